This design comes from an exercise in tuning for small area on the open sky130 flow, not from production work. Only simulation tests tie the RTL to the original design; equivalence was not proved. Order is by start time. A run may have started before the one above it ended, and the first run may already hold edits. Not every run is shown, and edits may drop behaviour that the tests do not exercise. No activity file was given, so power comes from the tool's default toggle rates.

==> design.v <==
package mr_ctl_pkg;
    typedef struct packed {
        logic [3-1:0]      chnl;
        logic [5-1:0] local_tag;
    } mr_tag_fields_t;
    typedef union packed {
        logic [8-1:0] flat;
        mr_tag_fields_t         f;
    } mr_tag_u;
    localparam int CHNL_SQ      = 0;
    localparam int CHNL_RQ      = 1;
    localparam int CHNL_TX_REQ  = 2;
    localparam int CHNL_RX_REQ  = 3;
    localparam int CHNL_RX_RESP = 4;
endpackage
`timescale 1ns/100ps
module mr_ctl_top (
    input  logic                                                 clk,
    input  logic                                                 rst,
    input  logic                                                 cfg_wr_en,
    input  logic [4-1:0]                               cfg_key,
    input  logic                                                 cfg_key_valid,
    input  logic [48-1:0]                            cfg_base,
    input  logic [32-1:0]                          cfg_len,
    input  logic [5-1:0]                              req_valid,
    input  logic [5-1:0][8-1:0]             req_qpn,
    input  logic [5-1:0][4-1:0]             req_key,
    input  logic [5-1:0][32-1:0]        req_offset,
    output logic [5-1:0]                              req_ready,
    output logic [5-1:0]                              rsp_valid,
    output logic [5-1:0][16-1:0]     rsp_head,
    output logic [5-1:0][49-1:0]     rsp_data,
    input  logic [5-1:0]                              rsp_ready
);
    localparam int NCH = 5;
    localparam int CL  = 3;
    localparam int LTL = 5;
    localparam int QL  = 8;
    localparam int KL  = 4;
    localparam int KN  = 1 << KL;
    localparam int OW  = 32;
    localparam int AW  = 48;
    localparam int DW  = 49;
    localparam logic [CL-1:0] ST_IDLE = CL'(NCH);
    logic [KN-1:0]   tbl_valid;
    logic [AW-1:0]   tbl_base [KN];
    logic [OW-1:0]   tbl_len  [KN];
    always_ff @(posedge clk or posedge rst) begin
        if (rst) begin
            tbl_valid <= '0;
        end else if (cfg_wr_en) begin
            tbl_valid[cfg_key] <= cfg_key_valid;
        end
    end
    always_ff @(posedge clk) begin
        if (cfg_wr_en) begin
            tbl_base[cfg_key] <= cfg_base;
            tbl_len[cfg_key]  <= cfg_len;
        end
    end
    logic [CL-1:0]   rr_ptr;
    logic            iss_v;
    logic [KL-1:0]   iss_key;
    logic [OW-1:0]   iss_off;
    logic [QL-1:0]   iss_qpn;
    logic [CL-1:0]   iss_ch;
    logic            s1_v;
    logic [DW-1:0]   s1_data;
    logic [QL-1:0]   s1_qpn;
    logic [CL-1:0]   s1_ch;
    logic            s2_v;
    logic [DW-1:0]   s2_data;
    logic [QL-1:0]   s2_qpn;
    logic [CL-1:0]   s2_ch;
    logic [CL-1:0]   state;
    logic [DW-1:0]   lat_data;
    logic [QL-1:0]   lat_qpn;
    logic [NCH-1:0][LTL-1:0] rel_cnt;
    logic            idle;
    logic            stall;
    logic            issue_free;
    logic            grant_found;
    logic [CL-1:0]   grant_chnl;
    assign idle       = (state == ST_IDLE);
    assign stall      = s2_v && !idle;
    assign issue_free = !iss_v || !stall;
    always_comb begin
        int idx;
        grant_found = 1'b0;
        grant_chnl  = '0;
        for (int i = 0; i < NCH; i++) begin
            idx = (int'(rr_ptr) + i) % NCH;
            if (!grant_found && req_valid[idx]) begin
                grant_found = 1'b1;
                grant_chnl  = CL'(idx);
            end
        end
        grant_found = grant_found && issue_free;
    end
    assign req_ready = grant_found ? (NCH'(1) << grant_chnl) : '0;
    logic            ent_valid;
    logic [AW-1:0]   ent_base;
    logic [OW-1:0]   ent_len;
    logic            x_err;
    logic [AW-1:0]   x_addr;
    assign ent_valid = tbl_valid[iss_key];
    assign ent_base  = tbl_base[iss_key];
    assign ent_len   = tbl_len[iss_key];
    assign x_err     = !ent_valid || (iss_off >= ent_len);
    assign x_addr    = ent_base + {{(AW - OW){1'b0}}, iss_off};
    always_ff @(posedge clk or posedge rst) begin
        if (rst) begin
            rr_ptr <= '0;
            iss_v  <= 1'b0;
            s1_v   <= 1'b0;
            s2_v   <= 1'b0;
            state  <= ST_IDLE;
        end else begin
            if (grant_found) begin
                rr_ptr <= (grant_chnl == CL'(NCH - 1)) ? '0 : grant_chnl + 1'b1;
            end
            if (issue_free) begin
                iss_v <= grant_found;
            end
            if (!stall) begin
                s1_v <= iss_v;
                s2_v <= s1_v;
            end
            if (idle) begin
                if (s2_v) begin
                    state <= s2_ch;
                end
            end else if (rsp_ready[state]) begin
                state <= ST_IDLE;
            end
        end
    end
    always_ff @(posedge clk) begin
        if (issue_free) begin
            iss_key <= req_key[grant_chnl];
            iss_off <= req_offset[grant_chnl];
            iss_qpn <= req_qpn[grant_chnl];
            iss_ch  <= grant_chnl;
        end
        if (!stall) begin
            s1_data <= x_err ? {1'b1, {AW{1'b0}}} : {1'b0, x_addr};
            s1_qpn  <= iss_qpn;
            s1_ch   <= iss_ch;
            s2_data <= s1_data;
            s2_qpn  <= s1_qpn;
            s2_ch   <= s1_ch;
        end
        if (idle) begin
            lat_data <= s2_data;
            lat_qpn  <= s2_qpn;
        end
    end
    always_ff @(posedge clk or posedge rst) begin
        if (rst) begin
            rel_cnt <= '0;
        end else begin
            for (int c = 0; c < NCH; c++) begin
                if (rsp_valid[c] && rsp_ready[c]) begin
                    rel_cnt[c] <= rel_cnt[c] + 1'b1;
                end
            end
        end
    end
    for (genvar c = 0; c < NCH; c++) begin : g_chnl
        assign rsp_valid[c] = (state == CL'(c));
        assign rsp_head[c]  = {lat_qpn, {(8 - LTL){1'b0}}, rel_cnt[c]};
        assign rsp_data[c]  = lat_data;
    end
endmodule
==> run.sh <==
#!/bin/bash
# synth_recipe.tcl (not shown) runs the flow's synth.tcl, then flattens the netlist and writes it again
# the make line also repeats each setting of config.mk as NAME=value (left out here)
make -C /OpenROAD-flow-scripts/flow DESIGN_CONFIG=/design/flow/config.mk WORK_HOME=/design/flow/orfs CLKGATE_MAP_FILE= SYNTH_SCRIPT=/design/flow/synth_recipe.tcl finish
==> config.mk <==
export PLATFORM = sky130hd
export DESIGN_NAME = mr_ctl_top
export DESIGN_NICKNAME = mr_ctl_top
export VERILOG_FILES = /design/flow/design.v
export SDC_FILE = /design/flow/constraint.sdc
export NUM_CORES = 4
export LEC_CHECK = 0
export CAP_MARGIN = 20
export CORE_MARGIN = 2
export CORE_UTILIZATION = 40
export SLEW_MARGIN = 20
==> constraint.sdc <==
create_clock -name core_clock -period 12.0 [get_ports {clk}]
set_input_delay 2.4000 -clock core_clock [delete_from_list [all_inputs] [get_ports {clk}]]
set_output_delay 2.4000 -clock core_clock [all_outputs]
set_load 0.01 [all_outputs]
==> results of run 1 <==
[worst paths after layout]
kind / startpoint / end / cells past startpoint / slack (ns)
setup / recovery: rr_ptr[1]$_DFFE_PP0P_ / req_ready[3] / 22 / 1.80
hold reg to reg: s2_data[1]$_DFFE_PN_ / lat_data[1]$_DFFE_PP_ / 0 / 0.40
hold / removal: s2_data[1]$_DFFE_PN_ / lat_data[1]$_DFFE_PP_ / 0 / 0.40
max in group asynchronous: rst / rel_cnt[5]$_DFFE_PP0P_ / 3 / 9.33
setup reg to reg: rr_ptr[1]$_DFFE_PP0P_ / iss_qpn[5]$_DFFE_PN_ / 20 / 4.15
min in group asynchronous: rst / rr_ptr[1]$_DFFE_PP0P_ / 3 / 2.08
[metrics by stage]
stage | instance area [um^2] | cells | power (W) | setup WS, ns | hold slack (ns)
2_1_floorplan | 65900 | 3433 | 0.0153 | 3.05 | 0.400
3_3_place_gp | 73100 | 5914 | 0.0188 | 2.59 | 0.401
3_5_place_dp | 73200 | 5916 | 0.0189 | 2.60 | 0.405
4_1_cts | 78600 | 6215 | 0.0240 | 1.69 | 0.401
5_1_grt | 78600 | 6220 | 0.0250 | 1.25 | 0.403
6_report | 78600 | 6222 | 0.0238 | 1.80 | 0.402
[power by group through the flow]
| stage | logic, W | registers (W) | clock network (W) |
|---|---|---|---|
| 3_3_place_gp | 0.0108 | 0.00797 | 0 |
| 5_1_grt | 0.0118 | 0.00788 | 0.00539 |
| 3_5_place_dp | 0.0109 | 0.00798 | 0 |
| 2_1_floorplan | 0.00787 | 0.00744 | 0 |
| 4_1_cts | 0.0110 | 0.00788 | 0.00517 |
| 6_report | 0.0109 | 0.00782 | 0.00508 |
[registers in the layout (all words and copies together) (netlist names), named ones only]
register   flops
s2_qpn         8
iss_key        4
s2_v           1
tbl_valid     16
s2_ch          3
tbl_base     768
lat_qpn        8
rel_cnt       25
state          3
iss_qpn        8
tbl_len      512
iss_off       32
s1_qpn         8
s1_ch          3
s2_data       49
iss_ch         3
lat_data      49
iss_v          1
rr_ptr         3
s1_data       49
s1_v           1
[synth_stat cells (17+ instances only)]
cell                       instances  share of area
sky130_fd_sc_hd__nand2b_1         18         0.0017
sky130_fd_sc_hd__ha_1             99          0.019
sky130_fd_sc_hd__nand3_1          19         0.0014
sky130_fd_sc_hd__nor2_1          122         0.0070
sky130_fd_sc_hd__a21o_1           28         0.0032
sky130_fd_sc_hd__inv_1            71         0.0040
sky130_fd_sc_hd__nand4_1          25         0.0024
sky130_fd_sc_hd__a21oi_1          65         0.0049
sky130_fd_sc_hd__mux4_2          409           0.14
sky130_fd_sc_hd__xnor2_1          38         0.0051
sky130_fd_sc_hd__mux2_2           59          0.010
sky130_fd_sc_hd__mux2i_1          63         0.0096
sky130_fd_sc_hd__buf_2            48         0.0036
sky130_fd_sc_hd__a211oi_1         17         0.0019
sky130_fd_sc_hd__dfrtp_1          48          0.018
sky130_fd_sc_hd__nor3_1           24         0.0018
sky130_fd_sc_hd__buf_4           256          0.029
sky130_fd_sc_hd__and2_1           24         0.0023
sky130_fd_sc_hd__xor2_1           24         0.0032
sky130_fd_sc_hd__a221o_1          42         0.0064
sky130_fd_sc_hd__nand2_1          71         0.0040
sky130_fd_sc_hd__clkbuf_1         73         0.0042
sky130_fd_sc_hd__edfxtp_1       1504           0.69
sky130_fd_sc_hd__o21ai_0          60         0.0046
[layer usage]
layer | share of wire | up-vias | routed length, um
li1 | - | 14600 | -
met1 | 0.41 | 18300 | 74600
met2 | 0.49 | 1527 | 89300
met3 | 0.079 | 252 | 14500
met4 | 0.023 | 20 | 4120
met5 | 0.00073 | - | 134
[worst max-delay path, delay by kind of cell (launching register included)]
family	cells	cell delay (ns)
buffers and inverters	6	1.46
DFF	1	0.72
and+or+nand+nor	4	0.64
adders and majority gates	5	1.78
AOI/OAI and AO/OA	7	2.35
[final cells by class]
type	instances	area (um^2)	area share
well taps	2175	2720	0.0346
inverters	77	292	0.00371
multi-input cells	1405	16700	0.213
clock inverters	105	1190	0.0151
clock buffers	194	4220	0.0536
flip-flops and latches	1558	46500	0.591
repair buffers	702	6980	0.0887
diodes	6	15.0	0.000191
[cell families after synthesis]
family                     count (synthesis)  share of synthesized area
AOI/OAI and AO/OA                        313                     0.0341
xor gates and xnor gates                  63                    0.00849
adders and majority gates                100                     0.0191
buffers and inverters                    470                     0.0431
DFF                                     1558                      0.706
muxes                                    533                      0.160
other                                      1                  0.0000569
and+or+nand+nor                          381                     0.0291
==> impl_metrics.csv, run 1 <==
group,metric,value,unit
global_route,first_global_vias,34100,
job,timing.max_cap.violations,0,
floorplan,rows,148,
timing,finalWorstPathRequiredPeriod,10.20,ns
critical_path,critical-path-slowest-cell,"sky130_fd_sc_hd__ha_1",
route,via_count,34700,
timing,final_critical_path_share_of_the_clock_period,0.850,
clocking,number_of_clock_buffers_inserted_by_tritoncts,163,
cells_and_area,layout.nets,4325,
logic_synthesis,synth_cell_types,100,
clocking,clock_tree.root_cell,"sky130_fd_sc_hd__clkbuf_16",
logic_synthesis,synth_edf_count,1504,
logic_synthesis,avgSynthCellArea,19.3,um^2
global_route,grt.busiest_layer,"met2",
critical_path,setup.worst_path.start_class,"flip-flop",
critical_path,timing.critical_path.mode_cell,"sky130_fd_sc_hd__ha_1",
pwr,seqPwrFrac,0.329,
clocking,htree_levels,4,
pwr,power_leakage,25.9,nW
timing,worst_pin_slew,1.17,ns
route,drt-initial-drc-count,4119,
worst_hold_path,hold_path_class,"reg2reg",
placed_design,portBuffers,637,
floorplan,chipHeight,410,um
placed_design,hpwlAfterDp,112,mm
clocking,clock_sinks,1558,
route,route.final.wire_length,183,mm
global_route,use_met3,0.0446,
global_route,grt_util_met2,0.352,
critical_path,cp_max_fo,21,
timing,hold_viol,0,
floorplan,die-area,168000,um^2
cells_and_area,drive_gt1_frac,0.205,
route,avgRoutedWirePerCell,29.4,um
timing,worst_clock_skew,0.0640,ns
global_route,initial_antenna_violation_count,35,
clocking,worst_setup_hold_path_clk_slew,0.06,ns
timing,final_max_slew_viol_count,0,
logic_synthesis,synth-seq-cells,1558,
cells_and_area,finish.utilization,0.482,
route,firstDrtPassIters,5,
logic_synthesis,synthesis.area,65900,um^2
cells_and_area,num-fill-cells,13400,
clocking,clock_path_buffers,3,
critical_path,path_class,"reg2out",
floorplan,pin_count,653,
pwr,power_density,303,nW/um^2
global_route,globalRouteMet1Util,0.294,
placed_design,gp_routability_congestion,0.857,
cells_and_area,layout-area-overhead-vs-synth,19.4,%
route,route.antenna.remaining_nets,0,
pwr,power.share.switching,0.372,
global_route,gr-total-overflow,0,
pwr,ir_worst_vdd,0.000778,V
timing,achievable-frequency,98.0,MHz
critical_path,data_arrival_time_of_the_critical_path,7.80,ns
route,drc,0,
floorplan,core,163000,um^2
timing,relSlewSlack,0.223,
timing,report.final.setup_viol,0,
critical_path,cp.required,9.60,ns
clocking,tritoncts,"done",
logic_synthesis,ys.flop_type,"sky130_fd_sc_hd__edfxtp_1",
floorplan,starting_density_of_the_core,0.404,
logic_synthesis,netlist_instances,3419,
clocking,cts_post_setup_buffers_inserted,0,
cells_and_area,layout_common_cells,"1504 x sky130_fd_sc_hd__edfxtp_1, 637 x sky130_fd_sc_hd__clkdlybuf4s50_1, 409 x sky130_fd_sc_hd__mux4_2, 163 x sky130_fd_sc_hd__clkbuf_16, 109 x sky130_fd_sc_hd__nor2_1",
clocking,hold_buffers,0,
global_route,grt_max_degree,104,
global_route,grt.total_usage,0.215,
global_route,grt_first_pass_wirelength,256,mm
logic_synthesis,yosysWarnings,1,
pwr,switching_power,0.00886,W
route,via_per_inst,5.58,
cells_and_area,layout.cells.most_common,"sky130_fd_sc_hd__edfxtp_1",
floorplan,dieWidth,410,um
pwr,power_frac_clock,0.213,
timing,tns,0,ns
critical_path,critical_path.max_stage_delay,0.75,ns
logic_synthesis,synth-seq-area-share,0.706,
run_status,status,"complete, no violations",
critical_path,crit_path_end_kind,"primary output",
logic_synthesis,synth_async_sr_flop_share,0.0321,
pwr,share_comb_of_total_power,0.458,
clocking,post_cts.resized_instances,0,
pwr,p_int,0.0149,W
clocking,clk-insertion-delay-late,0.82,ns
critical_path,worstPathCellList,"inv_2 > ha_1 > inv_1 > ha_1 > a221o_1 > nand2_1 > inv_1 > ha_1 > inv_1 > o221ai_1 > a21o_1 > a211o_1 > a211o_1 > a221o_1 > nand4_1 > nand2_1 > o21ai_4 > inv_1 > ha_1 > ha_1 > and3_1 > clkdlybuf4s50_1",
timing,setup_repair_after_global_routing_missed_its_margin,"no",
==> inputs of run 2 (changes only) <==
--- a/design.v
+++ b/design.v
@@ -63,2 +63,3 @@
     logic [KL-1:0]   iss_key;
+    logic [KN-1:0]   iss_koh;      
     logic [OW-1:0]   iss_off;
@@ -86,16 +87,32 @@
     assign issue_free = !iss_v || !stall;
+    logic [NCH-1:0]  gnt_oh;
     always_comb begin
-        int idx;
-        grant_found = 1'b0;
+        logic [2*NCH-1:0] rq2;
+        logic [NCH-1:0]   hit;
+        rq2 = {req_valid, req_valid} >> rr_ptr;
+        hit = '0;
+        for (int i = NCH - 1; i >= 0; i--) begin
+            if (rq2[i]) hit = NCH'(1) << i;
+        end
+        gnt_oh = NCH'(({hit, hit} << rr_ptr) >> NCH);
+        grant_found = |req_valid && issue_free;
         grant_chnl  = '0;
-        for (int i = 0; i < NCH; i++) begin
-            idx = (int'(rr_ptr) + i) % NCH;
-            if (!grant_found && req_valid[idx]) begin
-                grant_found = 1'b1;
-                grant_chnl  = CL'(idx);
-            end
-        end
-        grant_found = grant_found && issue_free;
-    end
-    assign req_ready = grant_found ? (NCH'(1) << grant_chnl) : '0;
+        for (int c = 0; c < NCH; c++) begin
+            if (gnt_oh[c]) grant_chnl = grant_chnl | CL'(c);
+        end
+    end
+    assign req_ready = issue_free ? gnt_oh : '0;
+    logic [KL-1:0]   sel_key;
+    logic [OW-1:0]   sel_off;
+    logic [QL-1:0]   sel_qpn;
+    always_comb begin
+        sel_key = '0;
+        sel_off = '0;
+        sel_qpn = '0;
+        for (int c = 0; c < NCH; c++) begin
+            sel_key = sel_key | ({KL{gnt_oh[c]}} & req_key[c]);
+            sel_off = sel_off | ({OW{gnt_oh[c]}} & req_offset[c]);
+            sel_qpn = sel_qpn | ({QL{gnt_oh[c]}} & req_qpn[c]);
+        end
+    end
     logic            ent_valid;
@@ -105,7 +122,52 @@
     logic [AW-1:0]   x_addr;
-    assign ent_valid = tbl_valid[iss_key];
-    assign ent_base  = tbl_base[iss_key];
-    assign ent_len   = tbl_len[iss_key];
+    assign iss_koh = KN'(1) << iss_key;
+    always_comb begin
+        ent_valid = 1'b0;
+        ent_base  = '0;
+        ent_len   = '0;
+        for (int k = 0; k < KN; k++) begin
+            ent_valid = ent_valid | (iss_koh[k] & tbl_valid[k]);
+            ent_base  = ent_base  | ({AW{iss_koh[k]}} & tbl_base[k]);
+            ent_len   = ent_len   | ({OW{iss_koh[k]}} & tbl_len[k]);
+        end
+    end
     assign x_err     = !ent_valid || (iss_off >= ent_len);
-    assign x_addr    = ent_base + {{(AW - OW){1'b0}}, iss_off};
+    localparam int NB = 4;
+    function automatic int bs(input int k);
+        case (k)
+            0:       bs = 0;
+            1:       bs = 12;
+            2:       bs = 24;
+            3:       bs = OW;
+            default: bs = AW;
+        endcase
+    endfunction
+    logic [OW:0]     rc;       
+    logic [AW-1:0]   rs;       
+    logic [AW:0]     ip;       
+    logic [NB:0]     bc;       
+    assign bc[0] = 1'b0;
+    for (genvar k = 0; k < NB; k++) begin : g_blk
+        for (genvar i = bs(k); i < bs(k+1); i++) begin : g_bit
+            if (i < OW) begin : g_add
+                logic cin;
+                assign cin   = (i == bs(k)) ? 1'b0 : rc[i];
+                assign rs[i] = ent_base[i] ^ iss_off[i] ^ cin;
+                assign rc[i+1] = (ent_base[i] & iss_off[i]) | (cin & (ent_base[i] ^ iss_off[i]));
+            end else begin : g_pass
+                assign rs[i] = ent_base[i];
+            end
+            logic pin;
+            assign pin       = (i == bs(k)) ? 1'b1 : ip[i];
+            assign ip[i+1]   = pin & rs[i];
+            assign x_addr[i] = rs[i] ^ (bc[k] & pin);
+        end
+        if (bs(k+1) <= OW) begin : g_co
+            assign bc[k+1] = rc[bs(k+1)] | (bc[k] & ip[bs(k+1)]);
+        end else begin : g_top
+            assign bc[k+1] = 1'b0;
+        end
+    end
+    assign rc[0] = 1'b0;
+    assign ip[0] = 1'b0;
     always_ff @(posedge clk or posedge rst) begin
@@ -139,5 +201,5 @@
         if (issue_free) begin
-            iss_key <= req_key[grant_chnl];
-            iss_off <= req_offset[grant_chnl];
-            iss_qpn <= req_qpn[grant_chnl];
+            iss_key <= sel_key;
+            iss_off <= sel_off;
+            iss_qpn <= sel_qpn;
             iss_ch  <= grant_chnl;
==> flow/run.sh (new file) <==
#!/bin/bash
# Standard ORFS layout (standard.sh, unchanged synthesis) with two
# placement/CTS knobs changed:
#  - port buffers use the smallest buffer instead of the resizer's pick
#  - the clock tree uses small clock buffers, larger sink clusters and no
#    dummy loads
# Each ORFS step logs to orfs/logs/...; the make output goes to standard.log.
set -euo pipefail
export BUFFER_PORTS_ARGS="-buffer_cell sky130_fd_sc_hd__buf_1"
export CTS_ARGS="-sink_clustering_enable -repair_clock_nets -buf_list sky130_fd_sc_hd__clkbuf_4 -sink_clustering_size 10 -sink_clustering_max_diameter 40 -dont_use_dummy_load"
bash standard.sh > standard.log 2>&1
==> standard.sh (new file) <==
#!/bin/bash
# synth_recipe.tcl (not shown) runs the flow's synth.tcl, then flattens the netlist and writes it again
# the make line also repeats each setting of config.mk as NAME=value (left out here)
make -C /OpenROAD-flow-scripts/flow DESIGN_CONFIG=/design/flow/config.mk WORK_HOME=/design/flow/orfs CLKGATE_MAP_FILE= SYNTH_SCRIPT=/design/flow/synth_recipe.tcl "${@:-finish}"
--- a/config.mk
+++ b/config.mk
@@ -9,3 +9,3 @@
 export CORE_MARGIN = 2
-export CORE_UTILIZATION = 40
+export CORE_UTILIZATION = 70
 export SLEW_MARGIN = 20
removed: run.sh
==> run 2 against run 1 <==
Sequential power shrank 6.5%. Hold slack improved by 0.0023 ns. Die area shrank 46%. Combinational power is 42% lower. Clock skew rose by 0.046 ns. Via count increased by 11%. Total power down 33%. Clock power down 55%. Highest routed layer unchanged. Sequential cell count is 4 lower. Worst setup slack improved by 0.070 ns. Fmax grew 0.69%.
==> impl_metrics.csv, run 2 <==
group,metric,value,unit
route,via_per_inst,7.32,
route,via_count,38600,
timing,final_max_slew_viol_count,0,
global_route,gr-total-overflow,0,
pwr,ir_worst_vdd,0.000226,V
placed_design,portBuffers,637,
cells_and_area,layout.cells.most_common,"sky130_fd_sc_hd__edfxtp_1",
logic_synthesis,synth_cell_types,96,
floorplan,pin_count,653,
placed_design,placement.setup.worst_slack,2.03,ns
cells_and_area,largest_register_ffs,768,
timing,relSlewSlack,0.151,
cells_and_area,registers.top_by_ff_count,"tbl_base",
clocking,number_of_clock_buffers_inserted_by_tritoncts,186,
logic_synthesis,avgSynthCellArea,17.0,um^2
timing,finalWorstSetupSlack,1.87,ns
logic_synthesis,synth_largest_area_cell,"sky130_fd_sc_hd__edfxtp_1",
timing,worst_pin_slew,1.26,ns
floorplan,chipHeight,300,um
timing,hold_viol,0,
floorplan,dieWidth,300,um
clocking,clock_path_buffers,3,
global_route,grt_max_degree,67,
timing,report.final.setup_viol,0,
clocking,cts_post_setup_buffers_inserted,0,
critical_path,cp_max_fo,21,
route,avgRoutedWirePerCell,36.1,um
critical_path,setup.worst_path.start_class,"flip-flop",
clocking,htree_levels,4,
global_route,initial_antenna_violation_count,24,
placed_design,gp_routability_congestion,1.03,
logic_synthesis,synth_edf_count,1504,
clocking,clk-insertion-delay-late,1.15,ns
logic_synthesis,synthesis.area,61300,um^2
logic_synthesis,post-synth-top-count-cell,"sky130_fd_sc_hd__edfxtp_1",
critical_path,data_arrival_time_of_the_critical_path,11.06,ns
run_status,status,"complete, no violations",
global_route,grt_first_pass_wirelength,263,mm
route,drt-initial-drc-count,6595,
placed_design,hpwlAfterDp,118,mm
logic_synthesis,synth.cells.most_frequent,"1504 x sky130_fd_sc_hd__edfxtp_1, 305 x sky130_fd_sc_hd__a22oi_1, 253 x sky130_fd_sc_hd__buf_4",
clocking,clock_tree.root_cell,"sky130_fd_sc_hd__clkbuf_4",
floorplan,rows,108,
route,route.final.wire_length,190,mm
clocking,post_cts.resized_instances,0,
floorplan,core,86800,um^2
route,route.antenna.remaining_nets,0,
cells_and_area,layout_common_cells,"1504 x sky130_fd_sc_hd__edfxtp_1, 637 x sky130_fd_sc_hd__buf_1, 305 x sky130_fd_sc_hd__a22oi_1, 186 x sky130_fd_sc_hd__clkbuf_4, 168 x sky130_fd_sc_hd__a22o_1",
logic_synthesis,synth_async_sr_flop_share,0.0322,
timing,worst_clock_skew,0.110,ns
route,drc,0,
worst_hold_path,hold_path_class,"reg2reg",
logic_synthesis,synth-seq-area-share,0.757,
clocking,worst_setup_hold_path_clk_slew,0.11,ns
cells_and_area,drive_gt1_frac,0.0907,
logic_synthesis,synth-seq-cells,1554,
floorplan,starting_density_of_the_core,0.706,
timing,achievable-frequency,98.7,MHz
clocking,clock_sinks,1554,
global_route,first_global_vias,36600,
logic_synthesis,netlist_instances,3606,
route,firstDrtPassIters,9,
timing,setup_repair_after_global_routing_missed_its_margin,"no",
timing,tns,0,ns
pwr,power_leakage,20.7,nW
clocking,tritoncts,"done",
logic_synthesis,netlist.area_leader.share,0.737,
floorplan,die-area,89900,um^2
logic_synthesis,netlist_top_cells_area,"sky130_fd_sc_hd__edfxtp_1 74%, sky130_fd_sc_hd__a22oi_1 3.7%, sky130_fd_sc_hd__buf_4 3.1%",
cells_and_area,biggestRegsByFlops,"tbl_base (768), tbl_len (512)",
global_route,grt.total_usage,0.419,
logic_synthesis,ys.flop_type,"sky130_fd_sc_hd__edfxtp_1",
timing,finalWorstPathRequiredPeriod,10.13,ns
clocking,hold_buffers,0,
cells_and_area,layout.nets,4490,
critical_path,path_class,"reg2reg",
critical_path,cp.required,12.93,ns
cells_and_area,layout-area-overhead-vs-synth,5.78,%
logic_synthesis,yosysWarnings,1,
pwr,power_density,246,nW/um^2
job,timing.max_cap.violations,0,
critical_path,crit_path_end_kind,"flip-flop",
timing,final_critical_path_share_of_the_clock_period,0.844,
-- run 2: changes by cell type in the layout (fill, tap and decap cells not counted), moves of 162 or more --
cell,delta
sky130_fd_sc_hd__clkbuf_16,-163
sky130_fd_sc_hd__buf_1,+637
sky130_fd_sc_hd__clkdlybuf4s50_1,-637
sky130_fd_sc_hd__a22o_1,+165
sky130_fd_sc_hd__clkbuf_4,+186
sky130_fd_sc_hd__mux4_2,-406
sky130_fd_sc_hd__a22oi_1,+303
sky130_fd_sc_hd__a221oi_1,+162
-- run 2: final cells by class --
cell class	instances	area, um^2
Sequential cell	1554	46400
Timing Repair Buffer	728	3100
Inverter	42	159
Antenna cell	20	50.0
Clock buffer	186	1400
Tap cell	1155	1450
Multi-Input combinational cell	1581	12300
Fill cell	5184	21900
-- run 2: per-stage QoR --
| stage | hold slack (ns) | utilization | instances | area [um^2] | power (W) |
|---|---|---|---|---|---|
| floorplan | 0.400 | - | 3620 | 61300 | 0.0112 |
| global placement | 0.401 | 0.731 | 5060 | 63400 | 0.0133 |
| detailed placement | 0.405 | 0.731 | 5060 | 63400 | 0.0135 |
| CTS | 0.412 | 0.747 | 5246 | 64800 | 0.0157 |
| global route | 0.413 | 0.747 | 5261 | 64800 | 0.0165 |
| finish | 0.404 | 0.747 | 5266 | 64800 | 0.0159 |
-- run 2: critical path, stage by stage, from the launching register on --
cell                       delay [ns]
sky130_fd_sc_hd__edfxtp_1        0.96
sky130_fd_sc_hd__nand2b_1        0.52
sky130_fd_sc_hd__nor2_4          0.11
sky130_fd_sc_hd__buf_4           0.29
sky130_fd_sc_hd__a221oi_1        0.37
sky130_fd_sc_hd__nand4_1         0.19
sky130_fd_sc_hd__ha_1            0.25
sky130_fd_sc_hd__fa_1            0.42
sky130_fd_sc_hd__fa_1            0.44
sky130_fd_sc_hd__fa_1            0.48
sky130_fd_sc_hd__fa_1            0.45
sky130_fd_sc_hd__fa_1            0.43
sky130_fd_sc_hd__fa_1            0.43
sky130_fd_sc_hd__fa_1            0.42
sky130_fd_sc_hd__fa_1            0.45
sky130_fd_sc_hd__fa_1            0.43
sky130_fd_sc_hd__fa_1            0.40
sky130_fd_sc_hd__inv_1           0.09
sky130_fd_sc_hd__fa_1            0.43
sky130_fd_sc_hd__nand4b_1        0.20
sky130_fd_sc_hd__nor4_1          0.29
sky130_fd_sc_hd__o2111a_1        0.34
sky130_fd_sc_hd__a21bo_2         0.26
sky130_fd_sc_hd__nand4_2         0.24
sky130_fd_sc_hd__nand4b_2        0.40
sky130_fd_sc_hd__nor4_4          0.40
sky130_fd_sc_hd__mux2i_1         0.25
-- run 2: cells by family after synthesis --
logic type | synth area share
fa+ha+maj | 0.0197
simple gates | 0.0476
xor+xnor | 0.00600
mux | 0.0114
flops | 0.757
buf+inv | 0.0473
compound gates | 0.111
other cells | 0.0000612
-- run 2: metal layers --
metal  wire length (um)  vias up  track usage
met5                143        -            0
met1              65000    19200        0.566
met3              29900      556        0.153
met4               9510       20        0.195
met2              85700     3466        0.618
li1                   -    15300            -
-- run 2: final timing paths --
check	cells past startpoint	to	startpoint	slack, ns
max in group asynchronous	2	rr_ptr[2]$_DFFE_PP0P_	rst	9.87
setup reg to reg	26	s1_data[47]$_SDFFCE_PP0N_	iss_key[1]$_DFFE_PN_	1.87
hold reg to reg	0	lat_data[29]$_DFFE_PP_	s2_data[29]$_DFFE_PN_	0.40
setup / recovery	26	s1_data[47]$_SDFFCE_PP0N_	iss_key[1]$_DFFE_PN_	1.87
min in group asynchronous	2	rel_cnt[16]$_DFFE_PP0P_	rst	1.42
hold / removal	0	lat_data[29]$_DFFE_PP_	s2_data[29]$_DFFE_PN_	0.40
-- run 2: power breakdown --
group          internal (W)  leakage (nW)  switching (W)
Combinational       0.00203          5.53        0.00432
Clock              0.000710         0.856        0.00157
Sequential          0.00672          14.3       0.000587
Total               0.00945          20.7        0.00648
==> inputs of run 3 (changes only) <==
--- a/flow/run.sh
+++ b/flow/run.sh
@@ -9,3 +9,3 @@
 export BUFFER_PORTS_ARGS="-buffer_cell sky130_fd_sc_hd__buf_1"
-export CTS_ARGS="-sink_clustering_enable -repair_clock_nets -buf_list sky130_fd_sc_hd__clkbuf_4 -sink_clustering_size 10 -sink_clustering_max_diameter 40 -dont_use_dummy_load"
+export CTS_ARGS="-sink_clustering_enable -repair_clock_nets -buf_list sky130_fd_sc_hd__clkbuf_4 -sink_clustering_size 8 -sink_clustering_max_diameter 35 -dont_use_dummy_load"
 bash standard.sh > standard.log 2>&1
==> run 3 against run 2 <==
Via count up 0.33%. Fmax increased by 1.0%. Largest cell class unchanged. Worst setup slack improved by 0.10 ns. Critical path type unchanged. Critical endpoint unchanged.
==> impl_metrics.csv, run 3 <==
group,metric,value,unit
logic_synthesis,synth-seq-area-share,0.757,
critical_path,critPathLaunch,"iss_key[3]$_DFFE_PN_",
critical_path,cp.required,12.93,ns
critical_path,timing.critical_path.to,"s1_data[47]$_SDFFCE_PP0N_",
route,drc,0,
logic_synthesis,synth_cell_types,96,
route,route.antenna.remaining_nets,0,
logic_synthesis,yosys.area_share.simple,0.0476,
timing,relSlewSlack,0.199,
cells_and_area,registers.top_by_ff_count,"tbl_base",
logic_synthesis,netlist_instances,3606,
worst_hold_path,hold_path_class,"reg2reg",
placed_design,portBuffers,637,
floorplan,rows,108,
clocking,clock_path_buffers,3,
clocking,post_cts.resized_instances,0,
logic_synthesis,netlist.area_leader.share,0.737,
route,via_count,38700,
timing,tns,0,ns
placed_design,hpwlAfterDp,118,mm
cells_and_area,layout-area-overhead-vs-synth,6.32,%
pwr,totalPowerFinal,0.0161,W
route,via_per_inst,7.29,
critical_path,register_to_register_setup_slack,1.97,ns
timing,final_critical_path_share_of_the_clock_period,0.836,
global_route,grt_max_degree,67,
global_route,first_global_vias,37000,
floorplan,pin_count,653,
logic_synthesis,avgSynthCellArea,17.0,um^2
route,firstDrtPassIters,10,
logic_synthesis,netlist_top_cells_area,"sky130_fd_sc_hd__edfxtp_1 74%, sky130_fd_sc_hd__a22oi_1 3.7%, sky130_fd_sc_hd__buf_4 3.1%",
critical_path,rr_startpoint,"iss_key[3]$_DFFE_PN_",
cells_and_area,largest_register_ffs,768,
timing,worst_clock_skew,0.117,ns
floorplan,starting_density_of_the_core,0.706,
floorplan,chipHeight,300,um
critical_path,worst_r2r_endpoint,"s1_data[47]$_SDFFCE_PP0N_",
critical_path,crit_path_end_kind,"flip-flop",
logic_synthesis,synth.area.mux_share,0.0114,
cells_and_area,drive_gt1_frac,0.0999,
critical_path,cp_max_fo,20,
clocking,clk-insertion-delay-late,1.10,ns
global_route,grt_first_pass_wirelength,264,mm
clocking,clock_tree.root_cell,"sky130_fd_sc_hd__clkbuf_4",
global_route,grt.total_usage,0.420,
logic_synthesis,post-synth-top-count-cell,"sky130_fd_sc_hd__edfxtp_1",
route,avgRoutedWirePerCell,35.8,um
clocking,tritoncts,"done",
timing,setup_repair_after_global_routing_missed_its_margin,"no",
logic_synthesis,synth_edf_count,1504,
cells_and_area,multi_input_comb_area,12300,um^2
cells_and_area,num-fill-cells,5189,
floorplan,dieWidth,300,um
logic_synthesis,combinational_family_with_the_most_area_after_synthesis,"compound AO/OA/AOI/OAI gates",
clocking,clock_sinks,1554,
logic_synthesis,synth-adder-area-share,0.0197,
logic_synthesis,ys.flop_type,"sky130_fd_sc_hd__edfxtp_1",
floorplan,die-area,89900,um^2
critical_path,timing.reg2reg.worst_path_depth,27,
timing,finalWorstPathRequiredPeriod,10.03,ns
placed_design,gp_routability_congestion,1.03,
pwr,power_density,248,nW/um^2
cells_and_area,layout.cells.most_common,"sky130_fd_sc_hd__edfxtp_1",
timing,final_max_slew_viol_count,0,
pwr,ir_worst_vdd,0.000226,V
timing,hold_viol,0,
route,route.final.wire_length,190,mm
logic_synthesis,synth_async_sr_flop_share,0.0322,
pwr,power_leakage,20.9,nW
route,drt-initial-drc-count,6757,
clocking,htree_levels,4,
timing,achievable-frequency,99.7,MHz
global_route,gr-total-overflow,0,
logic_synthesis,post_synth_xor_area_fraction,0.00600,
cells_and_area,layout_common_cells,"1504 x sky130_fd_sc_hd__edfxtp_1, 637 x sky130_fd_sc_hd__buf_1, 305 x sky130_fd_sc_hd__a22oi_1, 228 x sky130_fd_sc_hd__clkbuf_4, 168 x sky130_fd_sc_hd__a22o_1",
cells_and_area,biggestRegsByFlops,"tbl_base (768), tbl_len (512)",
timing,report.final.setup_viol,0,
global_route,initial_antenna_violation_count,25,
clocking,worst_setup_hold_path_clk_slew,0.09,ns
clocking,hold_buffers,0,
floorplan,core,86800,um^2
job,timing.max_cap.violations,0,
critical_path,path_class,"reg2reg",
logic_synthesis,synth.cells.most_frequent,"1504 x sky130_fd_sc_hd__edfxtp_1, 305 x sky130_fd_sc_hd__a22oi_1, 253 x sky130_fd_sc_hd__buf_4",
logic_synthesis,synthesis.area,61300,um^2
cells_and_area,layout.area.seq,46400,um^2
critical_path,data_arrival_time_of_the_critical_path,10.96,ns
logic_synthesis,synth-compound-area-share,0.111,
critical_path,setup.worst_path.start_class,"flip-flop",
logic_synthesis,synth-seq-cells,1554,
clocking,cts_post_setup_buffers_inserted,0,
timing,worst_pin_slew,1.20,ns
cells_and_area,layout.nets,4533,
logic_synthesis,yosysWarnings,1,
run_status,status,"complete, no violations",
worst_hold_path,hold_depth,0,
clocking,number_of_clock_buffers_inserted_by_tritoncts,228,
logic_synthesis,synth_largest_area_cell,"sky130_fd_sc_hd__edfxtp_1",
## run 3: cell counts after synthesis
Identical to the previous run, type by type.
## run 3: how the worst min path moves through the flow
stage	start	endpoint
floorplan	s2_data[0]$_DFFE_PN_	lat_data[0]$_DFFE_PP_
global placement	s1_data[6]$_SDFFCE_PP0N_	s2_data[6]$_DFFE_PN_
detailed placement	s2_data[1]$_DFFE_PN_	lat_data[1]$_DFFE_PP_
CTS	s2_data[2]$_DFFE_PN_	lat_data[2]$_DFFE_PP_
global route	s2_data[2]$_DFFE_PN_	lat_data[2]$_DFFE_PP_
finish	s2_data[2]$_DFFE_PN_	lat_data[2]$_DFFE_PP_
## run 3: metrics by stage
step	worst slack (ns)	hold slack (ns)	util	std cells	area, um^2
2_1_floorplan	2.96	0.400	-	3620	61300
3_3_place_gp	2.22	0.401	0.731	5060	63400
3_5_place_dp	2.03	0.405	0.731	5060	63400
4_1_cts	2.00	0.387	0.750	5288	65100
5_1_grt	1.52	0.379	0.751	5305	65200
6_report	1.97	0.365	0.751	5307	65200
## run 3: power breakdown
group / total [W] / switching (W) / internal (W) / leakage (nW)
Combinational: 0.00636 / 0.00434 / 0.00202 / 5.53
Sequential: 0.00730 / 0.000583 / 0.00672 / 14.3
Clock: 0.00247 / 0.00161 / 0.000863 / 1.05
Total: 0.0161 / 0.00653 / 0.00961 / 20.9
## run 3: routing by layer
metal  global-route usage  part of all wire  up-vias
li1                     -                 -    15400
met1                0.569              0.34    19100
met2                0.616              0.45     3629
met3                0.149              0.16      542
met4                0.204             0.050       16
met5                    0           0.00066        -
## run 3: cell type report
cell class	instances	share of cell area
Sequential cell	1554	0.712
Tap cell	1155	0.0222
Inverter	42	0.00244
Clock buffer	228	0.0263
Timing Repair Buffer	729	0.0479
Antenna cell	18	0.000691
Multi-Input combinational cell	1581	0.188
## run 3: kinds of logic after synthesis
kind of cell | after synthesis
compound gates | 845
xor+xnor | 42
fa+ha+maj | 79
buf+inv | 485
flops | 1554
mux | 62
other cells | 1
simple gates | 538
## run 3: worst max-delay path, cell delays in order, from the launching register on
cell and delay, ns:
sky130_fd_sc_hd__edfxtp_1 0.97, sky130_fd_sc_hd__or2_1 0.43, sky130_fd_sc_hd__nor2_4 0.07, sky130_fd_sc_hd__buf_4 0.24
sky130_fd_sc_hd__a22o_1 0.23, sky130_fd_sc_hd__a221oi_1 0.23, sky130_fd_sc_hd__nand4_1 0.19, sky130_fd_sc_hd__ha_1 0.25
sky130_fd_sc_hd__fa_1 0.42, sky130_fd_sc_hd__fa_1 0.44, sky130_fd_sc_hd__fa_1 0.49, sky130_fd_sc_hd__fa_1 0.45
sky130_fd_sc_hd__fa_1 0.43, sky130_fd_sc_hd__fa_1 0.43, sky130_fd_sc_hd__fa_1 0.43, sky130_fd_sc_hd__fa_1 0.45
sky130_fd_sc_hd__fa_1 0.43, sky130_fd_sc_hd__fa_1 0.40, sky130_fd_sc_hd__inv_1 0.09, sky130_fd_sc_hd__fa_1 0.43
sky130_fd_sc_hd__nand4b_1 0.20, sky130_fd_sc_hd__nor4_1 0.29, sky130_fd_sc_hd__o2111a_1 0.34, sky130_fd_sc_hd__a21bo_2 0.26
sky130_fd_sc_hd__nand4_2 0.24, sky130_fd_sc_hd__nand4b_2 0.40, sky130_fd_sc_hd__nor4_4 0.40, sky130_fd_sc_hd__mux2i_1 0.26
==> inputs of run 4 (changes only) <==
==> flow/run.sh (replaced) <==
#!/bin/bash
# ORFS layout through standard.sh, with three changes:
#  - synthesis is the standard one (same Yosys script, same registers) but
#    ABC maps the logic with an area-oriented script (flow/abc_area.script)
#  - port buffers use the smallest buffer instead of the resizer's pick
#  - the clock tree uses small clock buffers, bounded sink clusters and no
#    dummy loads
# Each ORFS step logs to orfs/logs/...; make's output goes to synth.log and
# standard.log.
set -euo pipefail
W=$PWD
rm -rf "$W/scripts_area"
cp -r "$FLOW_HOME/scripts" "$W/scripts_area"
cp "$W/flow/abc_area.script" "$W/scripts_area/abc_speed.script"
SCRIPTS_DIR="$W/scripts_area" bash standard.sh synth > synth.log 2>&1
export BUFFER_PORTS_ARGS="-buffer_cell sky130_fd_sc_hd__buf_1"
export CTS_ARGS="-sink_clustering_enable -repair_clock_nets -buf_list sky130_fd_sc_hd__clkbuf_4 -sink_clustering_size 8 -sink_clustering_max_diameter 35 -dont_use_dummy_load"
bash standard.sh > standard.log 2>&1
==> flow/abc_area.script (new file) <==
strash
dc2
&get -n
&st
&dch -f
&nf -a
&put
buffer -c
topo
stime -c
upsize -c
dnsize -c
==> run 4 against run 3 <==
Die area is 2.9% lower. Non-clock buffer count is 5 lower. Still clean. Via count is 5.1% lower. First-iteration DRC count is 15% higher. Synthesized area is 2.9% lower. Hold slack worse by 0.022 ns. Total power is 0.44% lower. Global-route usage is 1.2 points lower. Critical path depth is 6 higher. Sequential power is 2% higher. Core utilization is 0.72 points higher.
==> impl_metrics.csv, run 4 <==
group,metric,value,unit
route,drt-initial-drc-count,7794,
timing,relSlewSlack,0.213,
pwr,switching_power,0.00647,W
placed_design,hpwlAfterDp,106,mm
logic_synthesis,synthesis.area,59500,um^2
global_route,first_global_vias,35000,
pwr,power_frac_clock,0.155,
timing,holdWs,0.343,ns
critical_path,path_class,"reg2reg",
timing,final_max_slew_viol_count,0,
cells_and_area,layout.nets,4348,
cells_and_area,finish.utilization,0.758,
logic_synthesis,post-synth-top-count-cell,"sky130_fd_sc_hd__edfxtp_1",
logic_synthesis,avgSynthCellArea,17.5,um^2
critical_path,setup.worst_path.start_class,"flip-flop",
floorplan,chipHeight,296,um
cells_and_area,layout-area-overhead-vs-synth,6.99,%
logic_synthesis,synth-seq-cells,1554,
worst_hold_path,hold_path_class,"reg2reg",
global_route,grt.total_usage,0.408,
critical_path,crit_path_end_kind,"flip-flop",
logic_synthesis,ys.flop_type,"sky130_fd_sc_hd__edfxtp_1",
global_route,grt_first_pass_wirelength,246,mm
clocking,tritoncts,"done",
route,route.final.wire_length,179,mm
global_route,grt_max_degree,78,
placed_design,gp_routability_congestion,0.962,
logic_synthesis,yosys.area_share.simple,0.0518,
pwr,power_leakage,20.5,nW
clocking,post_cts.resized_instances,0,
cells_and_area,layout_common_cells,"1504 x sky130_fd_sc_hd__edfxtp_1, 637 x sky130_fd_sc_hd__buf_1, 348 x sky130_fd_sc_hd__a222oi_1, 252 x sky130_fd_sc_hd__nand2_1, 229 x sky130_fd_sc_hd__clkbuf_4",
pwr,p_int,0.00960,W
global_route,gr-total-overflow,0,
cells_and_area,drive_gt1_frac,0.0990,
route,via_per_inst,7.18,
logic_synthesis,synth_edf_count,1504,
floorplan,starting_density_of_the_core,0.709,
logic_synthesis,synth_cell_types,70,
logic_synthesis,synth-seq-area-share,0.780,
clocking,clock_sinks,1554,
logic_synthesis,combinational_family_with_the_most_area_after_synthesis,"compound AO/OA/AOI/OAI gates",
pwr,ir_worst_vdd,0.000179,V
cells_and_area,layout.cells.most_common,"sky130_fd_sc_hd__edfxtp_1",
critical_path,timing.critical_path.mode_cell,"sky130_fd_sc_hd__fa_1",
route,avgRoutedWirePerCell,35.1,um
floorplan,pin_count,653,
timing,worst_clock_skew,0.153,ns
route,firstDrtPassIters,11,
job,timing.max_cap.violations,0,
clocking,clk-insertion-delay-late,1.15,ns
critical_path,critical_path.max_stage_delay,0.94,ns
logic_synthesis,netlist.area_leader.share,0.759,
clocking,clock_path_buffers,3,
logic_synthesis,synth_largest_area_cell,"sky130_fd_sc_hd__edfxtp_1",
critical_path,critical-path-slowest-cell,"sky130_fd_sc_hd__edfxtp_1",
run_status,status,"complete, no violations",
route,route.antenna.remaining_nets,0,
timing,hold_viol,0,
logic_synthesis,synth-adder-area-share,0.0203,
pwr,totalPowerFinal,0.0161,W
timing,setup_repair_after_global_routing_missed_its_margin,"no",
floorplan,die-area,87300,um^2
logic_synthesis,netlist_instances,3405,
pwr,power.share.switching,0.403,
timing,tns,0,ns
clocking,clock_tree.root_cell,"sky130_fd_sc_hd__clkbuf_4",
critical_path,cp.required,12.80,ns
logic_synthesis,synth.cells.most_frequent,"1504 x sky130_fd_sc_hd__edfxtp_1, 348 x sky130_fd_sc_hd__a222oi_1, 253 x sky130_fd_sc_hd__nand2_1",
critical_path,data_arrival_time_of_the_critical_path,11.23,ns
pwr,seqPwrFrac,0.463,
pwr,share_comb_of_total_power,0.382,
floorplan,rows,106,
clocking,worst_setup_hold_path_clk_slew,0.07,ns
clocking,cts_post_setup_buffers_inserted,0,
global_route,initial_antenna_violation_count,32,
timing,report.final.setup_viol,0,
timing,final_critical_path_share_of_the_clock_period,0.869,
route,drc,0,
pwr,power_density,252,nW/um^2
cells_and_area,registers.top_by_ff_count,"tbl_base",
floorplan,core,84000,um^2
timing,finalWorstPathRequiredPeriod,10.42,ns
cells_and_area,largest_register_ffs,768,
clocking,htree_levels,4,
logic_synthesis,post_synth_xor_area_fraction,0.00559,
clocking,number_of_clock_buffers_inserted_by_tritoncts,228,
clocking,hold_buffers,0,
logic_synthesis,synth.area.mux_share,0.00324,
placed_design,portBuffers,637,
timing,achievable-frequency,95.9,MHz
timing,worst_pin_slew,1.17,ns
route,via_count,36700,
floorplan,dieWidth,296,um
logic_synthesis,synth-compound-area-share,0.0937,
cells_and_area,biggestRegsByFlops,"tbl_base (768), tbl_len (512)",
logic_synthesis,yosysWarnings,1,
critical_path,cp_max_fo,21,
logic_synthesis,synth_async_sr_flop_share,0.0322,
logic_synthesis,netlist_top_cells_area,"sky130_fd_sc_hd__edfxtp_1 76%, sky130_fd_sc_hd__a222oi_1 5.9%, sky130_fd_sc_hd__buf_4 3.1%",
[run 4: changes by cell type after synthesis, moves of 14 or more]
cell	before	now
sky130_fd_sc_hd__a222oi_1	48	348
sky130_fd_sc_hd__nand2_1	98	253
sky130_fd_sc_hd__a22o_1	168	14
sky130_fd_sc_hd__a22oi_1	305	154
sky130_fd_sc_hd__a221oi_1	163	14
sky130_fd_sc_hd__nand3_1	95	55
sky130_fd_sc_hd__clkbuf_1	105	136
sky130_fd_sc_hd__mux2i_1	28	8
sky130_fd_sc_hd__buf_2	26	7
sky130_fd_sc_hd__mux2_2	28	10
sky130_fd_sc_hd__buf_1	46	31
sky130_fd_sc_hd__o21ai_0	47	33
[run 4: cell type report]
type,instances,area (um^2)
Sequential cell,1554,46400
Fill cell,4998,20300
Multi-Input combinational cell,1403,10700
Timing Repair Buffer,724,3140
Clock buffer,228,1710
Tap cell,1134,1420
Inverter,40,153
Antenna cell,28,70.1
[run 4: path summary, 6_finish.rpt]
path                                            from                        end  slack (ns)  cells after the start
max                             iss_key[3]$_DFFE_PN_  s1_data[47]$_SDFFCE_PP0N_        1.58                     33
min                        s1_data[18]$_SDFFCE_PP0N_      s2_data[18]$_DFFE_PN_        0.34                      0
max reg2reg                     iss_key[3]$_DFFE_PN_  s1_data[47]$_SDFFCE_PP0N_        1.58                     33
min reg2reg                s1_data[18]$_SDFFCE_PP0N_      s2_data[18]$_DFFE_PN_        0.34                      0
max in group asynchronous                        rst      rr_ptr[2]$_DFFE_PP0P_        9.85                      3
min in group asynchronous                        rst    rel_cnt[21]$_DFFE_PP0P_        1.53                      3
[run 4: cells by family after synthesis]
logic type	count (synthesis)
flip-flops	1554
AO/OA/AOI/OAI	636
AND/OR/NAND/NOR	617
buffers and inverters	462
adder cells (fa/ha/maj)	79
XOR/XNOR	38
multiplexers	18
other	1
[run 4: worst max-delay path, delay by kind of cell, from the launching register on]
| family | cells | cell delay [ns] |
|---|---|---|
| compound gates | 5 | 1.03 |
| xor+xnor | 1 | 0.15 |
| fa+ha+maj | 12 | 4.68 |
| buf+inv | 4 | 0.88 |
| flops | 1 | 0.94 |
| simple gates | 11 | 2.42 |
[run 4: per-stage QoR]
step | worst slack [ns] | area, um^2 | instances
2_1_floorplan | 2.19 | 59500 | 3419
3_3_place_gp | 1.74 | 61800 | 4853
3_5_place_dp | 1.62 | 61800 | 4853
4_1_cts | 1.60 | 63500 | 5081
5_1_grt | 1.17 | 63600 | 5103
6_report | 1.58 | 63700 | 5111
[run 4: metal layers]
layer / GRT usage / part of all wire / wire [um]
met3: 0.135 / 0.16 / 29400
met4: 0.177 / 0.039 / 6960
met5: 0.00776 / 0.00057 / 103
met2: 0.615 / 0.46 / 82400
met1: 0.555 / 0.34 / 60400
[run 4: power groups by stage]
stage               Clock, W  Combinational, W  Sequential (W)
floorplan                  0           0.00394         0.00724
global placement           0           0.00577         0.00749
detailed placement         0           0.00593         0.00751
CTS                  0.00249           0.00596         0.00740
global route         0.00270           0.00650         0.00747
finish               0.00249           0.00613         0.00745
==> inputs of run 5 (changes only) <==
--- a/design.v
+++ b/design.v
@@ -60,3 +60,3 @@
     end
-    logic [CL-1:0]   rr_ptr;
+    logic [CL-1:0]   rr_ptr;       
     logic            iss_v;
@@ -66,3 +66,3 @@
     logic [QL-1:0]   iss_qpn;
-    logic [CL-1:0]   iss_ch;
+    logic [CL-1:0]   iss_ch;       
     logic            s1_v;
@@ -84,2 +84,3 @@
     logic [CL-1:0]   grant_chnl;
+    assign rr_ptr     = (iss_ch == CL'(NCH - 1)) ? '0 : iss_ch + 1'b1;
     assign idle       = (state == ST_IDLE);
@@ -174,3 +175,3 @@
         if (rst) begin
-            rr_ptr <= '0;
+            iss_ch <= CL'(NCH - 1);
             iss_v  <= 1'b0;
@@ -181,3 +182,3 @@
             if (grant_found) begin
-                rr_ptr <= (grant_chnl == CL'(NCH - 1)) ? '0 : grant_chnl + 1'b1;
+                iss_ch <= grant_chnl;
             end
@@ -204,3 +205,2 @@
             iss_qpn <= sel_qpn;
-            iss_ch  <= grant_chnl;
         end
==> run 5 against run 4 <==
Still clean. Combinational power grew 19%. Core utilization down 0.10 points. Clock power about the same. Cell area shrank 0.29%. Critical path depth down 2. Sequential share of layout area up 0.074 points. Critical endpoint unchanged. Largest cell class unchanged.
==> impl_metrics.csv, run 5 <==
group,metric,value,unit
run_status,status,"complete, no violations",
critical_path,timing.critical_path.mode_cell,"sky130_fd_sc_hd__fa_1",
clocking,clk-insertion-delay-late,1.17,ns
critical_path,critPathLaunch,"iss_key[2]$_DFFE_PN_",
worst_hold_path,hold_depth,0,
floorplan,chipHeight,295,um
timing,hold_viol,0,
cells_and_area,final_area,63500,um^2
critical_path,critical_path.max_stage_delay,1.01,ns
floorplan,starting_density_of_the_core,0.707,
timing,worst_pin_slew,1.12,ns
route,via_count,37000,
logic_synthesis,post-synth-top-count-cell,"sky130_fd_sc_hd__edfxtp_1",
cells_and_area,layout-area-overhead-vs-synth,7.04,%
timing,worst_clock_skew,0.112,ns
route,via_per_inst,7.27,
route,firstDrtPassIters,14,
global_route,gr-total-overflow,0,
cells_and_area,biggestRegsByFlops,"tbl_base (768), tbl_len (512)",
timing,holdWs,0.360,ns
global_route,initial_antenna_violation_count,29,
clocking,post_cts.resized_instances,0,
placed_design,placement.cell_area,61700,um^2
clocking,hold_buffers,0,
route,route.final.wire_length,182,mm
timing,final_critical_path_share_of_the_clock_period,0.884,
timing,setup_repair_after_global_routing_missed_its_margin,"no",
floorplan,rows,106,
logic_synthesis,netlist.area_leader.share,0.760,
logic_synthesis,synth-seq-cells,1551,
cells_and_area,finish.utilization,0.757,
clocking,clock_path_buffers,3,
logic_synthesis,netlist_instances,3399,
clocking,clock_sinks,1551,
cells_and_area,num-fill-cells,4973,
logic_synthesis,synth_largest_area_cell,"sky130_fd_sc_hd__edfxtp_1",
logic_synthesis,synth_async_sr_flop_share,0.0322,
critical_path,setup.worst_path.start_class,"flip-flop",
pwr,power_density,269,nW/um^2
route,route.antenna.remaining_nets,0,
timing,report.final.setup_viol,0,
clocking,tritoncts,"done",
pwr,power_leakage,20.4,nW
critical_path,timing.reg2reg.worst_path_depth,31,
timing,achievable-frequency,94.3,MHz
clocking,number_of_clock_buffers_inserted_by_tritoncts,227,
logic_synthesis,netlist_top_cells_area,"sky130_fd_sc_hd__edfxtp_1 76%, sky130_fd_sc_hd__a222oi_1 5.8%, sky130_fd_sc_hd__buf_4 3.1%",
clocking,htree_levels,4,
worst_hold_path,hold_path_class,"reg2reg",
critical_path,register_to_register_setup_slack,1.39,ns
timing,finalWorstPathRequiredPeriod,10.61,ns
global_route,grt_max_degree,81,
logic_synthesis,synthesis.area,59300,um^2
logic_synthesis,ys.flop_type,"sky130_fd_sc_hd__edfxtp_1",
floorplan,pin_count,653,
critical_path,crit_path_end_kind,"flip-flop",
timing,final_max_slew_viol_count,0,
pwr,ir_worst_vdd,0.000396,V
cells_and_area,layout.cells.most_common,"sky130_fd_sc_hd__edfxtp_1",
cells_and_area,drive_gt1_frac,0.0954,
logic_synthesis,synth-seq-area-share,0.781,
global_route,first_global_vias,35200,
logic_synthesis,synth_cell_types,63,
route,drt-initial-drc-count,7440,
cells_and_area,largest_register_ffs,768,
logic_synthesis,avgSynthCellArea,17.4,um^2
route,drc,0,
critical_path,path_class,"reg2reg",
cells_and_area,layout_common_cells,"1501 x sky130_fd_sc_hd__edfxtp_1, 637 x sky130_fd_sc_hd__buf_1, 344 x sky130_fd_sc_hd__a222oi_1, 231 x sky130_fd_sc_hd__nand2_1, 227 x sky130_fd_sc_hd__clkbuf_4",
cells_and_area,registers.top_by_ff_count,"tbl_base",
critical_path,data_arrival_time_of_the_critical_path,11.48,ns
placed_design,portBuffers,637,
floorplan,core,83800,um^2
global_route,grt_first_pass_wirelength,250,mm
critical_path,cp_max_fo,26,
worst_hold_path,hp-start,"s2_qpn[5]$_DFFE_PN_",
timing,relSlewSlack,0.256,
global_route,grt.total_usage,0.417,
clocking,worst_setup_hold_path_clk_slew,0.09,ns
logic_synthesis,synth.cells.most_frequent,"1501 x sky130_fd_sc_hd__edfxtp_1, 344 x sky130_fd_sc_hd__a222oi_1, 246 x sky130_fd_sc_hd__buf_4",
floorplan,die-area,87000,um^2
critical_path,worst_r2r_endpoint,"s1_data[47]$_SDFFCE_PP0N_",
worst_hold_path,min_delay_worst_endpoint,"lat_qpn[5]$_DFFE_PP_",
timing,tns,0,ns
logic_synthesis,yosysWarnings,1,
cells_and_area,layout.area.seq,46300,um^2
job,timing.max_cap.violations,0,
placed_design,hpwlAfterDp,108,mm
cells_and_area,layout.nets,4331,
critical_path,cp.required,12.87,ns
critical_path,rr_startpoint,"iss_key[2]$_DFFE_PN_",
critical_path,critical-path-slowest-cell,"sky130_fd_sc_hd__edfxtp_1",
cells_and_area,multi_input_comb_area,10700,um^2
route,avgRoutedWirePerCell,35.8,um
placed_design,gp_routability_congestion,0.942,
floorplan,dieWidth,295,um
clocking,clock_tree.root_cell,"sky130_fd_sc_hd__clkbuf_4",
logic_synthesis,synth_edf_count,1501,
clocking,cts_post_setup_buffers_inserted,0,
==> run 5: through the flow <==
stage	instances	total power [W]	setup WS, ns
after global routing	5079	0.0177	1.05
after CTS	5066	0.0168	1.48
after global placement	4837	0.0142	1.79
after floorplan	3413	0.0115	2.27
final	5086	0.0171	1.39
after detailed placement	4839	0.0144	1.50
==> run 5: where the power goes <==
group	leakage (nW)	switching (W)	total, W	internal (W)
Combinational	5.04	0.00510	0.00729	0.00219
Sequential	14.3	0.000533	0.00732	0.00679
Clock	1.04	0.00162	0.00248	0.000860
Total	20.4	0.00725	0.0171	0.00983
==> run 5: how the worst max path moves through the flow <==
stage                                      endpoint  slack (ns)
final                     s1_data[47]$_SDFFCE_PP0N_        1.39
after detailed placement  s1_data[47]$_SDFFCE_PP0N_        1.50
after CTS                 s1_data[47]$_SDFFCE_PP0N_        1.48
after global routing      s1_data[47]$_SDFFCE_PP0N_        1.05
after floorplan           s1_data[47]$_SDFFCE_PP0N_        2.27
after global placement    s1_data[47]$_SDFFCE_PP0N_        1.79
==> run 5: worst max-delay path: cells and delay by family, from the launching register on <==
kind | cells | cell delay, ns
AND/OR/NAND/NOR | 13 | 3.36
flip-flops | 1 | 1.01
AO/OA/AOI/OAI | 3 | 0.72
buffers and inverters | 2 | 0.18
XOR/XNOR | 1 | 0.15
adder cells (fa/ha/maj) | 12 | 4.89
==> run 5: cell type report <==
| class | count | area share |
|---|---|---|
| sequential | 1551 | 0.730 |
| multi-input combinational | 1400 | 0.169 |
| timing repair buffer | 716 | 0.0492 |
| clock buffer | 227 | 0.0269 |
| tap | 1134 | 0.0224 |
| inverter | 38 | 0.00227 |
| antenna | 20 | 0.000789 |
==> run 5: routing by layer <==
layer / up-vias / share of wire / GRT usage / wire [um]
met1: 18200 / 0.34 / 0.568 / 61900
met3: 476 / 0.16 / 0.140 / 28900
met2: 3517 / 0.46 / 0.620 / 83000
li1: 14800 / - / - / -
met4: 24 / 0.042 / 0.186 / 7720
met5: - / 0.0025 / 0.0283 / 451
==> run 5: kinds of logic after synthesis <==
group | synth area share
fa+ha+maj | 0.0203
mux | 0.00357
xor+xnor | 0.00576
other cells | 0.0000632
compound gates | 0.0948
buf+inv | 0.0449
simple gates | 0.0492
flops | 0.781
==> inputs of run 6 (changes only) <==
--- a/config.mk
+++ b/config.mk
@@ -7,5 +7,5 @@
 export LEC_CHECK = 0
-export CAP_MARGIN = 20
+export CAP_MARGIN = 5
 export CORE_MARGIN = 2
 export CORE_UTILIZATION = 70
-export SLEW_MARGIN = 20
+export SLEW_MARGIN = 5
==> run 6 against run 5 <==
Hold slack better by 0.030 ns. Synthesized cell count stayed put. Combinational power hardly changed. Critical path type unchanged. Largest cell class unchanged. Largest power group unchanged.
==> impl_metrics.csv, run 6 <==
group,metric,value,unit
logic_synthesis,yosysWarnings,1,
clocking,htree_levels,4,
cells_and_area,final_area,63400,um^2
pwr,power_frac_clock,0.145,
route,route.final.wire_length,182,mm
clocking,hold_buffers,0,
worst_hold_path,hold_depth,0,
logic_synthesis,avgSynthCellArea,17.4,um^2
global_route,grt_max_degree,81,
timing,setup_repair_after_global_routing_missed_its_margin,"no",
route,drt-initial-drc-count,7178,
logic_synthesis,synth_async_sr_flop_share,0.0322,
placed_design,placement.cell_area,61700,um^2
cells_and_area,layout.cells.most_common,"sky130_fd_sc_hd__edfxtp_1",
logic_synthesis,synth-seq-area-share,0.781,
cells_and_area,layout-area-overhead-vs-synth,6.93,%
floorplan,dieWidth,295,um
logic_synthesis,ys.flop_type,"sky130_fd_sc_hd__edfxtp_1",
global_route,grt_first_pass_wirelength,250,mm
critical_path,cp_max_fo,26,
critical_path,worstSetupPathDepth,31,
cells_and_area,biggestRegsByFlops,"tbl_base (768), tbl_len (512)",
timing,achievable-frequency,94.2,MHz
clocking,tritoncts,"done",
placed_design,portBuffers,637,
critical_path,cp.required,12.85,ns
critical_path,timing.reg2reg.worst_path_depth,31,
critical_path,critPathLaunch,"iss_key[2]$_DFFE_PN_",
cells_and_area,drive_gt1_frac,0.0947,
timing,tns,0,ns
timing,worst_pin_slew,1.25,ns
critical_path,path_class,"reg2reg",
logic_synthesis,synth.cells.most_frequent,"1501 x sky130_fd_sc_hd__edfxtp_1, 344 x sky130_fd_sc_hd__a222oi_1, 246 x sky130_fd_sc_hd__buf_4",
timing,final_max_slew_viol_count,0,
clocking,clock_path_buffers,3,
clocking,clock_sinks,1551,
critical_path,setup.worst_path.start_class,"flip-flop",
global_route,gr-total-overflow,0,
route,via_count,36700,
pwr,ir_worst_vdd,0.000408,V
clocking,clock_tree.root_cell,"sky130_fd_sc_hd__clkbuf_4",
job,timing.max_cap.violations,0,
pwr,p_int,0.00982,W
critical_path,timing.critical_path.mode_cell,"sky130_fd_sc_hd__fa_1",
pwr,switching_power,0.00724,W
timing,worst_clock_skew,0.143,ns
pwr,share_comb_of_total_power,0.426,
floorplan,rows,106,
timing,final_critical_path_share_of_the_clock_period,0.884,
global_route,initial_antenna_violation_count,27,
worst_hold_path,hold_path_class,"reg2reg",
cells_and_area,layout_common_cells,"1501 x sky130_fd_sc_hd__edfxtp_1, 637 x sky130_fd_sc_hd__buf_1, 344 x sky130_fd_sc_hd__a222oi_1, 231 x sky130_fd_sc_hd__nand2_1, 226 x sky130_fd_sc_hd__clkbuf_4",
cells_and_area,layout.nets,4328,
pwr,power.share.switching,0.425,
placed_design,hpwlAfterDp,108,mm
placed_design,gp_routability_congestion,0.942,
floorplan,pin_count,653,
logic_synthesis,netlist.area_leader.share,0.760,
route,drc,0,
critical_path,worst_r2r_endpoint,"s1_data[47]$_SDFFCE_PP0N_",
route,avgRoutedWirePerCell,35.8,um
logic_synthesis,synth_largest_area_cell,"sky130_fd_sc_hd__edfxtp_1",
logic_synthesis,post-synth-top-count-cell,"sky130_fd_sc_hd__edfxtp_1",
critical_path,register_to_register_setup_slack,1.39,ns
clocking,clk-insertion-delay-late,1.21,ns
timing,hold_viol,0,
floorplan,die-area,87000,um^2
global_route,grt.total_usage,0.417,
logic_synthesis,synth_cell_types,63,
cells_and_area,num-fill-cells,4977,
cells_and_area,registers.top_by_ff_count,"tbl_base",
critical_path,rr_startpoint,"iss_key[2]$_DFFE_PN_",
critical_path,crit_path_end_kind,"flip-flop",
pwr,seqPwrFrac,0.429,
cells_and_area,largest_register_ffs,768,
route,route.antenna.remaining_nets,0,
timing,finalWorstPathRequiredPeriod,10.61,ns
critical_path,data_arrival_time_of_the_critical_path,11.46,ns
logic_synthesis,netlist_instances,3399,
route,via_per_inst,7.23,
timing,relSlewSlack,0.162,
timing,report.final.setup_viol,0,
floorplan,starting_density_of_the_core,0.707,
critical_path,critical-path-slowest-cell,"sky130_fd_sc_hd__edfxtp_1",
pwr,power_density,269,nW/um^2
pwr,totalPowerFinal,0.0171,W
floorplan,chipHeight,295,um
critical_path,critical_path.max_stage_delay,1.01,ns
clocking,number_of_clock_buffers_inserted_by_tritoncts,226,
logic_synthesis,netlist_top_cells_area,"sky130_fd_sc_hd__edfxtp_1 76%, sky130_fd_sc_hd__a222oi_1 5.8%, sky130_fd_sc_hd__buf_4 3.1%",
clocking,post_cts.resized_instances,0,
clocking,cts_post_setup_buffers_inserted,0,
global_route,first_global_vias,35300,
critical_path,path_delay_family,"adder cells",
logic_synthesis,synthesis.area,59300,um^2
clocking,worst_setup_hold_path_clk_slew,0.09,ns
floorplan,core,83800,um^2
pwr,power_leakage,20.3,nW
run_status,status,"complete, no violations",
logic_synthesis,synth-seq-cells,1551,
logic_synthesis,synth_edf_count,1501,
critical_path,count_of_buffering_cells_on_the_critical_path_with_inverters_included,2,
critical_path,timing.critical_path.to,"s1_data[47]$_SDFFCE_PP0N_",
route,firstDrtPassIters,14,
## run 6: worst min-delay path by stage
stage,start,endpoint
after floorplan,s2_data[0]$_DFFE_PN_,lat_data[0]$_DFFE_PP_
after global placement,s2_data[28]$_DFFE_PN_,lat_data[28]$_DFFE_PP_
after detailed placement,s2_data[42]$_DFFE_PN_,lat_data[42]$_DFFE_PP_
after CTS,s1_data[43]$_SDFFCE_PP0N_,s2_data[43]$_DFFE_PN_
after global routing,s1_data[43]$_SDFFCE_PP0N_,s2_data[43]$_DFFE_PN_
final,s1_data[43]$_SDFFCE_PP0N_,s2_data[43]$_DFFE_PN_
## run 6: stage by stage
stage / worst slack (ns) / utilization / hold WS, ns / instances
floorplan: 2.27 / - / 0.400 / 3413
global route: 1.01 / 0.756 / 0.400 / 5079
detailed placement: 1.49 / 0.736 / 0.405 / 4837
global placement: 1.79 / 0.736 / 0.400 / 4837
finish: 1.39 / 0.756 / 0.389 / 5082
CTS: 1.42 / 0.756 / 0.387 / 5063
## run 6: power by group through the flow
stage	Sequential [W]	Combinational [W]	Clock (W)
after floorplan	0.00720	0.00425	0
final	0.00733	0.00726	0.00247
after global routing	0.00736	0.00765	0.00270
after global placement	0.00738	0.00683	0
after CTS	0.00729	0.00703	0.00249
after detailed placement	0.00740	0.00700	0
## run 6: cell type report
type | count | area, um^2 | share of cell area
tap | 1134 | 1420 | 0.0224
inverter | 38 | 143 | 0.00225
multi-input combinational | 1400 | 10700 | 0.169
timing repair buffer | 714 | 3070 | 0.0484
clock buffer | 226 | 1700 | 0.0268
antenna | 19 | 47.5 | 0.000750
sequential | 1551 | 46300 | 0.731
## run 6: cell families after synthesis
| group | after synthesis | synth area share |
|---|---|---|
| flip-flops | 1551 | 0.781 |
| AO/OA/AOI/OAI | 652 | 0.0948 |
| AND/OR/NAND/NOR | 595 | 0.0492 |
| buffers and inverters | 462 | 0.0449 |
| adder cells (fa/ha/maj) | 79 | 0.0203 |
| XOR/XNOR | 39 | 0.00576 |
| multiplexers | 20 | 0.00357 |
| other | 1 | 0.0000632 |
## run 6: per-layer routing
layer | vias to the layer above | share of wire | global-route usage
li1 | 14800 | - | -
met1 | 18000 | 0.34 | 0.560
met2 | 3440 | 0.45 | 0.616
met3 | 477 | 0.17 | 0.152
met4 | 28 | 0.043 | 0.193
met5 | - | 0.0023 | 0.0249
==> inputs of run 7 (changes only) <==
--- a/flow/run.sh
+++ b/flow/run.sh
@@ -5,3 +5,4 @@
 #  - port buffers use the smallest buffer instead of the resizer's pick
-#  - the clock tree uses small clock buffers, bounded sink clusters and no
+#  - the clock tree uses small leaf clock buffers (larger ones at the root
+#    and in the tree), bounded sink clusters and no
 #    dummy loads
@@ -16,3 +17,3 @@
 export BUFFER_PORTS_ARGS="-buffer_cell sky130_fd_sc_hd__buf_1"
-export CTS_ARGS="-sink_clustering_enable -repair_clock_nets -buf_list sky130_fd_sc_hd__clkbuf_4 -sink_clustering_size 8 -sink_clustering_max_diameter 35 -dont_use_dummy_load"
+export CTS_ARGS="-sink_clustering_enable -repair_clock_nets -buf_list sky130_fd_sc_hd__clkbuf_4 -root_buf sky130_fd_sc_hd__clkbuf_16 -tree_buf sky130_fd_sc_hd__clkbuf_8 -sink_clustering_size 8 -sink_clustering_max_diameter 35 -dont_use_dummy_load"
 bash standard.sh > standard.log 2>&1
==> run 7 against run 6 <==
Sequential cell count unchanged. Sequential power about the same. Hold slack worse by 0.0028 ns. Total power up 0.43%. Core utilization up 0.12 points. Count of clock-buffer cells in the layout unchanged. Critical path type unchanged. Largest cell class unchanged. Largest power group unchanged.
==> impl_metrics.csv, run 7 <==
group,metric,value,unit
run_status,status,"complete, no violations",
logic_synthesis,ys.flop_type,"sky130_fd_sc_hd__edfxtp_1",
floorplan,die-area,87000,um^2
global_route,first_global_vias,35400,
route,route.final.wire_length,181,mm
timing,tns,0,ns
timing,report.final.setup_viol,0,
clocking,htree_levels,4,
cells_and_area,layout_common_cells,"1501 x sky130_fd_sc_hd__edfxtp_1, 637 x sky130_fd_sc_hd__buf_1, 344 x sky130_fd_sc_hd__a222oi_1, 231 x sky130_fd_sc_hd__nand2_1, 209 x sky130_fd_sc_hd__clkbuf_4",
cells_and_area,multi_input_comb_area,10700,um^2
cells_and_area,layout-area-overhead-vs-synth,7.10,%
logic_synthesis,synth.cells.most_frequent,"1501 x sky130_fd_sc_hd__edfxtp_1, 344 x sky130_fd_sc_hd__a222oi_1, 246 x sky130_fd_sc_hd__buf_4",
clocking,number_of_clock_buffers_inserted_by_tritoncts,226,
cells_and_area,finalNonFillerCells,5075,
pwr,ir_worst_vdd,0.000403,V
logic_synthesis,synth_cell_types,63,
floorplan,rows,106,
logic_synthesis,post_synth_xor_area_fraction,0.00576,
clocking,clock_tree.root_cell,"sky130_fd_sc_hd__clkbuf_16",
clocking,worst_setup_hold_path_clk_slew,0.09,ns
cells_and_area,layout.cells.most_common,"sky130_fd_sc_hd__edfxtp_1",
global_route,grt_max_degree,81,
critical_path,path_class,"reg2reg",
placed_design,number_of_instances_in_the_placed_design,4837,
cells_and_area,layout.area.seq,46300,um^2
timing,achievable-frequency,94.7,MHz
logic_synthesis,synth-seq-cells,1551,
placed_design,placement.cell_area,61700,um^2
route,via_per_inst,7.24,
cells_and_area,biggestRegsByFlops,"tbl_base (768), tbl_len (512)",
clocking,cts_post_setup_buffers_inserted,0,
logic_synthesis,synth-seq-area-share,0.781,
timing,hold_viol,0,
placed_design,gp_routability_congestion,0.942,
global_route,initial_antenna_violation_count,21,
logic_synthesis,yosys.area_share.simple,0.0492,
logic_synthesis,synth_largest_area_cell,"sky130_fd_sc_hd__edfxtp_1",
route,drc,0,
logic_synthesis,avgSynthCellArea,17.4,um^2
route,drt-initial-drc-count,7099,
logic_synthesis,post-synth-top-count-cell,"sky130_fd_sc_hd__edfxtp_1",
floorplan,chipHeight,295,um
timing,finalWorstPathRequiredPeriod,10.56,ns
job,timing.max_cap.violations,0,
cells_and_area,num-fill-cells,4963,
pwr,share_comb_of_total_power,0.424,
timing,worst_pin_slew,1.30,ns
floorplan,dieWidth,295,um
critical_path,cp_max_fo,26,
critical_path,critical-path-slowest-cell,"sky130_fd_sc_hd__edfxtp_1",
route,firstDrtPassIters,14,
critical_path,crit_path_end_kind,"flip-flop",
clocking,hold_buffers,0,
logic_synthesis,synth_edf_count,1501,
floorplan,pin_count,653,
placed_design,portBuffers,637,
logic_synthesis,synth_async_sr_flop_share,0.0322,
logic_synthesis,netlist.area_leader.share,0.760,
global_route,grt.total_usage,0.417,
cells_and_area,registers.top_by_ff_count,"tbl_base",
cells_and_area,largest_register_ffs,768,
global_route,grt_first_pass_wirelength,250,mm
timing,final_critical_path_share_of_the_clock_period,0.880,
floorplan,core,83800,um^2
clocking,clock_sinks,1551,
placed_design,hpwlAfterDp,108,mm
logic_synthesis,synthesis.area,59300,um^2
logic_synthesis,netlist_top_cells_area,"sky130_fd_sc_hd__edfxtp_1 76%, sky130_fd_sc_hd__a222oi_1 5.8%, sky130_fd_sc_hd__buf_4 3.1%",
logic_synthesis,yosysWarnings,1,
timing,relSlewSlack,0.132,
cells_and_area,layout.nets,4328,
cells_and_area,final_area,63500,um^2
logic_synthesis,synth-compound-area-share,0.0948,
cells_and_area,drive_gt1_frac,0.0947,
global_route,gr-total-overflow,0,
critical_path,timing.critical_path.mode_cell,"sky130_fd_sc_hd__fa_1",
clocking,tritoncts,"done",
critical_path,setup.worst_path.start_class,"flip-flop",
pwr,switching_power,0.00724,W
timing,setup_repair_after_global_routing_missed_its_margin,"no",
cells_and_area,finish.utilization,0.758,
route,avgRoutedWirePerCell,35.8,um
pwr,p_int,0.00990,W
critical_path,critical_path.max_stage_delay,1.01,ns
clocking,clk-insertion-delay-late,0.76,ns
logic_synthesis,netlist_instances,3399,
route,route.antenna.remaining_nets,0,
pwr,power_leakage,20.4,nW
route,via_count,36800,
clocking,clock_path_buffers,3,
pwr,power_frac_clock,0.149,
logic_synthesis,synth.area.mux_share,0.00357,
critical_path,cp.required,12.43,ns
critical_path,data_arrival_time_of_the_critical_path,10.98,ns
pwr,seqPwrFrac,0.427,
worst_hold_path,hold_path_class,"reg2reg",
timing,holdWs,0.387,ns
pwr,power_density,270,nW/um^2
logic_synthesis,combinational_family_with_the_most_area_after_synthesis,"compound AO/OA/AOI/OAI gates",
timing,worst_clock_skew,0.0976,ns
floorplan,starting_density_of_the_core,0.707,
pwr,power.share.switching,0.422,
timing,final_max_slew_viol_count,0,
clocking,post_cts.resized_instances,0,
logic_synthesis,synth-adder-area-share,0.0203,
[run 7: cell counts after synthesis]
Identical to the previous run, type by type.
[run 7: worst max-delay path, delay by kind of cell, from the launching register on]
family | cells | cell delay (ns)
simple gates | 13 | 3.29
flops | 1 | 1.01
compound gates | 3 | 0.70
xor+xnor | 1 | 0.14
fa+ha+maj | 12 | 4.88
buf+inv | 2 | 0.18
[run 7: cell type report]
| cell class | instances | area share |
|---|---|---|
| antenna | 12 | 0.000473 |
| clock buffer | 226 | 0.0286 |
| inverter | 38 | 0.00225 |
| multi-input combinational | 1400 | 0.168 |
| sequential | 1551 | 0.730 |
| tap | 1134 | 0.0223 |
| timing repair buffer | 714 | 0.0483 |
[run 7: metal layers]
metal  global-route usage  vias up  wire length [um]
met2                0.620     3484             82300
met1                0.566    18000             61200
met5               0.0211        -               340
met4                0.184       18              7950
li1                     -    14800                 -
met3                0.144      503             29700
[run 7: cells by family (layout without fill, tap and decap cells)]
group,count (synthesis),after routing
AOI/OAI and AO/OA,652,652
and+or+nand+nor,595,595
adders and majority gates,79,79
muxes,20,20
xor gates and xnor gates,39,39
DFF,1551,1551
other,1,27
buffers and inverters,462,978
[run 7: stage by stage]
stage               setup slack (ns)  total power, W
finish                          1.44          0.0171
global route                    1.06          0.0178
CTS                             1.45          0.0169
detailed placement              1.49          0.0144
global placement                1.79          0.0142
floorplan                       2.27          0.0115
[run 7: power by group through the flow]
stage / logic, W / registers [W] / clock network, W
6_report: 0.00726 / 0.00732 / 0.00256
3_5_place_dp: 0.00700 / 0.00740 / 0
4_1_cts: 0.00703 / 0.00729 / 0.00258
2_1_floorplan: 0.00425 / 0.00720 / 0
3_3_place_gp: 0.00683 / 0.00738 / 0
5_1_grt: 0.00764 / 0.00736 / 0.00279
[run 7: worst paths after layout]
kind	from	to	slack [ns]	depth (start not counted)
min	s1_data[43]$_SDFFCE_PP0N_	s2_data[43]$_DFFE_PN_	0.39	0
max in group asynchronous	rst	tbl_valid[3]$_DFFE_PP0P_	9.26	2
min in group asynchronous	rst	rel_cnt[20]$_DFFE_PP0P_	1.98	2
max reg2reg	iss_key[2]$_DFFE_PN_	s1_data[47]$_SDFFCE_PP0N_	1.44	31
min reg2reg	s1_data[43]$_SDFFCE_PP0N_	s2_data[43]$_DFFE_PN_	0.39	0
max	iss_key[2]$_DFFE_PN_	s1_data[47]$_SDFFCE_PP0N_	1.44	31
==> inputs of run 8 (changes only) <==
--- a/flow/run.sh
+++ b/flow/run.sh
@@ -17,3 +17,3 @@
 export BUFFER_PORTS_ARGS="-buffer_cell sky130_fd_sc_hd__buf_1"
-export CTS_ARGS="-sink_clustering_enable -repair_clock_nets -buf_list sky130_fd_sc_hd__clkbuf_4 -root_buf sky130_fd_sc_hd__clkbuf_16 -tree_buf sky130_fd_sc_hd__clkbuf_8 -sink_clustering_size 8 -sink_clustering_max_diameter 35 -dont_use_dummy_load"
+export CTS_ARGS="-sink_clustering_enable -repair_clock_nets -buf_list sky130_fd_sc_hd__clkbuf_4 -root_buf sky130_fd_sc_hd__clkbuf_16 -tree_buf sky130_fd_sc_hd__clkbuf_8 -sink_clustering_size 10 -sink_clustering_max_diameter 35 -dont_use_dummy_load"
 bash standard.sh > standard.log 2>&1
==> run 8 against run 7 <==
Still clean on timing, DRC and antenna. Combinational power hardly changed. Critical path depth stayed put. Sequential share of layout area is 0.23 points higher. Non-clock buffer count stayed put.
==> impl_metrics.csv, run 8 <==
group,metric,value,unit
clocking,number_of_clock_buffers_inserted_by_tritoncts,198,
pwr,ir_worst_vdd,0.000377,V
cells_and_area,registers.top_by_ff_count,"tbl_base",
logic_synthesis,yosysWarnings,1,
timing,report.final.setup_viol,0,
timing,finalWorstPathRequiredPeriod,10.51,ns
critical_path,path_class,"reg2reg",
floorplan,starting_density_of_the_core,0.707,
placed_design,placement.setup.worst_slack,1.49,ns
timing,final_critical_path_share_of_the_clock_period,0.876,
logic_synthesis,ys.flop_type,"sky130_fd_sc_hd__edfxtp_1",
clocking,clock_path_buffers,3,
critical_path,register_to_register_setup_slack,1.49,ns
route,drt-initial-drc-count,7007,
critical_path,critical-path-slowest-cell,"sky130_fd_sc_hd__edfxtp_1",
critical_path,cp.required,12.43,ns
pwr,power.share.switching,0.424,
cells_and_area,layout_common_cells,"1501 x sky130_fd_sc_hd__edfxtp_1, 637 x sky130_fd_sc_hd__buf_1, 344 x sky130_fd_sc_hd__a222oi_1, 231 x sky130_fd_sc_hd__nand2_1, 181 x sky130_fd_sc_hd__clkbuf_4",
route,route.final.wire_length,181,mm
floorplan,die-area,87000,um^2
critical_path,timing.critical_path.to,"s1_data[47]$_SDFFCE_PP0N_",
cells_and_area,drive_gt1_frac,0.0882,
pwr,power_density,269,nW/um^2
logic_synthesis,synth_async_sr_flop_share,0.0322,
route,via_per_inst,7.27,
logic_synthesis,netlist_top_cells_area,"sky130_fd_sc_hd__edfxtp_1 76%, sky130_fd_sc_hd__a222oi_1 5.8%, sky130_fd_sc_hd__buf_4 3.1%",
floorplan,core,83800,um^2
run_status,status,"complete, no violations",
clocking,cts_post_setup_buffers_inserted,0,
critical_path,setup.worst_path.start_class,"flip-flop",
placed_design,hpwlAfterDp,108,mm
logic_synthesis,synth-seq-area-share,0.781,
critical_path,rr_startpoint,"iss_key[2]$_DFFE_PN_",
clocking,clk-insertion-delay-late,0.74,ns
floorplan,dieWidth,295,um
pwr,share_comb_of_total_power,0.428,
timing,tns,0,ns
timing,relSlewSlack,0.143,
timing,finalWorstSetupSlack,1.49,ns
timing,final_max_slew_viol_count,0,
critical_path,crit_path_end_kind,"flip-flop",
logic_synthesis,synth_edf_count,1501,
global_route,initial_antenna_violation_count,26,
pwr,p_int,0.00979,W
pwr,power_leakage,20.3,nW
critical_path,data_arrival_time_of_the_critical_path,10.94,ns
logic_synthesis,avgSynthCellArea,17.4,um^2
cells_and_area,layout.cells.most_common,"sky130_fd_sc_hd__edfxtp_1",
timing,worst_pin_slew,1.28,ns
pwr,switching_power,0.00722,W
timing,achievable-frequency,95.2,MHz
route,drc,0,
cells_and_area,layout-area-overhead-vs-synth,6.75,%
global_route,grt.total_usage,0.415,
logic_synthesis,netlist.area_leader.share,0.760,
cells_and_area,largest_register_ffs,768,
logic_synthesis,synth_largest_area_cell,"sky130_fd_sc_hd__edfxtp_1",
critical_path,critical_path.max_stage_delay,1.00,ns
floorplan,pin_count,653,
global_route,grt_max_degree,81,
timing,setup_repair_after_global_routing_missed_its_margin,"no",
route,firstDrtPassIters,8,
clocking,clock_sinks,1551,
logic_synthesis,synthesis.area,59300,um^2
placed_design,gp_routability_congestion,0.942,
floorplan,rows,106,
pwr,totalPowerFinal,0.0170,W
critical_path,cp_max_fo,26,
floorplan,chipHeight,295,um
global_route,gr-total-overflow,0,
cells_and_area,layout.nets,4300,
critical_path,timing.reg2reg.worst_path_depth,31,
worst_hold_path,hold_path_class,"reg2reg",
timing,worst_clock_skew,0.0880,ns
critical_path,worst_r2r_endpoint,"s1_data[47]$_SDFFCE_PP0N_",
clocking,hold_buffers,0,
job,timing.max_cap.violations,0,
pwr,seqPwrFrac,0.431,
clocking,clock_tree.root_cell,"sky130_fd_sc_hd__clkbuf_16",
timing,hold_viol,0,
logic_synthesis,synth_cell_types,63,
global_route,grt_first_pass_wirelength,249,mm
clocking,htree_levels,4,
route,via_count,36700,
cells_and_area,biggestRegsByFlops,"tbl_base (768), tbl_len (512)",
logic_synthesis,netlist_instances,3399,
placed_design,portBuffers,637,
clocking,worst_setup_hold_path_clk_slew,0.10,ns
critical_path,critPathLaunch,"iss_key[2]$_DFFE_PN_",
route,avgRoutedWirePerCell,35.8,um
critical_path,timing.critical_path.mode_cell,"sky130_fd_sc_hd__fa_1",
logic_synthesis,post-synth-top-count-cell,"sky130_fd_sc_hd__edfxtp_1",
logic_synthesis,synth.cells.most_frequent,"1501 x sky130_fd_sc_hd__edfxtp_1, 344 x sky130_fd_sc_hd__a222oi_1, 246 x sky130_fd_sc_hd__buf_4",
clocking,tritoncts,"done",
global_route,first_global_vias,35100,
cells_and_area,num-fill-cells,4958,
clocking,post_cts.resized_instances,0,
logic_synthesis,synth-seq-cells,1551,
pwr,power_frac_clock,0.142,
route,route.antenna.remaining_nets,0,
-- run 8: cell counts after synthesis --
Identical to the previous run, type by type.
-- run 8: final cells by class --
type,instances,area (um^2),area share
diodes,15,37.5,0.000593
flip-flops and latches,1551,46300,0.732
inverters,38,143,0.00225
well taps,1134,1420,0.0224
repair buffers,714,3070,0.0485
clock buffers,198,1600,0.0253
multi-input cells,1400,10700,0.169
-- run 8: power groups by stage --
stage / clock network, W / registers, W / logic, W
after floorplan: 0 / 0.00720 / 0.00425
after detailed placement: 0 / 0.00740 / 0.00700
after CTS: 0.00243 / 0.00729 / 0.00703
final: 0.00241 / 0.00732 / 0.00728
after global placement: 0 / 0.00738 / 0.00683
after global routing: 0.00262 / 0.00736 / 0.00764
-- run 8: cell families after synthesis --
logic type | share of synthesized area
DFF | 0.781
AOI/OAI and AO/OA | 0.0948
and+or+nand+nor | 0.0492
buffers and inverters | 0.0449
adders and majority gates | 0.0203
xor gates and xnor gates | 0.00576
muxes | 0.00357
other | 0.0000632
-- run 8: layer usage --
layer  part of all wire  GRT usage  vias up
li1                   -          -    14700
met1               0.34      0.562    18000
met2               0.45      0.610     3467
met3               0.16      0.148      507
met4              0.047      0.196       22
met5             0.0015     0.0188        -
-- run 8: critical path: cells and delay by family (launching register included) --
kind,cells,cell delay [ns]
xor gates and xnor gates,1,0.14
adders and majority gates,12,4.91
AOI/OAI and AO/OA,3,0.70
and+or+nand+nor,13,3.28
buffers and inverters,2,0.18
DFF,1,1.00
-- run 8: worst min-delay path by stage --
stage | start | to | slack, ns | depth (start not counted)
after CTS | s1_data[9]$_SDFFCE_PP0N_ | s2_data[9]$_DFFE_PN_ | 0.39 | 0
after floorplan | s2_data[0]$_DFFE_PN_ | lat_data[0]$_DFFE_PP_ | 0.40 | 0
after detailed placement | s2_data[42]$_DFFE_PN_ | lat_data[42]$_DFFE_PP_ | 0.40 | 0
final | s1_data[9]$_SDFFCE_PP0N_ | s2_data[9]$_DFFE_PN_ | 0.39 | 0
after global routing | s1_data[16]$_SDFFCE_PP0N_ | s2_data[16]$_DFFE_PN_ | 0.40 | 0
after global placement | s2_data[28]$_DFFE_PN_ | lat_data[28]$_DFFE_PP_ | 0.40 | 0
-- run 8: through the flow --
stage	std cells	instance area [um^2]	util	hold WS [ns]
2_1_floorplan	3413	59300	-	0.400
3_3_place_gp	4837	61700	0.736	0.400
3_5_place_dp	4837	61700	0.736	0.405
4_1_cts	5035	63300	0.755	0.394
5_1_grt	5046	63300	0.755	0.402
6_report	5050	63300	0.755	0.394
==> inputs of run 9 (changes only) <==
--- a/flow/run.sh
+++ b/flow/run.sh
@@ -17,3 +17,3 @@
 export BUFFER_PORTS_ARGS="-buffer_cell sky130_fd_sc_hd__buf_1"
-export CTS_ARGS="-sink_clustering_enable -repair_clock_nets -buf_list sky130_fd_sc_hd__clkbuf_4 -root_buf sky130_fd_sc_hd__clkbuf_16 -tree_buf sky130_fd_sc_hd__clkbuf_8 -sink_clustering_size 10 -sink_clustering_max_diameter 35 -dont_use_dummy_load"
+export CTS_ARGS="-sink_clustering_enable -repair_clock_nets -buf_list sky130_fd_sc_hd__clkbuf_4 -root_buf sky130_fd_sc_hd__clkbuf_16 -tree_buf sky130_fd_sc_hd__clkbuf_8 -sink_clustering_size 9 -sink_clustering_max_diameter 35 -dont_use_dummy_load"
 bash standard.sh > standard.log 2>&1
==> run 9 against run 8 <==
Sequential cell count is the same. Cell area up 0.16%. Count of clock-buffer cells in the layout is 12 higher. Still clean on timing, DRC and antenna. Largest cell class unchanged. Largest power group unchanged. Register-to-register slack lost 0.08 ns.
==> impl_metrics.csv, run 9 <==
group,metric,value,unit
run_status,status,"complete, no violations",
cells_and_area,layout-area-overhead-vs-synth,6.92,%
pwr,seqPwrFrac,0.429,
timing,setup_repair_after_global_routing_missed_its_margin,"no",
critical_path,cp_max_fo,26,
logic_synthesis,netlist_top_cells_area,"sky130_fd_sc_hd__edfxtp_1 76%, sky130_fd_sc_hd__a222oi_1 5.8%, sky130_fd_sc_hd__buf_4 3.1%",
pwr,power.share.switching,0.424,
placed_design,hpwlAfterDp,108,mm
clocking,post_cts.resized_instances,0,
pwr,power_leakage,20.3,nW
timing,tns,0,ns
logic_synthesis,netlist_instances,3399,
clocking,clock_sinks,1551,
logic_synthesis,synth_largest_area_cell,"sky130_fd_sc_hd__edfxtp_1",
placed_design,placement.setup.worst_slack,1.49,ns
pwr,power_frac_clock,0.145,
route,avgRoutedWirePerCell,35.8,um
timing,relSlewSlack,0.139,
placed_design,gp_routability_congestion,0.942,
timing,worst_pin_slew,1.29,ns
pwr,p_int,0.00984,W
global_route,gr-total-overflow,0,
job,timing.max_cap.violations,0,
route,drc,0,
logic_synthesis,netlist.area_leader.share,0.760,
route,via_count,36800,
critical_path,data_arrival_time_of_the_critical_path,11.00,ns
clocking,clock_path_buffers,3,
clocking,clk-insertion-delay-late,0.74,ns
global_route,initial_antenna_violation_count,27,
clocking,tritoncts,"done",
clocking,clock_tree.root_cell,"sky130_fd_sc_hd__clkbuf_16",
critical_path,register_to_register_setup_slack,1.41,ns
critical_path,path_class,"reg2reg",
route,route.final.wire_length,182,mm
critical_path,critPathLaunch,"iss_key[2]$_DFFE_PN_",
cells_and_area,final_area,63400,um^2
route,firstDrtPassIters,10,
logic_synthesis,synth-seq-cells,1551,
clocking,number_of_clock_buffers_inserted_by_tritoncts,210,
clocking,worst_setup_hold_path_clk_slew,0.10,ns
logic_synthesis,synth_edf_count,1501,
route,route.antenna.remaining_nets,0,
critical_path,crit_path_end_kind,"flip-flop",
cells_and_area,layout_common_cells,"1501 x sky130_fd_sc_hd__edfxtp_1, 637 x sky130_fd_sc_hd__buf_1, 344 x sky130_fd_sc_hd__a222oi_1, 231 x sky130_fd_sc_hd__nand2_1, 193 x sky130_fd_sc_hd__clkbuf_4",
worst_hold_path,hp-start,"s1_data[26]$_SDFFCE_PP0N_",
logic_synthesis,synth-seq-area-share,0.781,
timing,finalWorstSetupSlack,1.41,ns
clocking,hold_buffers,0,
timing,worst_clock_skew,0.0747,ns
cells_and_area,layout.nets,4312,
placed_design,placement.cell_area,61700,um^2
logic_synthesis,post-synth-top-count-cell,"sky130_fd_sc_hd__edfxtp_1",
cells_and_area,largest_register_ffs,768,
cells_and_area,biggestRegsByFlops,"tbl_base (768), tbl_len (512)",
cells_and_area,registers.top_by_ff_count,"tbl_base",
pwr,switching_power,0.00723,W
timing,hold_viol,0,
pwr,share_comb_of_total_power,0.426,
global_route,grt.total_usage,0.416,
global_route,grt_first_pass_wirelength,250,mm
logic_synthesis,synth_cell_types,63,
critical_path,critical-path-slowest-cell,"sky130_fd_sc_hd__edfxtp_1",
worst_hold_path,hold_path_class,"reg2reg",
cells_and_area,drive_gt1_frac,0.0910,
pwr,ir_worst_vdd,0.000404,V
placed_design,portBuffers,637,
route,via_per_inst,7.27,
floorplan,dieWidth,295,um
timing,finalWorstPathRequiredPeriod,10.59,ns
logic_synthesis,synth_async_sr_flop_share,0.0322,
floorplan,starting_density_of_the_core,0.707,
timing,report.final.setup_viol,0,
critical_path,setup.worst_path.start_class,"flip-flop",
global_route,grt_max_degree,81,
floorplan,chipHeight,295,um
floorplan,die-area,87000,um^2
logic_synthesis,synth.cells.most_frequent,"1501 x sky130_fd_sc_hd__edfxtp_1, 344 x sky130_fd_sc_hd__a222oi_1, 246 x sky130_fd_sc_hd__buf_4",
critical_path,rr_startpoint,"iss_key[2]$_DFFE_PN_",
pwr,power_density,269,nW/um^2
critical_path,timing.critical_path.mode_cell,"sky130_fd_sc_hd__fa_1",
critical_path,critical_path.max_stage_delay,1.00,ns
timing,final_critical_path_share_of_the_clock_period,0.883,
timing,final_max_slew_viol_count,0,
logic_synthesis,synthesis.area,59300,um^2
critical_path,cp.required,12.41,ns
floorplan,core,83800,um^2
global_route,first_global_vias,35200,
floorplan,pin_count,653,
route,drt-initial-drc-count,7339,
timing,achievable-frequency,94.4,MHz
cells_and_area,layout.cells.most_common,"sky130_fd_sc_hd__edfxtp_1",
clocking,htree_levels,4,
logic_synthesis,avgSynthCellArea,17.4,um^2
floorplan,rows,106,
logic_synthesis,ys.flop_type,"sky130_fd_sc_hd__edfxtp_1",
logic_synthesis,yosysWarnings,1,
clocking,cts_post_setup_buffers_inserted,0,
run 9: final timing paths:
path                                              to  cells after the start
max                        s1_data[47]$_SDFFCE_PP0N_                     31
min                            s2_data[26]$_DFFE_PN_                      0
max reg2reg                s1_data[47]$_SDFFCE_PP0N_                     31
min reg2reg                    s2_data[26]$_DFFE_PN_                      0
max in group asynchronous   tbl_valid[9]$_DFFE_PP0P_                      2
min in group asynchronous    rel_cnt[20]$_DFFE_PP0P_                      2
run 9: logic make-up (layout without fill, tap and decap cells):
logic type / after synthesis / count (layout) / share of synthesized area
flops: 1551 / 1551 / 0.781
compound gates: 652 / 652 / 0.0948
simple gates: 595 / 595 / 0.0492
buf+inv: 462 / 962 / 0.0449
fa+ha+maj: 79 / 79 / 0.0203
xor+xnor: 39 / 39 / 0.00576
mux: 20 / 20 / 0.00357
other cells: 1 / 34 / 0.0000632
run 9: critical path, delay by kind of cell (launching register included):
family                     cells  cell delay, ns
xor gates and xnor gates       1            0.14
adders and majority gates     12            4.91
DFF                            1            1.00
AOI/OAI and AO/OA              3            0.71
and+or+nand+nor               13            3.31
buffers and inverters          2            0.18
run 9: final cells by class:
class | count | area [um^2]
fill | 4940 | 20400
multi-input combinational | 1400 | 10700
inverter | 38 | 143
antenna | 19 | 47.5
clock buffer | 210 | 1690
timing repair buffer | 714 | 3070
tap | 1134 | 1420
sequential | 1551 | 46300
run 9: stage by stage:
stage               instances  hold WS (ns)  total power, W  utilization
floorplan                3413         0.400          0.0115            -
global placement         4837         0.400          0.0142        0.736
detailed placement       4837         0.405          0.0144        0.736
CTS                      5047         0.390          0.0168        0.756
global route             5059         0.410          0.0177        0.756
finish                   5066         0.395          0.0171        0.756
run 9: power by group through the flow:
stage | Clock [W] | Sequential (W) | Combinational (W)
final | 0.00247 | 0.00732 | 0.00728
after detailed placement | 0 | 0.00740 | 0.00700
after global routing | 0.00269 | 0.00736 | 0.00764
after floorplan | 0 | 0.00720 | 0.00425
after CTS | 0.00249 | 0.00729 | 0.00703
after global placement | 0 | 0.00738 | 0.00683
run 9: per-layer routing:
metal | track usage | vias to the layer above | routed length, um
met1 | 0.566 | 18100 | 61900
met4 | 0.193 | 22 | 7800
met2 | 0.613 | 3482 | 81900
met3 | 0.146 | 468 | 29600
met5 | 0.0183 | - | 346
li1 | - | 14700 | -

==> separate check: timing with driven ports <==
How much do the figures lean on ideal ports? The routed layouts below were timed once more, with nothing changed but the port constraints. Step 1 (the two cells are an assumption about what drives the block):
set clk [get_ports {clk}]
set_driving_cell -lib_cell sky130_fd_sc_hd__clkbuf_16 $clk
set_driving_cell -lib_cell sky130_fd_sc_hd__buf_2 [delete_from_list [all_inputs] $clk]
Step 2, shift: input delay + t, output delay - t, t = (earliest + latest rising clock arrival at the registers) / 2. This alone moves slack from input paths to output paths. Slacks: ideal ports / drivers / drivers and shift; pairs: ideal ports / drivers.
run | t, ns | setup slack, ns | latest minus earliest clock arrival (ns)
run 1 | 0.863 | 1.798 / 1.721 / 2.584 | 0.069 / 0.069
run 2 | 1.148 | 1.868 / 1.868 / 1.868 | 0.144 / 0.144
run 3 | 1.129 | 1.973 / 1.973 / 1.973 | 0.144 / 0.145
run 4 | 1.140 | 1.576 / 1.576 / 1.576 | 0.160 / 0.160
run 5 | 1.181 | 1.392 / 1.392 / 1.392 | 0.128 / 0.128
run 6 | 1.197 | 1.386 / 1.386 / 1.386 | 0.164 / 0.164
run 7 | 0.768 | 1.443 / 1.443 / 1.443 | 0.116 / 0.117
run 8 | 0.756 | 1.492 / 1.492 / 1.492 | 0.101 / 0.102
run 9 | 0.763 | 1.409 / 1.409 / 1.409 | 0.100 / 0.101
After both steps every run listed still meets setup and hold.
